What follows belongs to an exercise in optimizing a design on an open flow for small area and a short achievable clock period; a production flow would make more cautious choices. Function was checked by simulation only, so behaviour that the tests miss may differ from the original. Runs are listed by start time; runs that overlapped did not see each other's results, and the first one shown may already differ from the original design. Some runs may be left out. An edit can pass the tests and still lose a function that they never use. The flow treats the clock pin as an ideal source, which a real chip does not have.

**flow/config.mk**
```make
export PLATFORM = sky130hd
export DESIGN_NAME = fofb_link
export DESIGN_NICKNAME = fofb_link
export VERILOG_FILES = /design/flow/design.v
export SDC_FILE = /design/flow/constraint.sdc
export NUM_CORES = 4
export LEC_CHECK = 0
export CAP_MARGIN = 20
export CORE_MARGIN = 2
export CORE_UTILIZATION = 40
export SLEW_MARGIN = 20
```
**flow/constraint.sdc**
```tcl
create_clock -name core_clock -period 5.0 [get_ports {ethClk}]
set_input_delay 1.0000 -clock core_clock [delete_from_list [all_inputs] [get_ports {ethClk}]]
set_output_delay 1.0000 -clock core_clock [all_outputs]
set_load 0.01 [all_outputs]
```
**flow/design.v**
```verilog
`timescale 1ns/100ps
package fofb_pkg;
  typedef struct packed {
    logic                     valid;
    logic                     last;    
    logic [32-1:0] value;
  } setpoint_beat_t;
  typedef struct packed {
    logic                   req;
    logic [11-1:0] length;   
  } tx_request_t;
  typedef struct packed {
    logic ack;
    logic strobe;   
    logic warn;     
  } tx_status_t;
  typedef struct packed {
    logic       ready;    
    logic       strobe;
    logic [7:0] data;
  } rx_byte_t;
  typedef union packed {
    logic [0:6-1][7:0] bytes;
    struct packed {
      logic [15:0]              supply;
      logic [32-1:0] value;
    } fields;
  } supply_record_u;
  typedef struct packed {
    logic                     valid;
    logic [7:0]               supply;
    logic [32-1:0] value;
  } rx_record_t;
endpackage
`timescale 1ns/100ps
module setpoint_stash (
  input  logic                           ethClk,
  input  logic                           arst_n,
  input  fofb_pkg::setpoint_beat_t       beat,
  input  logic [$clog2(32)-1:0]        raddr,
  output logic [32-1:0]       rdata,
  input  logic                           sent,
  output logic                           pending,
  output logic [$clog2(32):0]          supply_count
);
  localparam int ADDR_W  = $clog2(32);
  localparam int VALUE_W = 32;
  localparam int DEPTH   = 32;
  logic [VALUE_W-1:0] ram [0:DEPTH-1];
  logic [ADDR_W-1:0]  waddr;
  logic               toss;     
  logic               accept;
  assign accept = beat.valid && !toss && !pending;
  always_ff @(posedge ethClk) begin
    if (accept) begin
      ram[waddr] <= beat.value;
    end
    rdata <= ram[raddr];   
  end
  always_ff @(posedge ethClk or negedge arst_n) begin
    if (!arst_n) begin
      waddr        <= '0;
      toss         <= 1'b0;
      pending      <= 1'b0;
      supply_count <= '0;
    end else begin
      if (sent) begin
        pending <= 1'b0;   
      end
      if (beat.valid) begin
        if (toss) begin
          if (beat.last) begin
            toss <= 1'b0;
          end
        end else if (pending) begin
          if (!beat.last) begin
            toss <= 1'b1;
          end
        end else if (beat.last) begin
          supply_count <= {1'b0, waddr} + 1'b1;   
          waddr        <= '0;
          pending      <= 1'b1;
        end else begin
          waddr <= waddr + 1'b1;
        end
      end
    end
  end
endmodule
`timescale 1ns/100ps
module setpoint_tx (
  input  logic                         ethClk,
  input  logic                         arst_n,
  input  logic                         pending,
  input  logic [$clog2(32):0]        supply_count,
  output logic [$clog2(32)-1:0]      raddr,
  input  logic [32-1:0]     rdata,
  output logic                         sent,
  input  logic [4-1:0]       readback_cmd,
  output fofb_pkg::tx_request_t        req,
  input  fofb_pkg::tx_status_t         status,
  output logic [7:0]                   data_tx,
  output logic [64-1:0]     nonce
);
  localparam int          ADDR_W   = $clog2(32);
  localparam int          LEN_W    = 11;
  localparam int          CMD_W    = 4;
  localparam logic [3:0]  HDR_LAST = 4'(12 - 1);
  localparam logic [3:0]  REC_LAST = 4'(6 - 1);
  logic                                busy;
  logic                                in_hdr;       
  logic [3:0]                          pos;          
  logic [7:0]                          supply_idx;
  logic [LEN_W-1:0]                    pkt_len;
  logic [0:12-1][7:0]     hdr_bytes;
  fofb_pkg::supply_record_u            rec;
  assign hdr_bytes = {16'h7631, 8'h00, {(8 - CMD_W){1'b0}}, readback_cmd, nonce};
  always_comb begin
    rec.fields.supply = {8'h00, supply_idx};
    rec.fields.value  = rdata;   
  end
  assign raddr   = supply_idx[ADDR_W-1:0];
  assign data_tx = in_hdr ? hdr_bytes[pos] : rec.bytes[pos[2:0]];
  assign pkt_len = LEN_W'(12) +
                   LEN_W'(6) * LEN_W'(supply_count);
  always_ff @(posedge ethClk or negedge arst_n) begin
    if (!arst_n) begin
      busy       <= 1'b0;
      sent       <= 1'b0;
      req        <= '0;
      nonce      <= '0;
      in_hdr     <= 1'b1;
      pos        <= '0;
      supply_idx <= '0;
    end else begin
      sent <= 1'b0;
      if (busy) begin
        if (status.ack) begin
          req.req <= 1'b0;
        end
        if (status.strobe) begin
          if (!status.warn) begin
            busy <= 1'b0;   
            sent <= 1'b1;
          end else if (in_hdr) begin
            if (pos == HDR_LAST) begin
              in_hdr <= 1'b0;
              pos    <= '0;
            end else begin
              pos <= pos + 1'b1;
            end
          end else if (pos == REC_LAST) begin
            pos        <= '0;
            supply_idx <= supply_idx + 1'b1;   
          end else begin
            pos <= pos + 1'b1;
          end
        end
      end else begin
        in_hdr     <= 1'b1;
        pos        <= '0;
        supply_idx <= '0;
        if (pending && !sent) begin
          busy       <= 1'b1;
          req.req    <= 1'b1;
          req.length <= pkt_len;
          nonce      <= nonce + 1'b1;
        end
      end
    end
  end
endmodule
`timescale 1ns/100ps
module readback_rx (
  input  logic                       ethClk,
  input  logic                       arst_n,
  input  fofb_pkg::rx_byte_t         rx,
  input  logic [4-1:0]     readback_cmd,
  input  logic [64-1:0]   nonce,
  output fofb_pkg::rx_record_t       record,
  output logic                       hdr_bad
);
  localparam int         CMD_W    = 4;
  localparam logic [3:0] HDR_LAST = 4'(12 - 1);
  localparam logic [3:0] REC_LAST = 4'(6 - 1);
  logic                            in_hdr;
  logic [3:0]                      pos;
  logic                            valid_r;
  logic                            rec_wr;
  logic [0:12-1][7:0] hdr_bytes;    
  fofb_pkg::supply_record_u        rec_buf;
  assign hdr_bytes = {16'h7631, 8'h00, {(8 - CMD_W){1'b0}}, readback_cmd, nonce};
  always_ff @(posedge ethClk or negedge arst_n) begin
    if (!arst_n) begin
      in_hdr  <= 1'b1;
      pos     <= '0;
      valid_r <= 1'b0;
      hdr_bad <= 1'b0;
    end else begin
      valid_r <= 1'b0;
      if (rx.ready) begin
        in_hdr  <= 1'b1;   
        pos     <= '0;
        hdr_bad <= 1'b0;
      end else if (rx.strobe) begin
        if (in_hdr) begin
          if (rx.data != hdr_bytes[pos]) begin
            hdr_bad <= 1'b1;
          end
          if (pos == HDR_LAST) begin
            in_hdr <= 1'b0;
            pos    <= '0;
          end else begin
            pos <= pos + 1'b1;
          end
        end else begin
          if (pos == '0 && rx.data != 8'h00) begin
            hdr_bad <= 1'b1;   
          end
          if (pos == REC_LAST) begin
            pos     <= '0;
            valid_r <= 1'b1;
          end else begin
            pos <= pos + 1'b1;
          end
        end
      end
    end
  end
  assign rec_wr = rx.strobe && !rx.ready && !in_hdr;
  always_ff @(posedge ethClk) begin
    if (rec_wr) begin
      rec_buf.bytes[pos[2:0]] <= rx.data;
    end
  end
  always_comb begin
    record.valid  = valid_r;
    record.supply = rec_buf.fields.supply[7:0];
    record.value  = rec_buf.fields.value;
  end
endmodule
`timescale 1ns/100ps
module fofb_link (
  input  logic                       ethClk,
  input  logic                       arst_n,
  input  logic                       beat_valid,
  input  logic                       beat_last,
  input  logic [32-1:0]   beat_value,
  input  logic [4-1:0]     readback_cmd,
  input  logic                       tx_ack,
  input  logic                       tx_strobe,
  input  logic                       tx_warn,
  input  logic                       rx_ready,
  input  logic                       rx_strobe,
  input  logic [7:0]                 rx_data,
  output logic                       tx_req,
  output logic [11-1:0]     tx_length,
  output logic [7:0]                 data_tx,
  output logic                       record_valid,
  output logic [7:0]                 record_supply,
  output logic [32-1:0]   record_value,
  output logic                       hdr_bad
);
  fofb_pkg::setpoint_beat_t beat;
  fofb_pkg::tx_status_t     tx_status;
  fofb_pkg::rx_byte_t       rx_byte;
  fofb_pkg::tx_request_t    tx_req_s;
  fofb_pkg::rx_record_t     record;
  assign beat.valid       = beat_valid;
  assign beat.last        = beat_last;
  assign beat.value       = beat_value;
  assign tx_status.ack    = tx_ack;
  assign tx_status.strobe = tx_strobe;
  assign tx_status.warn   = tx_warn;
  assign rx_byte.ready    = rx_ready;
  assign rx_byte.strobe   = rx_strobe;
  assign rx_byte.data     = rx_data;
  assign tx_req           = tx_req_s.req;
  assign tx_length        = tx_req_s.length;
  assign record_valid     = record.valid;
  assign record_supply    = record.supply;
  assign record_value     = record.value;
  logic [$clog2(32)-1:0]  raddr;
  logic [32-1:0] rdata;
  logic                     sent;
  logic                     pending;
  logic [$clog2(32):0]    supply_count;
  logic [64-1:0] nonce;    
  setpoint_stash u_stash (
    .ethClk       (ethClk),
    .arst_n       (arst_n),
    .beat         (beat),
    .raddr        (raddr),
    .rdata        (rdata),
    .sent         (sent),
    .pending      (pending),
    .supply_count (supply_count)
  );
  setpoint_tx u_tx (
    .ethClk       (ethClk),
    .arst_n       (arst_n),
    .pending      (pending),
    .supply_count (supply_count),
    .raddr        (raddr),
    .rdata        (rdata),
    .sent         (sent),
    .readback_cmd (readback_cmd),
    .req          (tx_req_s),
    .status       (tx_status),
    .data_tx      (data_tx),
    .nonce        (nonce)
  );
  readback_rx u_rx (
    .ethClk       (ethClk),
    .arst_n       (arst_n),
    .rx           (rx_byte),
    .readback_cmd (readback_cmd),
    .nonce        (nonce),
    .record       (record),
    .hdr_bad      (hdr_bad)
  );
endmodule
```
**flow/run.sh**
```bash
#!/bin/bash
# synth_recipe.tcl (not shown) runs the flow's synth.tcl, then flattens the netlist and writes it again
# the make line also repeats each setting of config.mk as NAME=value (left out here)
make -C /OpenROAD-flow-scripts/flow DESIGN_CONFIG=/design/flow/config.mk WORK_HOME=/design/flow/orfs CLKGATE_MAP_FILE= SYNTH_SCRIPT=/design/flow/synth_recipe.tcl finish
```
==> impl_metrics.py, run 1 <==
metrics = {
    "detailed_routing": {
        "ant_nets": 0,
        "via_count": 23800,
        "wl_um": 116000,
        "drt_iter0_drc": 2215,
        "drt_pass1_iterations": 7,
        "wl_per_cell_um": 27.0,
        "drc": 0,
        "viasPerCell": 5.53,
    },
    "clocking": {
        "cts_tree": "built",
        "cts.sinks": 1205,
        "ctsHoldBuffers": 0,
        "cts_root_buf": "clkbuf_16",
        "numCtsBuffers": 132,
        "cts.clk_slew.worst_paths_ns": 0.06,
        "htree_levels": 4,
        "clk_latency_ns": 0.74,
        "clockBufferDepth": 3,
    },
    "yosys": {
        "seq_area_frac_synth_pct": 72.6,
        "dominantRegCellSynth": "edfxtp_1",
        "synth_cells": 2384,
        "syn_avg_cell_area_um2": 20.4,
        "synth_area_um2": 48600,
        "synth-seq-cells": 1205,
        "synth.distinct_cells": 72,
        "synthArstFlopShare_pct": 9.05,
        "synth-edff-count": 1064,
        "synth_warnings": 3,
    },
    "timing": {
        "skew_ns": 0.0428,
        "finalSetupViolations": 0,
        "period_share_pct": 93.8,
        "worstMarginPinSlew_ns": 0.974,
        "timing.fmax_ghz": 0.213,
        "rsz0062_at_grt": "false",
        "hold_violations": 0,
        "finalSetupTns_ns": 0,
        "finalMaxSlewViolations": 0,
        "finalCriticalPeriod_ns": 4.69,
        "relSlewSlack_pct": 34.9,
        "setup_slack_ns": 0.311,
    },
    "place": {
        "place.gp.congestion": 0.958,
        "portBuffers": 112,
        "place_ws_ns": 0.916,
        "dp_hpwl_um": 74900,
    },
    "worst_setup_path": {
        "reg2reg_slack_ns": 1.21,
        "critPathMaxStageDelay_ns": 0.71,
        "rr_startpoint": "u_rx.pos[2]",
        "r2r-end": "u_rx.hdr_bad",
        "cp_top_family": "buffers and inverters",
        "required_ns": 4.00,
        "cp-end-kind": "output pin",
        "path_buf_inv": 2,
        "worst-path-max-fanout": 17,
        "start_kind": "flop",
        "cpMaxStageDelayCell": "dfrtp_1",
        "r2r_cells": 9,
        "crit_top_cell": "nor2_1",
        "crit_cells": 8,
        "worst-setup-path-type": "flop to output pin",
        "crit_end": "data_tx[1]",
        "crit_start": "u_tx.pos[2]",
        "path_cells": "inv_2 > ha_1 > nor2_1 > a22oi_1 > nor2_1 > a31oi_1 > o22ai_1 > clkdlybuf4s50_1",
        "arrival_ns": 3.69,
    },
    "floorplanning": {
        "die_area_um2": 124000,
        "io_pins": 115,
        "core_area_um2": 120000,
        "core.rowCount": 127,
        "die_width_um": 353,
        "die-height_um": 353,
        "initial_core_util_pct": 40.4,
    },
    "final_layout": {
        "diodes": 0,
        "nFillCells": 9913,
        "drive_gt1_share_pct": 27.7,
        "areaGrowthSynthToFinish_pct": 16.4,
        "fin_nets": 2683,
    },
    "outcome": {
        "status": "complete, no violations",
    },
    "flow_run": {
        "timing.max_cap.violations": 0,
    },
    "grt": {
        "grt_pass1_wl_um": 172000,
        "grt_max_degree": 87,
        "grt_pass1_vias": 24800,
        "grt_antenna_before_repair": 6,
        "grt-ovfl-total": 0,
        "grt_usage_pct": 18.8,
    },
    "worst_hold_path": {
        "hp-class": "input port to asynchronous set/reset pin",
    },
}
-- sequential cells by signal (all words and copies together) (netlist names), 4 cells and up --
signal,flops
u_stash.waddr,5
u_rx.rec_buf,40
u_tx.pos,4
u_stash.ram,1024
u_tx.supply_idx,8
u_tx.nonce,64
u_rx.pos,4
u_stash.supply_count,6
u_stash.rdata,32
u_tx.req,10
-- Yosys cell counts (all sizes together), types with 5 or more instances --
master / instances / share of area (%)
xnor2: 53 / 0.95
edfxtp: 1064 / 66
inv: 30 / 0.23
ha: 36 / 0.93
o22ai: 10 / 0.13
a21oi: 21 / 0.22
o31ai: 5 / 0.077
mux2: 71 / 1.6
mux4: 350 / 16
o21ai: 36 / 0.37
xor2: 30 / 0.54
and4: 9 / 0.16
clkbuf: 79 / 0.62
nand2b: 15 / 0.19
nand4: 22 / 0.34
buf: 45 / 0.46
nor2b: 10 / 0.13
mux2i: 21 / 0.43
a31oi: 10 / 0.13
dfrtp: 107 / 5.5
dfxtp: 32 / 1.3
nor4: 6 / 0.14
a22oi: 11 / 0.17
nand3: 32 / 0.33
and3: 7 / 0.090
and2: 12 / 0.15
a22o: 8 / 0.14
nand2: 81 / 0.63
nand3b: 5 / 0.077
nor3: 16 / 0.20
a21o: 5 / 0.077
or2: 6 / 0.082
nor2: 95 / 0.73
-- cell usage in the layout (no fill, tap or decap), types with 33 or more instances in the layout --
| cell type | instances |
|---|---|
| clkbuf_1 | 36 |
| xnor2_1 | 53 |
| o21ai_0 | 36 |
| edfxtp_1 | 1064 |
| mux4_2 | 349 |
| clkdlybuf4s50_1 | 107 |
| clkbuf_16 | 134 |
| mux2_2 | 71 |
| dfrtp_1 | 101 |
| nand2_1 | 81 |
| nor2_1 | 62 |
| buf_4 | 74 |
| ha_1 | 36 |
| nor2_4 | 33 |
-- metrics by stage --
step	cells	hold slack, ns	util, %	cell area, um^2
after detailed placement	4069	0.479	43.4	52300
final	4307	0.387	47.1	56600
after floorplan	2385	0.454	-	48600
after global routing	4307	0.425	47.1	56600
after global placement	4069	0.470	43.4	52300
after CTS	4306	0.380	47.1	56600
-- what timing repair did --
item	in CTS	in global routing
setup endpoints to repair	0	3
gates resized for setup	0	1
setup buffers	0	0
-- routing by layer --
metal / up-vias / share of wire [%] / GRT usage (%)
met4: 2 / 2.2 / 4.93
met2: 717 / 53 / 33.2
met1: 12700 / 40 / 24.2
li1: 10200 / - / -
met3: 171 / 4.9 / 3.05
met5: - / 0.0077 / 0
-- area by class of cell --
| cell class | count | area [um^2] | area share [%] |
|---|---|---|---|
| sequential | 1205 | 35300 | 62.4 |
| clock buffer | 178 | 3600 | 6.36 |
| tap | 1612 | 2020 | 3.56 |
| clock inverter | 59 | 742 | 1.31 |
| multi-input combinational | 1025 | 12900 | 22.8 |
| inverter | 31 | 116 | 0.206 |
| timing repair buffer | 197 | 1890 | 3.33 |
-- worst min path at each step --
| stage | startpoint | end | slack [ns] | cells past startpoint |
|---|---|---|---|---|
| floorplan | u_tx.nonce[63] | u_tx.nonce[63] | 0.45 | 1 |
| global placement | u_tx.req[5] | u_tx.req[5] | 0.47 | 2 |
| detailed placement | u_tx.req[5] | u_tx.req[5] | 0.48 | 2 |
| CTS | arst_n | u_stash.supply_count[4] | 0.38 | 1 |
| global route | arst_n | u_stash.waddr[1] | 0.43 | 1 |
| finish | arst_n | u_stash.supply_count[4] | 0.39 | 1 |
-- kinds of logic (layout without fill, tap and decap cells) --
kind of cell,Yosys count,in the layout,share of synthesized area (%)
mux,442,442,18.3
simple gates,330,330,3.49
compound gates,130,130,1.74
buf+inv,155,465,1.32
other cells,1,2,0.00771
fa+ha+maj,38,38,1.01
xor+xnor,83,83,1.50
flops,1205,1205,72.6
Power of run 1 is not shown: the default activity estimate is doubtful for this run.
==> run 2, diff against run 1 <==
==> flow/design.v (replaced) <==
`timescale 1ns/100ps
package fofb_pkg;
  typedef struct packed {
    logic                     valid;
    logic                     last;    
    logic [32-1:0] value;
  } setpoint_beat_t;
  typedef struct packed {
    logic                   req;
    logic [11-1:0] length;   
  } tx_request_t;
  typedef struct packed {
    logic ack;
    logic strobe;   
    logic warn;     
  } tx_status_t;
  typedef struct packed {
    logic       ready;    
    logic       strobe;
    logic [7:0] data;
  } rx_byte_t;
  typedef union packed {
    logic [0:6-1][7:0] bytes;
    struct packed {
      logic [15:0]              supply;
      logic [32-1:0] value;
    } fields;
  } supply_record_u;
  typedef struct packed {
    logic                     valid;
    logic [7:0]               supply;
    logic [32-1:0] value;
  } rx_record_t;
endpackage
`timescale 1ns/100ps
module setpoint_stash (
  input  logic                       ethClk,
  input  logic                       arst_n,
  input  logic                       beat_valid,
  input  logic                       beat_last,
  input  logic [32-1:0]   beat_value,
  input  logic                       rd_shift,   
  input  logic                       sent,
  output logic                       pending,
  output logic [32-1:0]   head,
  output logic [6:0]                 len_half    
);
  localparam int VALUE_W = 32;
  localparam int DEPTH   = 32;
  logic [DEPTH*VALUE_W-1:0] words;    
  logic [4:0]               cnt;      
  logic                     toss;     
  logic                     accept;
  logic                     align;
  logic                     shift;
  assign accept = beat_valid && !toss && !pending;
  assign align  = pending && (cnt[3:0] != 4'd0);
  assign shift  = accept || align || rd_shift;
  assign head = cnt[4] ? words[16*VALUE_W +: VALUE_W] : words[0 +: VALUE_W];
  always_ff @(posedge ethClk) begin
    if (shift) begin
      words <= {beat_value, words[DEPTH*VALUE_W-1:VALUE_W]};
    end
  end
  always_ff @(posedge ethClk) begin
    if (accept) begin
      len_half <= (cnt == 5'd0) ? 7'd9 : len_half + 7'd3;
    end
  end
  always_ff @(posedge ethClk or negedge arst_n) begin
    if (!arst_n) begin
      cnt     <= '0;
      toss    <= 1'b0;
      pending <= 1'b0;
    end else begin
      if (sent) begin
        pending <= 1'b0;
        cnt     <= '0;
      end else if (accept || align) begin
        cnt <= cnt + 1'b1;
      end
      if (beat_valid) begin
        if (toss) begin
          if (beat_last) begin
            toss <= 1'b0;
          end
        end else if (pending) begin
          if (!beat_last) begin
            toss <= 1'b1;
          end
        end else if (beat_last) begin
          pending <= 1'b1;
        end
      end
    end
  end
endmodule
`timescale 1ns/100ps
module setpoint_tx (
  input  logic                         ethClk,
  input  logic                         arst_n,
  input  logic                         pending,
  input  logic [32-1:0]     head,
  output logic                         rd_shift,
  output logic                         sent,
  input  logic [4-1:0]       readback_cmd,
  output logic                         tx_req,
  input  logic                         tx_ack,
  input  logic                         tx_strobe,
  input  logic                         tx_warn,
  output logic [7:0]                   data_tx,
  output logic [64-1:0]     nonce
);
  localparam int CMD_W = 4;
  logic       busy;
  logic       in_hdr;    
  logic [3:0] pos;       
  logic [4:0] sidx;      
  logic [7:0] cur;       
  logic       is_cmd;    
  logic [7:0] nxt;
  logic       step;
  assign step     = busy && tx_strobe && tx_warn;
  assign rd_shift = step && !in_hdr && (pos == 4'd4);
  always_comb begin
    nxt = 8'h00;
    if (in_hdr) begin
      case (pos)
        4'd0:    nxt = 16'h7631 & 8'hff;
        4'd3:    nxt = nonce[63:56];
        4'd4:    nxt = nonce[55:48];
        4'd5:    nxt = nonce[47:40];
        4'd6:    nxt = nonce[39:32];
        4'd7:    nxt = nonce[31:24];
        4'd8:    nxt = nonce[23:16];
        4'd9:    nxt = nonce[15:8];
        4'd10:   nxt = nonce[7:0];
        default: nxt = 8'h00;
      endcase
    end else begin
      case (pos)
        4'd0:    nxt = {3'b000, sidx};
        4'd1:    nxt = head[31:24];
        4'd2:    nxt = head[23:16];
        4'd3:    nxt = head[15:8];
        4'd4:    nxt = head[7:0];
        default: nxt = 8'h00;
      endcase
    end
  end
  assign data_tx = {cur[7:4], cur[3:0] | (is_cmd ? readback_cmd : 4'h0)};
  always_ff @(posedge ethClk or negedge arst_n) begin
    if (!arst_n) begin
      busy   <= 1'b0;
      sent   <= 1'b0;
      tx_req <= 1'b0;
      nonce  <= '0;
    end else begin
      sent <= 1'b0;
      if (busy) begin
        if (tx_ack) begin
          tx_req <= 1'b0;
        end
        if (tx_strobe && !tx_warn) begin
          busy <= 1'b0;   
          sent <= 1'b1;
        end
      end else if (pending && !sent) begin
        busy   <= 1'b1;
        tx_req <= 1'b1;
        nonce  <= nonce + 1'b1;
      end
    end
  end
  always_ff @(posedge ethClk) begin
    if (!busy) begin
      in_hdr <= 1'b1;
      pos    <= '0;
      sidx   <= '0;
      cur    <= 16'h7631 >> 8;
      is_cmd <= 1'b0;
    end else if (step) begin
      cur    <= nxt;
      is_cmd <= in_hdr && (pos == 4'd2);
      if (in_hdr) begin
        if (pos == 4'(12 - 1)) begin
          in_hdr <= 1'b0;
          pos    <= '0;
        end else begin
          pos <= pos + 1'b1;
        end
      end else if (pos == 4'(6 - 1)) begin
        pos  <= '0;
        sidx <= sidx + 1'b1;
      end else begin
        pos <= pos + 1'b1;
      end
    end
  end
endmodule
`timescale 1ns/100ps
module readback_rx (
  input  logic                       ethClk,
  input  logic                       arst_n,
  input  logic                       rx_ready,
  input  logic                       rx_strobe,
  input  logic [7:0]                 rx_data,
  input  logic [4-1:0]     readback_cmd,
  input  logic [64-1:0]   nonce,
  output logic                       record_valid,
  output logic [7:0]                 record_supply,
  output logic [32-1:0]   record_value,
  output logic                       hdr_bad
);
  logic       in_hdr;
  logic [3:0] pos;
  logic [7:0] expect_b;
  logic       bad;
  logic       rec_end;
  logic [31:0] held;     
  logic [7:0]  last_b;   
  always_comb begin
    case (pos)
      4'd0:    expect_b = 16'h7631 >> 8;
      4'd1:    expect_b = 16'h7631 & 8'hff;
      4'd3:    expect_b = {4'h0, readback_cmd};
      4'd4:    expect_b = nonce[63:56];
      4'd5:    expect_b = nonce[55:48];
      4'd6:    expect_b = nonce[47:40];
      4'd7:    expect_b = nonce[39:32];
      4'd8:    expect_b = nonce[31:24];
      4'd9:    expect_b = nonce[23:16];
      4'd10:   expect_b = nonce[15:8];
      4'd11:   expect_b = nonce[7:0];
      default: expect_b = 8'h00;
    endcase
  end
  assign bad     = (in_hdr || pos == 4'd0) && (rx_data != (in_hdr ? expect_b : 8'h00));
  assign rec_end = !in_hdr && pos == 4'(6 - 1);
  always_ff @(posedge ethClk or negedge arst_n) begin
    if (!arst_n) begin
      in_hdr       <= 1'b1;
      pos          <= '0;
      record_valid <= 1'b0;
      hdr_bad      <= 1'b0;
    end else begin
      record_valid <= 1'b0;
      if (rx_ready) begin
        in_hdr  <= 1'b1;
        pos     <= '0;
        hdr_bad <= 1'b0;
      end else if (rx_strobe) begin
        if (bad) begin
          hdr_bad <= 1'b1;
        end
        if (in_hdr && pos == 4'(12 - 1)) begin
          in_hdr <= 1'b0;
          pos    <= '0;
        end else if (rec_end) begin
          pos          <= '0;
          record_valid <= 1'b1;
        end else begin
          pos <= pos + 1'b1;
        end
      end
    end
  end
  always_ff @(posedge ethClk) begin
    last_b <= rx_data;
    if (rx_strobe && !rec_end) begin
      held <= {held[23:0], rx_data};
    end
  end
  assign record_supply = held[31:24];
  assign record_value  = {held[23:0], last_b};
endmodule
`timescale 1ns/100ps
module fofb_link (
  input  logic                       ethClk,
  input  logic                       arst_n,
  input  logic                       beat_valid,
  input  logic                       beat_last,
  input  logic [32-1:0]   beat_value,
  input  logic [4-1:0]     readback_cmd,
  input  logic                       tx_ack,
  input  logic                       tx_strobe,
  input  logic                       tx_warn,
  input  logic                       rx_ready,
  input  logic                       rx_strobe,
  input  logic [7:0]                 rx_data,
  output logic                       tx_req,
  output logic [11-1:0]     tx_length,
  output logic [7:0]                 data_tx,
  output logic                       record_valid,
  output logic [7:0]                 record_supply,
  output logic [32-1:0]   record_value,
  output logic                       hdr_bad
);
  logic                     pending;
  logic                     sent;
  logic                     rd_shift;
  logic [32-1:0] head;
  logic [6:0]               len_half;
  logic [64-1:0] nonce;    
  assign tx_length = {3'b000, len_half, 1'b0};
  setpoint_stash u_stash (
    .ethClk     (ethClk),
    .arst_n     (arst_n),
    .beat_valid (beat_valid),
    .beat_last  (beat_last),
    .beat_value (beat_value),
    .rd_shift   (rd_shift),
    .sent       (sent),
    .pending    (pending),
    .head       (head),
    .len_half   (len_half)
  );
  setpoint_tx u_tx (
    .ethClk       (ethClk),
    .arst_n       (arst_n),
    .pending      (pending),
    .head         (head),
    .rd_shift     (rd_shift),
    .sent         (sent),
    .readback_cmd (readback_cmd),
    .tx_req       (tx_req),
    .tx_ack       (tx_ack),
    .tx_strobe    (tx_strobe),
    .tx_warn      (tx_warn),
    .data_tx      (data_tx),
    .nonce        (nonce)
  );
  readback_rx u_rx (
    .ethClk        (ethClk),
    .arst_n        (arst_n),
    .rx_ready      (rx_ready),
    .rx_strobe     (rx_strobe),
    .rx_data       (rx_data),
    .readback_cmd  (readback_cmd),
    .nonce         (nonce),
    .record_valid  (record_valid),
    .record_supply (record_supply),
    .record_value  (record_value),
    .hdr_bad       (hdr_bad)
  );
endmodule
==> run 2 against run 1 <==
  * Still clean on timing, DRC and antenna
  * Flip-flop and latch count down 34
  * Fmax grew 35%
  * Register-to-register slack improved by 0.33 ns
  * Synthesized area is 21% lower
  * Via count decreased by 31%
  * Synthesized cell count shrank 24%
  * First-iteration DRC count down 30%
  * Clock-buffer cell count shrank 40
  * Design area shrank 20%
  * Critical endpoint is now u_stash.words[1014]
  * Highest routed layer is now met4
==> impl_metrics.py, run 2 <==
metrics = {
    "outcome": {
        "status": "complete, no violations",
    },
    "timing": {
        "skew_ns": 0.0416,
        "relSlewSlack_pct": 30.4,
        "rsz0062_at_grt": "false",
        "finalMaxSlewViolations": 0,
        "hold_violations": 0,
        "period_share_pct": 69.2,
        "finalCriticalPeriod_ns": 3.46,
        "finalSetupViolations": 0,
        "timing.fmax_ghz": 0.289,
        "worstMarginPinSlew_ns": 1.04,
        "finalSetupTns_ns": 0,
    },
    "final_layout": {
        "instances_no_fill": 3383,
        "diodes": 0,
        "areaGrowthSynthToFinish_pct": 17.8,
        "mostFrequentLayoutCells": "1063 x edfxtp_1, 114 x clkbuf_16, 109 x clkdlybuf4s50_1, 79 x dfrtp_1, 68 x nor2_1",
        "layout_commonest_cell": "edfxtp_1",
        "drive_gt1_share_pct": 11.0,
        "fin_nets": 2086,
        "top_register": "u_stash.words",
        "largest_register_ffs": 1024,
    },
    "worst_setup_path": {
        "cp-end-kind": "flop",
        "r2r_cells": 6,
        "required_ns": 5.34,
        "crit_start": "u_tx.pos[0]",
        "start_kind": "flop",
        "cpMaxStageDelayCell": "o31ai_4",
        "arrival_ns": 3.80,
        "rr_startpoint": "u_tx.pos[0]",
        "path_cells": "inv_1 > ha_1 > nand3b_1 > o31ai_4 > buf_12 > buf_12",
        "worst-path-max-fanout": 65,
        "crit_top_cell": "buf_12",
        "critPathMaxStageDelay_ns": 0.87,
        "worst-setup-path-type": "flop to flop",
    },
    "grt": {
        "grt_max_degree": 82,
        "grtUsageMet1_pct": 16.2,
        "met2_usage_pct": 18.3,
        "grt_pass1_vias": 16300,
        "grt.met3_usage_pct": 2.64,
        "grt_usage_pct": 11.8,
        "grt_pass1_wl_um": 91900,
        "grt_antenna_before_repair": 0,
        "gr-max-usage-layer": "met2",
        "grt-ovfl-total": 0,
    },
    "clocking": {
        "numCtsBuffers": 113,
        "htree_levels": 3,
        "ctsHoldBuffers": 0,
        "cts_resized": 0,
        "cts_root_buf": "clkbuf_16",
        "cts_setup_buffers": 0,
        "cts.clk_slew.worst_paths_ns": 0.06,
        "clockBufferDepth": 3,
        "clk_latency_ns": 0.67,
        "cts_tree": "built",
        "cts.sinks": 1171,
    },
    "floorplanning": {
        "core_area_um2": 95300,
        "core.rowCount": 113,
        "initial_core_util_pct": 40.5,
        "io_pins": 115,
        "die-height_um": 315,
        "die_width_um": 315,
        "die_area_um2": 99000,
    },
    "detailed_routing": {
        "via_count": 16300,
        "ant_nets": 0,
        "wl_per_cell_um": 17.6,
        "drt_iter0_drc": 1555,
        "viasPerCell": 4.83,
        "wl_um": 59600,
        "drt_pass1_iterations": 8,
        "drc": 0,
    },
    "yosys": {
        "synth_common_cells": "1063 x edfxtp_1, 80 x dfrtp_1, 68 x nor2_1",
        "dominantRegCellSynth": "edfxtp_1",
        "synthArstFlopShare_pct": 6.92,
        "synth-edff-count": 1063,
        "synth_warnings": 3,
        "synth_area_leaders": "edfxtp_1 83%, dfrtp_1 5.2%, dfxtp_1 1.4%",
        "synth.distinct_cells": 63,
        "yosysMostFrequentCell": "edfxtp_1",
        "seq_area_frac_synth_pct": 89.4,
        "synth-seq-cells": 1171,
        "synth_area_um2": 38600,
        "syn_avg_cell_area_um2": 21.4,
        "synth_cells": 1800,
        "synth_top_area_cell": "edfxtp_1",
        "synth_top_area_share_pct": 82.7,
    },
    "place": {
        "place.gp.congestion": 0.917,
        "place_inst": 3167,
        "portBuffers": 110,
        "dp_hpwl_um": 35600,
    },
    "flow_run": {
        "timing.max_cap.violations": 0,
    },
    "worst_hold_path": {
        "hp-class": "input port to asynchronous set/reset pin",
    },
}
[run 2: final cells by class]
| cell class | instances | area [um^2] |
|---|---|---|
| clock buffers | 138 | 2960 |
| clock inverters | 78 | 933 |
| fillers | 7764 | 49800 |
| inverters | 24 | 90.1 |
| multi-input cells | 558 | 3840 |
| flip-flops and latches | 1171 | 34500 |
| well taps | 1265 | 1580 |
| repair buffers | 149 | 1580 |
[run 2: path summary, 6_finish.rpt]
path / end / slack [ns]
max in group asynchronous: u_tx.nonce[45] / 4.07
hold / removal: u_tx.nonce[20] / 0.40
hold reg to reg: u_stash.words[727] / 0.41
setup / recovery: u_stash.words[1014] / 1.54
setup reg to reg: u_stash.words[1014] / 1.54
min in group core_clock: u_stash.words[727] / 0.41
[run 2: cells by family (layout without fill, tap and decap cells)]
kind of cell	Yosys count	count (layout)	synth area share (%)
XOR/XNOR	80	80	1.82
buffers and inverters	74	389	0.804
multiplexers	36	36	0.940
AND/OR/NAND/NOR	251	251	3.39
flip-flops	1171	1171	89.4
AO/OA/AOI/OAI	171	171	3.15
adder cells (fa/ha/maj)	16	16	0.519
other	1	4	0.00972
[run 2: worst max-delay path: cells and delay by family (launching register included)]
kind / cells / cell delay (ns)
buffers and inverters: 3 / 0.75
AND/OR/NAND/NOR: 1 / 0.49
flip-flops: 1 / 0.36
adder cells (fa/ha/maj): 1 / 0.61
AO/OA/AOI/OAI: 1 / 0.87
[run 2: metrics by stage]
step	cell area [um^2]	hold WS [ns]	utilization [%]	setup WS, ns
floorplan	38600	0.400	-	-22.02
global placement	41600	0.400	43.6	1.36
detailed placement	41600	0.405	43.6	1.39
CTS	45500	0.400	47.7	1.58
global route	45500	0.400	47.7	1.31
finish	45500	0.399	47.7	1.54
[run 2: layer usage]
layer / wire length [um] / up-vias / share of wire (%)
met5: 0 / - / 0
met1: 26600 / 8169 / 45
met2: 27200 / 487 / 46
met4: 2280 / 0 / 3.8
met3: 3450 / 152 / 5.8
li1: - / 7515 / -
Power of run 2 is not shown: the default activity estimate is doubtful for this run.
==> run 3, diff against run 2 <==
--- a/flow/design.v
+++ b/flow/design.v
@@ -41,3 +41,3 @@
   input  logic [32-1:0]   beat_value,
-  input  logic                       rd_shift,   
+  input  logic                       rd_done,    
   input  logic                       sent,
@@ -54,6 +54,9 @@
   logic                     align;
+  logic                     auto_r;   
   logic                     shift;
+  logic                     pending_nx;
+  logic [4:0]               cnt_nx;
   assign accept = beat_valid && !toss && !pending;
   assign align  = pending && (cnt[3:0] != 4'd0);
-  assign shift  = accept || align || rd_shift;
+  assign shift  = accept || auto_r;
   assign head = cnt[4] ? words[16*VALUE_W +: VALUE_W] : words[0 +: VALUE_W];
@@ -69,2 +72,16 @@
   end
+  always_comb begin
+    pending_nx = pending;
+    if (sent) begin
+      pending_nx = 1'b0;
+    end else if (accept && beat_last) begin
+      pending_nx = 1'b1;
+    end
+    cnt_nx = cnt;
+    if (sent) begin
+      cnt_nx = '0;
+    end else if (accept || align) begin
+      cnt_nx = cnt + 1'b1;
+    end
+  end
   always_ff @(posedge ethClk or negedge arst_n) begin
@@ -74,9 +91,7 @@
       pending <= 1'b0;
+      auto_r  <= 1'b0;
     end else begin
-      if (sent) begin
-        pending <= 1'b0;
-        cnt     <= '0;
-      end else if (accept || align) begin
-        cnt <= cnt + 1'b1;
-      end
+      pending <= pending_nx;
+      cnt     <= cnt_nx;
+      auto_r  <= (pending_nx && (cnt_nx[3:0] != 4'd0)) || rd_done;
       if (beat_valid) begin
@@ -90,4 +105,2 @@
           end
-        end else if (beat_last) begin
-          pending <= 1'b1;
         end
@@ -103,3 +116,3 @@
   input  logic [32-1:0]     head,
-  output logic                         rd_shift,
+  output logic                         rd_done,
   output logic                         sent,
@@ -123,3 +136,3 @@
   assign step     = busy && tx_strobe && tx_warn;
-  assign rd_shift = step && !in_hdr && (pos == 4'd4);
+  assign rd_done  = step && !in_hdr && (pos == 4'd4);
   always_comb begin
@@ -300,3 +313,3 @@
   logic                     sent;
-  logic                     rd_shift;
+  logic                     rd_done;
   logic [32-1:0] head;
@@ -311,3 +324,3 @@
     .beat_value (beat_value),
-    .rd_shift   (rd_shift),
+    .rd_done    (rd_done),
     .sent       (sent),
@@ -322,3 +335,3 @@
     .head         (head),
-    .rd_shift     (rd_shift),
+    .rd_done     (rd_done),
     .sent         (sent),
--- a/flow/config.mk
+++ b/flow/config.mk
@@ -9,3 +9,4 @@
 export CORE_MARGIN = 2
-export CORE_UTILIZATION = 40
+export CORE_UTILIZATION = 60
+export SETUP_SLACK_MARGIN = 2.6
 export SLEW_MARGIN = 20
==> run 3 against run 2 <==
  * Sequential share of layout area is 0.40 points higher
  * Flip-flop and latch count grew 1
  * Synthesized area is 0.50% higher
  * Register-to-register slack improved by 0.80 ns
  * First-iteration DRC count is 4.1% higher
  * Core utilization up 23 points
  * Worst hold slack got worse by 0.033 ns
  * Fmax increased by 30%
  * Synthesized cell count rose by 1.6%
  * Critical path type unchanged
  * Largest cell class unchanged
  * Highest routed layer unchanged
==> impl_metrics.py, run 3 <==
metrics = {
    "outcome": {
        "status": "complete, no violations",
    },
    "worst_setup_path": {
        "cp-end-kind": "flop",
        "reg2reg_slack_ns": 2.34,
        "rr_startpoint": "u_rx.pos[1]",
        "worst-path-max-fanout": 16,
        "arrival_ns": 3.18,
        "r2r_cells": 11,
        "required_ns": 5.52,
        "r2r-end": "u_rx.hdr_bad",
        "start_kind": "flop",
        "worst-setup-path-type": "flop to flop",
    },
    "clocking": {
        "numCtsBuffers": 109,
        "clockBufferDepth": 3,
        "clk_latency_ns": 0.66,
        "htree_levels": 3,
        "cts.sinks": 1172,
        "ctsHoldBuffers": 0,
        "cts_root_buf": "clkbuf_16",
        "cts_tree": "built",
        "cts.clk_slew.worst_paths_ns": 0.06,
    },
    "timing": {
        "timing.fmax_ghz": 0.376,
        "skew_ns": 0.0332,
        "setup_slack_ns": 2.34,
        "finalCriticalPeriod_ns": 2.66,
        "period_share_pct": 53.2,
        "finalMaxSlewViolations": 0,
        "rsz0062_at_grt": "true",
        "finalSetupViolations": 0,
        "finalSetupTns_ns": 0,
        "hold_violations": 0,
        "worstMarginPinSlew_ns": 0.711,
        "relSlewSlack_pct": 52.6,
    },
    "yosys": {
        "dominantRegCellSynth": "edfxtp_1",
        "synth-seq-cells": 1172,
        "seq_area_frac_synth_pct": 89.0,
        "synth.distinct_cells": 76,
        "synthArstFlopShare_pct": 7.00,
        "synth_cells": 1829,
        "synth-edff-count": 1063,
        "synth_area_leaders": "edfxtp_1 82%, dfrtp_1 5.2%, dfxtp_1 1.4%",
        "synth_top_area_cell": "edfxtp_1",
        "synth_common_cells": "1063 x edfxtp_1, 81 x dfrtp_1, 68 x nor2_1",
        "syn_avg_cell_area_um2": 21.2,
        "synth_warnings": 3,
        "synth_area_um2": 38800,
        "synth_top_area_share_pct": 82.3,
        "yosysMostFrequentCell": "edfxtp_1",
    },
    "grt": {
        "grt-ovfl-total": 0,
        "grt_antenna_before_repair": 0,
        "grt_pass1_vias": 16100,
        "grt_pass1_wl_um": 91600,
        "grt_usage_pct": 17.9,
        "grt_max_degree": 160,
    },
    "place": {
        "place_inst": 2765,
        "place_ws_ns": 1.36,
        "dp_hpwl_um": 33700,
        "portBuffers": 110,
        "place.gp.congestion": 0.890,
    },
    "final_layout": {
        "instances_no_fill": 3026,
        "top_register": "u_stash.words",
        "areaGrowthSynthToFinish_pct": 16.8,
        "layout_commonest_cell": "edfxtp_1",
        "fin_nets": 2145,
        "regArea_um2": 34500,
        "mostFrequentLayoutCells": "1063 x edfxtp_1, 113 x clkbuf_16, 68 x dfrtp_1, 60 x nor2_1, 58 x nand2_1",
        "largest_register_ffs": 1024,
        "nFillCells": 3991,
        "multi_input_area_um2": 4360,
        "diodes": 0,
        "drive_gt1_share_pct": 14.0,
    },
    "floorplanning": {
        "core.rowCount": 93,
        "initial_core_util_pct": 60.4,
        "io_pins": 115,
        "die-height_um": 258,
        "die_area_um2": 66700,
        "core_area_um2": 64200,
        "die_width_um": 258,
    },
    "detailed_routing": {
        "viasPerCell": 5.56,
        "drt_iter0_drc": 1619,
        "wl_per_cell_um": 19.9,
        "ant_nets": 0,
        "via_count": 16800,
        "wl_um": 60300,
        "drc": 0,
        "drt_pass1_iterations": 8,
    },
    "flow_run": {
        "timing.max_cap.violations": 0,
    },
    "worst_hold_path": {
        "hp-class": "input port to asynchronous set/reset pin",
    },
}
## run 3: cell types whose count changed after synthesis, sizes merged, moves of 4 or more
cell / change
nand2: +15
a211oi: +14
a22o: -11
a22oi: +10
nand3: +10
o21ai: -9
a21o: -8
nor3: +8
clkbuf: -7
buf: +6
inv: -5
nand4: -4
## run 3: metrics by stage
step	area, um^2	util (%)	hold slack (ns)
floorplan	38800	-	0.400
global placement	41000	63.8	0.400
detailed placement	41000	63.8	0.405
CTS	44800	69.8	0.335
global route	45300	70.5	0.367
finish	45300	70.5	0.366
## run 3: how the worst max path moves through the flow
stage	to	depth (start not counted)	from
global route	u_rx.hdr_bad	9	u_rx.pos[0]
finish	u_rx.hdr_bad	11	u_rx.pos[1]
detailed placement	u_stash.words[92]	4	beat_valid
floorplan	u_stash.words[0]	2	beat_valid
global placement	u_stash.words[6]	4	beat_valid
CTS	u_rx.hdr_bad	9	u_rx.pos[1]
## run 3: routing by layer
layer,track usage [%],part of all wire (%),vias to the layer above
met1,27.0,46,8509
met4,5.67,2.3,0
met5,0,0,-
met2,27.0,46,486
li1,-,-,7723
met3,3.78,5.4,107
## run 3: worst max-delay path, cell delays in order, from the launching register on
cell and delay, ns:
dfrtp_2 0.41, buf_4 0.14, buf_4 0.14, ha_4 0.22
buf_4 0.15, a22oi_1 0.19, a21oi_1 0.12, a311o_1 0.37
nor4b_1 0.29, a211oi_1 0.09, nor4_1 0.30, o32ai_1 0.12
## run 3: layout make-up
cell class                 instances  area share, %
sequential                      1172           76.2
multi-input combinational        591           9.63
clock buffer                     157           6.62
timing repair buffer             185           4.23
tap                              855           2.36
clock inverter                    46          0.765
inverter                          20          0.166
## run 3: cell families (layout without fill, tap and decap cells)
group                    after synthesis  count (layout)  synth area share (%)
buffers and inverters                 69             408                 0.774
adder cells (fa/ha/maj)               13              13                 0.419
AO/OA/AOI/OAI                        176             176                  3.30
flip-flops                          1172            1172                  89.0
AND/OR/NAND/NOR                      281             281                  3.74
XOR/XNOR                              79              79                  1.78
other                                  1               4               0.00967
multiplexers                          38              38                 0.984
## run 3: repair_timing
action                                   CTS  global route
endpoints found under the setup margin  1151           441
pin swaps                                 14            28
resized for setup                        156            52
setup buffers                             25            27
gates cloned                               3             3
Power of run 3 is not shown: the default activity estimate is doubtful for this run.
==> run 4, diff against run 3 <==
--- a/flow/config.mk
+++ b/flow/config.mk
@@ -10,3 +10,3 @@
 export CORE_UTILIZATION = 60
-export SETUP_SLACK_MARGIN = 2.6
+export SETUP_SLACK_MARGIN = 2.2
 export SLEW_MARGIN = 20
==> run 4 against run 3 <==
  * Synthesized area stayed put
  * Fmax is 3.1% lower
  * First-iteration DRC count is 5.5% higher
  * Wire length is 1.1% lower
  * Die area stayed put
  * Clock-buffer cell count is 20 lower
  * Worst hold slack better by 0.043 ns
  * Flip-flop and latch count stayed put
  * Register-to-register slack worse by 0.09 ns
  * Critical endpoint unchanged
  * Largest cell class unchanged
==> impl_metrics.py, run 4 <==
metrics = {
    "yosys": {
        "synth_cells": 1829,
        "synth-seq-cells": 1172,
        "synth_top_area_cell": "edfxtp_1",
        "synth_comb_area_leader": "simple AND/OR/NAND/NOR gates",
        "synth_fa_ha_area_share_pct": 0.419,
        "synth-simple-area-share_pct": 3.74,
        "seq_area_frac_synth_pct": 89.0,
        "synthMuxAreaShare_pct": 0.984,
        "dominantRegCellSynth": "edfxtp_1",
        "synth_common_cells": "1063 x edfxtp_1, 81 x dfrtp_1, 68 x nor2_1",
        "synth_top_area_share_pct": 82.3,
        "synth_warnings": 3,
        "synth.distinct_cells": 76,
        "synth-edff-count": 1063,
        "synthArstFlopShare_pct": 7.00,
        "synth_xor_area_share_pct": 1.78,
        "synth_compound_gate_area_share_pct": 3.30,
        "synth_area_um2": 38800,
        "syn_avg_cell_area_um2": 21.2,
        "synth_area_leaders": "edfxtp_1 82%, dfrtp_1 5.2%, dfxtp_1 1.4%",
        "yosysMostFrequentCell": "edfxtp_1",
    },
    "timing": {
        "finalSetupTns_ns": 0,
        "rsz0062_at_grt": "true",
        "worstMarginPinSlew_ns": 0.798,
        "finalCriticalPeriod_ns": 2.74,
        "hold_violations": 0,
        "finalSetupViolations": 0,
        "relSlewSlack_pct": 46.8,
        "period_share_pct": 54.9,
        "whs_ns": 0.409,
        "skew_ns": 0.0423,
        "finalMaxSlewViolations": 0,
        "timing.fmax_ghz": 0.364,
    },
    "worst_setup_path": {
        "cpMaxStageDelayCell": "dfrtp_2",
        "critPathMaxStageDelay_ns": 0.45,
        "required_ns": 5.53,
        "path_buf_inv": 2,
        "crit_start": "u_rx.pos[1]",
        "worst-setup-path-type": "flop to flop",
        "start_kind": "flop",
        "cp-end-kind": "flop",
        "path_cells": "inv_1 > ha_4 > buf_4 > a211o_1 > a32o_1 > a221o_1 > o41ai_2 > a211oi_1 > nor4_1 > o32ai_1",
        "arrival_ns": 3.28,
        "worst-path-max-fanout": 12,
        "rr_startpoint": "u_rx.pos[1]",
        "reg2reg_slack_ns": 2.26,
        "cp_top_family": "compound AO/OA/AOI/OAI gates",
    },
    "floorplanning": {
        "core_area_um2": 64200,
        "die_area_um2": 66700,
        "initial_core_util_pct": 60.4,
        "die_width_um": 258,
        "die-height_um": 258,
        "core.rowCount": 93,
        "io_pins": 115,
    },
    "clocking": {
        "cts_tree": "built",
        "htree_levels": 3,
        "cts.clk_slew.worst_paths_ns": 0.06,
        "numCtsBuffers": 111,
        "clk_latency_ns": 0.67,
        "cts.sinks": 1172,
        "clockBufferDepth": 3,
        "cts_root_buf": "clkbuf_16",
    },
    "detailed_routing": {
        "ant_nets": 0,
        "drt_pass1_iterations": 6,
        "wl_um": 59600,
        "viasPerCell": 5.52,
        "drt_iter0_drc": 1708,
        "wl_per_cell_um": 19.9,
        "drc": 0,
        "via_count": 16500,
    },
    "grt": {
        "grt-ovfl-total": 0,
        "grt.met3_usage_pct": 3.35,
        "grt_pass1_vias": 16100,
        "grt_pass1_wl_um": 91500,
        "grt_max_degree": 140,
        "grt_usage_pct": 17.9,
        "gr-max-usage-layer": "met2",
        "grtUsageMet1_pct": 26.8,
        "grt_antenna_before_repair": 3,
        "met2_usage_pct": 27.0,
    },
    "place": {
        "place.gp.congestion": 0.897,
        "place_inst": 2772,
        "dp_hpwl_um": 34500,
        "portBuffers": 110,
    },
    "final_layout": {
        "fin_nets": 2110,
        "areaGrowthSynthToFinish_pct": 16.1,
        "top_register": "u_stash.words",
        "largest_register_ffs": 1024,
        "diodes": 0,
        "nFillCells": 3996,
        "instances_no_fill": 2994,
        "mostFrequentLayoutCells": "1063 x edfxtp_1, 112 x clkbuf_16, 102 x clkdlybuf4s50_1, 77 x dfrtp_1, 68 x nor2_1",
        "layout_commonest_cell": "edfxtp_1",
        "drive_gt1_share_pct": 11.2,
    },
    "flow_run": {
        "timing.max_cap.violations": 0,
    },
    "outcome": {
        "status": "complete, no violations",
    },
    "worst_hold_path": {
        "min-delay-start": "u_stash.words[586]",
        "hp-class": "flop to flop",
    },
}
-- run 4: cell type report --
class / instances / area, um^2 / share of cell area, %
timing repair buffer: 147 / 1500 / 3.32
clock inverter: 71 / 797 / 1.77
multi-input combinational: 592 / 4110 / 9.12
sequential: 1172 / 34500 / 76.7
clock buffer: 137 / 2960 / 6.57
inverter: 20 / 75.1 / 0.167
tap: 855 / 1070 / 2.38
-- run 4: cell families (layout without fill, tap and decap cells) --
logic type,count (synthesis),after routing
buf+inv,69,375
fa+ha+maj,13,13
compound gates,176,176
mux,38,38
flops,1172,1172
simple gates,281,282
xor+xnor,79,79
other cells,1,4
-- run 4: metrics by stage --
stage / worst slack, ns / util, % / instance area (um^2)
after detailed placement: 1.27 / 63.9 / 41100
after global placement: 1.41 / 63.9 / 41000
after floorplan: -4.29 / - / 38800
final: 2.26 / 70.1 / 45000
after CTS: 2.23 / 69.9 / 44900
after global routing: 2.09 / 70.1 / 45000
-- run 4: final timing paths --
check,endpoint,cells after the start
max,u_rx.hdr_bad,10
max in group asynchronous,u_rx.pos[0],1
min in group asynchronous,u_rx.record_valid,1
max reg2reg,u_rx.hdr_bad,10
min reg2reg,u_stash.words[554],0
min,u_stash.words[554],0
-- run 4: per-layer routing --
| metal | vias up | share of wire [%] | wire length (um) |
|---|---|---|---|
| met5 | - | 0 | 0 |
| met4 | 0 | 3.0 | 1790 |
| met3 | 116 | 4.9 | 2950 |
| met2 | 456 | 46 | 27300 |
| met1 | 8300 | 46 | 27600 |
| li1 | 7653 | - | - |
-- run 4: what timing repair did --
action / 4_1_cts / 5_1_grt
setup buffers: 7 / 6
hold buffers: 0 / 0
gates cloned: 1 / 0
resized for setup: 27 / 13
endpoints found under the setup margin: 914 / 10
pin swaps: 3 / 2
Power of run 4 is not shown: the default activity estimate is doubtful for this run.
==> run 5, diff against run 4 <==
--- a/flow/design.v
+++ b/flow/design.v
@@ -126,6 +126,5 @@
 );
-  localparam int CMD_W = 4;
   logic       busy;
   logic       in_hdr;    
-  logic [3:0] pos;       
+  logic [3:0] npos;      
   logic [4:0] sidx;      
@@ -135,4 +134,8 @@
   logic       step;
-  assign step     = busy && tx_strobe && tx_warn;
-  assign rd_done  = step && !in_hdr && (pos == 4'd4);
+  logic       start;
+  logic [6:0] ones;      
+  logic [7:0] carry;     
+  assign step    = busy && tx_strobe && tx_warn;
+  assign rd_done = step && !in_hdr && (npos == 4'd5);
+  assign start   = !busy && pending && !sent;
   always_comb begin
@@ -140,23 +143,31 @@
     if (in_hdr) begin
-      case (pos)
-        4'd0:    nxt = 16'h7631 & 8'hff;
-        4'd3:    nxt = nonce[63:56];
-        4'd4:    nxt = nonce[55:48];
-        4'd5:    nxt = nonce[47:40];
-        4'd6:    nxt = nonce[39:32];
-        4'd7:    nxt = nonce[31:24];
-        4'd8:    nxt = nonce[23:16];
-        4'd9:    nxt = nonce[15:8];
-        4'd10:   nxt = nonce[7:0];
-        default: nxt = 8'h00;
-      endcase
+      if (npos[3] || npos[2]) begin
+        if (npos != 4'd12) begin
+          case ({npos[3], npos[1:0]})
+            3'd0:    nxt = nonce[63:56];
+            3'd1:    nxt = nonce[55:48];
+            3'd2:    nxt = nonce[47:40];
+            3'd3:    nxt = nonce[39:32];
+            3'd4:    nxt = nonce[31:24];
+            3'd5:    nxt = nonce[23:16];
+            3'd6:    nxt = nonce[15:8];
+            default: nxt = nonce[7:0];
+          endcase
+        end
+      end else if (npos[1:0] == 2'd1) begin
+        nxt = 16'h7631 & 8'hff;
+      end
     end else begin
-      case (pos)
-        4'd0:    nxt = {3'b000, sidx};
-        4'd1:    nxt = head[31:24];
-        4'd2:    nxt = head[23:16];
-        4'd3:    nxt = head[15:8];
-        4'd4:    nxt = head[7:0];
-        default: nxt = 8'h00;
-      endcase
+      if (npos[2] || npos[1]) begin
+        if (npos != 4'd6) begin
+          case ({~npos[1], npos[0]})
+            2'd0:    nxt = head[31:24];
+            2'd1:    nxt = head[23:16];
+            2'd2:    nxt = head[15:8];
+            default: nxt = head[7:0];
+          endcase
+        end
+      end else begin
+        nxt = {3'b000, sidx};
+      end
     end
@@ -164,2 +175,8 @@
   assign data_tx = {cur[7:4], cur[3:0] | (is_cmd ? readback_cmd : 4'h0)};
+  always_comb begin
+    carry[0] = 1'b1;
+    for (int k = 1; k < 8; k++) begin
+      carry[k] = carry[k-1] && ones[k-1];
+    end
+  end
   always_ff @(posedge ethClk or negedge arst_n) begin
@@ -170,4 +187,8 @@
       nonce  <= '0;
+      ones   <= '0;
     end else begin
       sent <= 1'b0;
+      for (int k = 0; k < 7; k++) begin
+        ones[k] <= &nonce[8*k +: 8];
+      end
       if (busy) begin
@@ -180,6 +201,8 @@
         end
-      end else if (pending && !sent) begin
+      end else if (start) begin
         busy   <= 1'b1;
         tx_req <= 1'b1;
-        nonce  <= nonce + 1'b1;
+        for (int k = 0; k < 8; k++) begin
+          nonce[8*k +: 8] <= nonce[8*k +: 8] + {7'd0, carry[k]};
+        end
       end
@@ -190,3 +213,3 @@
       in_hdr <= 1'b1;
-      pos    <= '0;
+      npos   <= 4'd1;
       sidx   <= '0;
@@ -196,15 +219,15 @@
       cur    <= nxt;
-      is_cmd <= in_hdr && (pos == 4'd2);
+      is_cmd <= in_hdr && (npos == 4'd3);
       if (in_hdr) begin
-        if (pos == 4'(12 - 1)) begin
+        if (npos == 4'(12)) begin
           in_hdr <= 1'b0;
-          pos    <= '0;
+          npos   <= 4'd1;
         end else begin
-          pos <= pos + 1'b1;
+          npos <= npos + 1'b1;
         end
-      end else if (pos == 4'(6 - 1)) begin
-        pos  <= '0;
+      end else if (npos == 4'(6)) begin
+        npos <= 4'd1;
         sidx <= sidx + 1'b1;
       end else begin
-        pos <= pos + 1'b1;
+        npos <= npos + 1'b1;
       end
@@ -235,16 +258,21 @@
   always_comb begin
-    case (pos)
-      4'd0:    expect_b = 16'h7631 >> 8;
-      4'd1:    expect_b = 16'h7631 & 8'hff;
-      4'd3:    expect_b = {4'h0, readback_cmd};
-      4'd4:    expect_b = nonce[63:56];
-      4'd5:    expect_b = nonce[55:48];
-      4'd6:    expect_b = nonce[47:40];
-      4'd7:    expect_b = nonce[39:32];
-      4'd8:    expect_b = nonce[31:24];
-      4'd9:    expect_b = nonce[23:16];
-      4'd10:   expect_b = nonce[15:8];
-      4'd11:   expect_b = nonce[7:0];
-      default: expect_b = 8'h00;
-    endcase
+    if (pos[3] || pos[2]) begin
+      case ({pos[3], pos[1:0]})
+        3'd0:    expect_b = nonce[63:56];
+        3'd1:    expect_b = nonce[55:48];
+        3'd2:    expect_b = nonce[47:40];
+        3'd3:    expect_b = nonce[39:32];
+        3'd4:    expect_b = nonce[31:24];
+        3'd5:    expect_b = nonce[23:16];
+        3'd6:    expect_b = nonce[15:8];
+        default: expect_b = nonce[7:0];
+      endcase
+    end else begin
+      case (pos[1:0])
+        2'd0:    expect_b = 16'h7631 >> 8;
+        2'd1:    expect_b = 16'h7631 & 8'hff;
+        2'd2:    expect_b = 8'h00;
+        default: expect_b = {4'h0, readback_cmd};
+      endcase
+    end
   end
--- a/flow/config.mk
+++ b/flow/config.mk
@@ -10,3 +10,3 @@
 export CORE_UTILIZATION = 60
-export SETUP_SLACK_MARGIN = 2.2
+export SETUP_SLACK_MARGIN = 2.6
 export SLEW_MARGIN = 20
==> run 5 against run 4 <==
  * Register-to-register slack improved by 0.36 ns
  * First-iteration DRC count rose by 1.0%
  * Clock skew is 0.024 ns lower
  * Final cell count increased by 0.23%
  * Design area up 1.8%
  * Worst hold slack worse by 0.0042 ns
  * Die area increased by 0.26%
  * Critical path depth fell by 7
  * Clock-buffer cell count grew 3
  * Synthesized cell count fell by 2.3%
  * Synthesized area increased by 0.26%
  * Critical path type is now input port to output pin
==> impl_metrics.py, run 5 <==
metrics = {
    "timing": {
        "period_share_pct": 49.3,
        "rsz0062_at_grt": "true",
        "finalMaxSlewViolations": 0,
        "finalCriticalPeriod_ns": 2.47,
        "skew_ns": 0.0183,
        "setup_slack_ns": 2.53,
        "hold_violations": 0,
        "relSlewSlack_pct": 42.0,
        "timing.fmax_ghz": 0.405,
        "worstMarginPinSlew_ns": 0.870,
        "finalSetupViolations": 0,
        "whs_ns": 0.405,
        "finalSetupTns_ns": 0,
    },
    "grt": {
        "grt_antenna_before_repair": 1,
        "grt-ovfl-total": 0,
        "grt_pass1_vias": 16400,
        "grt_max_degree": 124,
        "grt_pass1_wl_um": 90400,
        "grt_usage_pct": 17.5,
    },
    "yosys": {
        "synth_top_area_share_pct": 82.1,
        "syn_avg_cell_area_um2": 21.8,
        "synth_warnings": 3,
        "synth-seq-cells": 1179,
        "synth_common_cells": "1063 x edfxtp_1, 88 x dfrtp_1, 60 x nand2_1",
        "synth_area_um2": 38900,
        "synthArstFlopShare_pct": 7.55,
        "dominantRegCellSynth": "edfxtp_1",
        "synth_area_leaders": "edfxtp_1 82%, dfrtp_1 5.7%, dfxtp_1 1.4%",
        "synth-edff-count": 1063,
        "seq_area_frac_synth_pct": 89.2,
        "synth_cells": 1787,
        "synth_top_area_cell": "edfxtp_1",
        "synth.distinct_cells": 69,
        "yosysMostFrequentCell": "edfxtp_1",
    },
    "final_layout": {
        "fin_nets": 2133,
        "areaGrowthSynthToFinish_pct": 17.8,
        "diodes": 0,
        "drive_gt1_share_pct": 15.8,
        "layout_commonest_cell": "edfxtp_1",
        "top_register": "u_stash.words",
        "fin_util_pct": 71.3,
        "mostFrequentLayoutCells": "1063 x edfxtp_1, 115 x clkbuf_16, 84 x dfrtp_1, 60 x nand2_1, 56 x buf_4",
        "nFillCells": 3984,
        "largest_register_ffs": 1024,
    },
    "clocking": {
        "clockBufferDepth": 3,
        "cts_tree": "built",
        "htree_levels": 3,
        "cts.sinks": 1179,
        "numCtsBuffers": 111,
        "cts_root_buf": "clkbuf_16",
        "clk_latency_ns": 0.65,
        "cts.clk_slew.worst_paths_ns": 0.06,
    },
    "worst_setup_path": {
        "worst-setup-path-type": "input port to output pin",
        "arrival_ns": 1.47,
        "worst-path-max-fanout": 2,
        "rr_startpoint": "u_tx.npos[1]",
        "required_ns": 4.00,
        "reg2reg_slack_ns": 2.62,
        "cp-end-kind": "output pin",
        "start_kind": "input port",
        "crit_start": "readback_cmd[3]",
    },
    "floorplanning": {
        "core.rowCount": 93,
        "die_area_um2": 66900,
        "die-height_um": 259,
        "core_area_um2": 64200,
        "die_width_um": 259,
        "initial_core_util_pct": 60.5,
        "io_pins": 115,
    },
    "place": {
        "portBuffers": 110,
        "dp_hpwl_um": 31300,
        "place.gp.congestion": 0.872,
        "place_ws_ns": 1.12,
    },
    "detailed_routing": {
        "wl_per_cell_um": 19.4,
        "viasPerCell": 5.53,
        "drt_iter0_drc": 1725,
        "ant_nets": 0,
        "via_count": 16600,
        "drc": 0,
        "wl_um": 58100,
        "drt_pass1_iterations": 8,
    },
    "worst_hold_path": {
        "min-delay-start": "u_stash.words[162]",
        "hp-class": "flop to flop",
    },
    "flow_run": {
        "timing.max_cap.violations": 0,
    },
    "outcome": {
        "status": "complete, no violations",
    },
}
-- run 5: cell types whose count changed after synthesis, moves of 11 or more --
cell	before	now
a222oi_1	14	27
nor3_1	19	6
o22ai_1	19	4
ha_1	13	28
inv_1	19	33
buf_2	3	16
a211oi_1	17	6
mux2_2	1	19
nor2_1	68	35
mux2i_1	37	8
-- run 5: layout make-up --
cell class	instances	area (um^2)	share of cell area [%]
Sequential cell	1179	34700	75.7
Multi-Input combinational cell	529	4050	8.84
Clock buffer	140	2990	6.53
Timing Repair Buffer	198	2140	4.66
Tap cell	855	1070	2.33
Clock inverter	67	744	1.62
Inverter	33	129	0.281
-- run 5: worst paths after layout --
kind                                      end  depth (start not counted)
setup / recovery                   data_tx[3]                          3
max in group asynchronous      u_tx.nonce[32]                          2
hold reg to reg            u_stash.words[130]                          0
hold / removal             u_stash.words[130]                          0
min in group asynchronous      u_stash.cnt[4]                          1
setup reg to reg                  u_tx.cur[1]                          9
-- run 5: routing by layer --
metal / GRT usage [%] / share of wire, %
met5: 0 / 0
met3: 4.23 / 6.5
met2: 26.0 / 46
met4: 6.25 / 2.6
met1: 25.8 / 45
-- run 5: worst max-delay path, cell delays in order --
cell and delay (ns):
buf_8 0.11, a21o_1 0.20, buf_2 0.16
-- run 5: cell families after synthesis --
kind of cell / count (synthesis) / share of synthesized area (%)
compound gates: 167 / 3.27
xor+xnor: 61 / 1.37
other cells: 1 / 0.00964
simple gates: 233 / 3.12
fa+ha+maj: 28 / 0.901
flops: 1179 / 89.2
mux: 33 / 1.10
buf+inv: 85 / 1.02
-- run 5: repair_timing --
item | 4_1_cts | 5_1_grt
endpoints found under the setup margin | 1143 | 719
gates resized for setup | 148 | 35
pin swaps | 10 | 18
setup buffers | 34 | 8
hold buffers | 0 | 0
cloned | 7 | 2
-- run 5: per-stage QoR --
step	instances	instance area (um^2)
floorplan	1790	38900
global placement	2743	41300
detailed placement	2743	41300
CTS	2991	45600
global route	3001	45800
finish	3001	45800
Power of run 5 is not shown: the default activity estimate is doubtful for this run.
==> run 6, diff against run 5 <==
==> flow/flow/run.sh (new file) <==
#!/bin/bash
# Standard layout, with every port buffered by a plain buffer (buf_1) in
# place of the delay cell buffer_ports picks by default.
set -euo pipefail
bash standard.sh "BUFFER_PORTS_ARGS=-buffer_cell sky130_fd_sc_hd__buf_1" finish > standard_flow.log 2>&1
==> flow/standard.sh (new file) <==
#!/bin/bash
# synth_recipe.tcl (not shown) runs the flow's synth.tcl, then flattens the netlist and writes it again
# the make line also repeats each setting of config.mk as NAME=value (left out here)
make -C /OpenROAD-flow-scripts/flow DESIGN_CONFIG=/design/flow/config.mk WORK_HOME=/design/flow/orfs CLKGATE_MAP_FILE= SYNTH_SCRIPT=/design/flow/synth_recipe.tcl "${@:-finish}"
removed: flow/run.sh
==> run 6 against run 5 <==
  * Worst setup slack improved by 0.0056 ns
  * First-iteration DRC count grew 2.0%
  * Largest cell class unchanged
  * Die area did not move
  * Clock-buffer cell count is the same
  * Via count decreased by 1.4%
  * Critical endpoint unchanged
  * Non-clock buffer count fell by 40
  * Design area decreased by 2.7%
  * Fmax up 0.23%
  * Flip-flop and latch count stayed put
  * Sequential share of layout area up 2.1 points
  * Synthesized cell count stayed put
  * Register-to-register slack worse by 0.05 ns
==> impl_metrics.py, run 6 <==
metrics = {
    "worst_setup_path": {
        "reg2reg_slack_ns": 2.57,
        "arrival_ns": 1.46,
        "worst-setup-path-type": "input port to output pin",
        "rr_startpoint": "u_rx.pos[0]",
        "r2r-end": "u_rx.hdr_bad",
        "r2r_cells": 8,
        "worst-path-max-fanout": 2,
        "start_kind": "input port",
        "required_ns": 4.00,
        "cp-end-kind": "output pin",
    },
    "detailed_routing": {
        "wl_per_cell_um": 18.8,
        "drt_iter0_drc": 1760,
        "wl_um": 55900,
        "drc": 0,
        "ant_nets": 0,
        "drt_pass1_iterations": 8,
        "viasPerCell": 5.52,
        "via_count": 16400,
    },
    "grt": {
        "grt-ovfl-total": 0,
        "grt_pass1_vias": 15900,
        "grt_pass1_wl_um": 86600,
        "grt_usage_pct": 16.6,
        "grt_max_degree": 118,
        "grt_antenna_before_repair": 0,
    },
    "timing": {
        "finalSetupViolations": 0,
        "relSlewSlack_pct": 42.5,
        "worstMarginPinSlew_ns": 0.862,
        "hold_violations": 0,
        "period_share_pct": 49.2,
        "finalMaxSlewViolations": 0,
        "timing.fmax_ghz": 0.406,
        "skew_ns": 0.0208,
        "rsz0062_at_grt": "true",
        "finalSetupTns_ns": 0,
        "finalCriticalPeriod_ns": 2.46,
    },
    "floorplanning": {
        "initial_core_util_pct": 60.5,
        "core.rowCount": 93,
        "die_width_um": 259,
        "core_area_um2": 64200,
        "io_pins": 115,
        "die_area_um2": 66900,
        "die-height_um": 259,
    },
    "yosys": {
        "synth_warnings": 3,
        "synth-seq-cells": 1179,
        "seq_area_frac_synth_pct": 89.2,
        "synth_top_area_cell": "edfxtp_1",
        "synthArstFlopShare_pct": 7.55,
        "synth_top_area_share_pct": 82.1,
        "synth_cells": 1787,
        "synth_area_leaders": "edfxtp_1 82%, dfrtp_1 5.7%, dfxtp_1 1.4%",
        "yosysMostFrequentCell": "edfxtp_1",
        "dominantRegCellSynth": "edfxtp_1",
        "synth.distinct_cells": 69,
        "synth-edff-count": 1063,
        "synth_common_cells": "1063 x edfxtp_1, 88 x dfrtp_1, 60 x nand2_1",
        "synth_area_um2": 38900,
        "syn_avg_cell_area_um2": 21.8,
    },
    "final_layout": {
        "regArea_um2": 34700,
        "drive_gt1_share_pct": 13.2,
        "nFillCells": 4111,
        "areaGrowthSynthToFinish_pct": 14.7,
        "multi_input_area_um2": 3980,
        "largest_register_ffs": 1024,
        "fin_nets": 2093,
        "layout_commonest_cell": "edfxtp_1",
        "diodes": 0,
        "mostFrequentLayoutCells": "1063 x edfxtp_1, 113 x clkbuf_16, 101 x buf_1, 84 x dfrtp_1, 60 x nand2_1",
        "top_register": "u_stash.words",
    },
    "place": {
        "dp_hpwl_um": 30700,
        "place.gp.congestion": 0.915,
        "portBuffers": 110,
    },
    "clocking": {
        "numCtsBuffers": 112,
        "cts.sinks": 1179,
        "htree_levels": 3,
        "clk_latency_ns": 0.66,
        "cts.clk_slew.worst_paths_ns": 0.06,
        "cts_root_buf": "clkbuf_16",
        "clockBufferDepth": 3,
        "cts_tree": "built",
    },
    "worst_hold_path": {
        "hp-class": "flop to flop",
        "hold_depth": 0,
        "min-delay-start": "u_stash.words[80]",
        "holdPathEnd": "u_stash.words[48]",
    },
    "flow_run": {
        "timing.max_cap.violations": 0,
    },
    "outcome": {
        "status": "complete, no violations",
    },
}
-- run 6: cell counts after synthesis --
No cell type changed its count.
-- run 6: metal layers --
| metal | wire (um) | up-vias | track usage [%] |
|---|---|---|---|
| li1 | - | 7536 | - |
| met1 | 25300 | 8258 | 24.2 |
| met2 | 26100 | 448 | 25.4 |
| met3 | 2790 | 130 | 3.31 |
| met4 | 1690 | 0 | 6.55 |
| met5 | 0 | - | 0 |
-- run 6: logic make-up after synthesis --
kind of cell             Yosys count  share of synthesized area [%]
buffers and inverters             85                           1.02
AO/OA/AOI/OAI                    167                           3.27
adder cells (fa/ha/maj)           28                          0.901
XOR/XNOR                          61                           1.37
other                              1                        0.00964
flip-flops                      1179                           89.2
multiplexers                      33                           1.10
AND/OR/NAND/NOR                  233                           3.12
-- run 6: critical path, stage by stage --
cell	delay (ns)
buf_8	0.11
a21o_1	0.19
buf_2	0.16
-- run 6: worst max path at each step --
stage	end	slack [ns]	start
finish	data_tx[3]	2.54	readback_cmd[3]
global route	u_rx.hdr_bad	2.43	u_rx.pos[0]
CTS	u_rx.hdr_bad	2.26	u_rx.pos[0]
detailed placement	u_stash.words[802]	1.48	beat_valid
global placement	u_stash.words[962]	1.58	beat_valid
floorplan	u_stash.words[0]	-4.35	beat_valid
-- run 6: per-stage QoR --
step	std cells	hold slack, ns	cell area (um^2)	util [%]	worst slack [ns]
floorplan	1790	0.400	38900	-	-4.35
global placement	2732	0.400	40500	63.0	1.58
detailed placement	2733	0.405	40500	63.0	1.48
CTS	2960	0.411	44400	69.2	2.26
global route	2964	0.415	44600	69.4	2.43
finish	2964	0.409	44600	69.4	2.54
-- run 6: final cells by class --
class / count / area share, %
Timing Repair Buffer: 158 / 2.39
Multi-Input combinational cell: 528 / 8.93
Inverter: 33 / 0.289
Clock inverter: 71 / 1.56
Sequential cell: 1179 / 77.8
Clock buffer: 140 / 6.59
Tap cell: 855 / 2.40
-- run 6: what timing repair did --
item / in CTS / in global routing
setup buffers: 12 / 4
gates cloned: 4 / 0
resized for setup: 46 / 25
endpoints found under the hold margin: 0 / 0
hold buffers: 0 / 0
pin swaps: 13 / 12
endpoints found under the setup margin: 999 / 49
Power of run 6 is not shown: the default activity estimate is doubtful for this run.
==> run 7, diff against run 6 <==
--- a/flow/config.mk
+++ b/flow/config.mk
@@ -9,3 +9,5 @@
 export CORE_MARGIN = 2
-export CORE_UTILIZATION = 60
+export CORE_UTILIZATION = 70
+export CTS_CLUSTER_DIAMETER = 100
+export CTS_CLUSTER_SIZE = 30
 export SETUP_SLACK_MARGIN = 2.6
==> run 7 against run 6 <==
  * First-iteration DRC count is 7.6% lower
  * Still clean
  * Wire length is 5.3% lower
  * Critical path depth stayed put
  * Critical endpoint is now data_tx[2]
  * Flip-flop and latch count stayed put
  * Synthesized area stayed put
  * Core utilization is 7.0 points higher
  * Final cell count is 8.5% lower
  * Clock-buffer cell count is 70 lower
  * Highest routed layer unchanged
==> impl_metrics.py, run 7 <==
metrics = {
    "outcome": {
        "status": "complete, no violations",
    },
    "clocking": {
        "ctsHoldBuffers": 0,
        "htree_levels": 2,
        "cts_tree": "built",
        "cts_root_buf": "clkbuf_16",
        "cts.sinks": 1179,
        "clockBufferDepth": 3,
        "numCtsBuffers": 45,
        "cts.clk_slew.worst_paths_ns": 0.11,
        "clk_latency_ns": 0.63,
    },
    "timing": {
        "worstMarginPinSlew_ns": 0.749,
        "relSlewSlack_pct": 49.9,
        "rsz0062_at_grt": "true",
        "period_share_pct": 49.0,
        "finalMaxSlewViolations": 0,
        "timing.fmax_ghz": 0.408,
        "skew_ns": 0.0228,
        "hold_violations": 0,
        "finalSetupTns_ns": 0,
        "finalCriticalPeriod_ns": 2.45,
        "finalSetupViolations": 0,
    },
    "detailed_routing": {
        "drt_iter0_drc": 1627,
        "drc": 0,
        "wl_um": 52900,
        "viasPerCell": 5.83,
        "via_count": 15800,
        "ant_nets": 0,
        "drt_pass1_iterations": 9,
        "wl_per_cell_um": 19.5,
    },
    "yosys": {
        "synth_warnings": 3,
        "synth-seq-cells": 1179,
        "synth_top_area_share_pct": 82.1,
        "synth.distinct_cells": 69,
        "synth_comb_area_leader": "compound AO/OA/AOI/OAI gates",
        "synth_xor_area_share_pct": 1.37,
        "synth-edff-count": 1063,
        "synth_fa_ha_area_share_pct": 0.901,
        "synth_compound_gate_area_share_pct": 3.27,
        "synthArstFlopShare_pct": 7.55,
        "synth_area_um2": 38900,
        "seq_area_frac_synth_pct": 89.2,
        "dominantRegCellSynth": "edfxtp_1",
        "synth_cells": 1787,
        "yosysMostFrequentCell": "edfxtp_1",
        "synth_top_area_cell": "edfxtp_1",
        "synth_common_cells": "1063 x edfxtp_1, 88 x dfrtp_1, 60 x nand2_1",
        "synth_area_leaders": "edfxtp_1 82%, dfrtp_1 5.7%, dfxtp_1 1.4%",
        "syn_avg_cell_area_um2": 21.8,
        "synth-simple-area-share_pct": 3.12,
        "synthMuxAreaShare_pct": 1.10,
    },
    "worst_setup_path": {
        "worst-setup-path-type": "input port to output pin",
        "arrival_ns": 1.45,
        "cp-end-kind": "output pin",
        "worst-path-max-fanout": 2,
        "required_ns": 4.00,
        "path_cells": "buf_8 > a21o_1 > buf_2",
        "start_kind": "input port",
        "cpMaxStageDelayCell": "a21o_1",
        "critPathMaxStageDelay_ns": 0.19,
    },
    "floorplanning": {
        "io_pins": 115,
        "die_width_um": 240,
        "core.rowCount": 86,
        "die_area_um2": 57500,
        "core_area_um2": 55000,
        "die-height_um": 240,
        "initial_core_util_pct": 70.7,
    },
    "final_layout": {
        "nFillCells": 2998,
        "top_register": "u_stash.words",
        "layout_commonest_cell": "edfxtp_1",
        "areaGrowthSynthToFinish_pct": 8.00,
        "largest_register_ffs": 1024,
        "fin_nets": 2018,
        "diodes": 0,
        "drive_gt1_share_pct": 8.45,
        "mostFrequentLayoutCells": "1063 x edfxtp_1, 101 x buf_1, 83 x dfrtp_1, 60 x nand2_1, 46 x clkbuf_16",
    },
    "place": {
        "place.gp.congestion": 0.922,
        "dp_hpwl_um": 30100,
        "portBuffers": 110,
    },
    "grt": {
        "grt_max_degree": 101,
        "grt_pass1_wl_um": 80700,
        "grt_usage_pct": 18.4,
        "grt-ovfl-total": 0,
        "grt_pass1_vias": 14800,
        "grt_antenna_before_repair": 1,
    },
    "worst_hold_path": {
        "hp-class": "input port to asynchronous set/reset pin",
    },
    "flow_run": {
        "timing.max_cap.violations": 0,
    },
}
==> run 7: cell counts after synthesis <==
No cell type changed its count.
==> run 7: layout make-up <==
type                       count  area, um^2  area share [%]
tap                          748         936            2.23
multi-input combinational    529        3970            9.46
clock inverter                 5        88.8           0.212
timing repair buffer         149         925            2.20
sequential                  1179       34700            82.6
inverter                      33         129           0.307
clock buffer                  70        1240            2.96
==> run 7: path summary, 6_finish.rpt <==
kind | startpoint | to | slack, ns | cells after the start
worst max-delay path | readback_cmd[2] | data_tx[2] | 2.55 | 3
worst min register to register | u_stash.words[809] | u_stash.words[777] | 0.42 | 0
min in group core_clock | u_stash.words[809] | u_stash.words[777] | 0.42 | 0
worst max register to register | u_rx.pos[0] | u_rx.hdr_bad | 2.59 | 7
max in group asynchronous | arst_n | u_rx.pos[3] | 3.51 | 2
worst min-delay path | arst_n | u_tx.nonce[57] | 0.42 | 1
==> run 7: what timing repair did <==
| action | CTS | global route |
|---|---|---|
| pin swaps | 10 | 12 |
| resized for setup | 41 | 21 |
| cloned | 2 | 1 |
| setup endpoints to repair | 1015 | 49 |
| setup buffers | 8 | 6 |
==> run 7: cells by family after synthesis <==
logic type                 Yosys count
DFF                               1179
and+or+nand+nor                    233
AOI/OAI and AO/OA                  167
buffers and inverters               85
xor gates and xnor gates            61
muxes                               33
adders and majority gates           28
other                                1
==> run 7: metal layers <==
metal,GRT usage [%],share of wire (%),routed length [um]
met2,27.7,45,24100
met4,6.40,3.0,1600
met3,2.86,5.6,2980
met1,28.5,46,24300
met5,0,0,0
==> run 7: worst max-delay path: cells and delay by family <==
family / cells / cell delay (ns)
AO/OA/AOI/OAI: 1 / 0.19
buffers and inverters: 2 / 0.26
==> run 7: metrics by stage <==
stage                     util, %  hold WS (ns)  setup slack, ns  std cells  area (um^2)
after floorplan                 -         0.400            -4.35       1790        38900
after global placement       73.3         0.400             1.58       2621        40300
after detailed placement     73.3         0.405             1.49       2621        40300
after CTS                    76.2         0.415             2.39       2706        41900
after global routing         76.4         0.427             2.45       2713        42000
final                        76.4         0.419             2.55       2713        42000
Power of run 7 is not shown: the default activity estimate is doubtful for this run.
==> run 8, diff against run 7 <==
==> flow/flow/run.sh (replaced) <==
#!/bin/bash
# Standard layout, with every port buffered by a plain buffer (buf_1) in
# place of the delay cell buffer_ports picks by default, and the command
# input pins placed beside the data output pins they drive combinationally.
set -euo pipefail
here=$(pwd)
bash standard.sh "BUFFER_PORTS_ARGS=-buffer_cell sky130_fd_sc_hd__buf_1" \
  "IO_CONSTRAINTS=$here/flow/io.tcl" finish > standard_flow.log 2>&1
==> flow/flow/io.tcl (new file) <==
# Keep the command inputs next to the data outputs they reach through one gate.
set_io_pin_constraint -group -order -pin_names {data_tx[0] readback_cmd[0] data_tx[1] readback_cmd[1] data_tx[2] readback_cmd[2] data_tx[3] readback_cmd[3]}
==> run 8 against run 7 <==
  * Still clean on timing, DRC and antenna
  * Clock skew rose by 0.0029 ns
  * Worst setup slack improved by 0.066 ns
  * Fmax rose by 2.8%
  * Die area did not move
  * Final cell count rose by 0.26%
  * Core utilization rose by 0.35 points
  * Non-clock buffer count rose by 17
  * Critical path depth did not move
  * Largest cell class unchanged
  * Highest routed layer unchanged
==> impl_metrics.py, run 8 <==
metrics = {
    "yosys": {
        "syn_avg_cell_area_um2": 21.8,
        "synth_top_area_cell": "edfxtp_1",
        "synth_common_cells": "1063 x edfxtp_1, 88 x dfrtp_1, 60 x nand2_1",
        "synth-edff-count": 1063,
        "synthArstFlopShare_pct": 7.55,
        "synth_area_um2": 38900,
        "seq_area_frac_synth_pct": 89.2,
        "synth_xor_area_share_pct": 1.37,
        "synth_cells": 1787,
        "synth_compound_gate_area_share_pct": 3.27,
        "dominantRegCellSynth": "edfxtp_1",
        "synth.distinct_cells": 69,
        "synth-seq-cells": 1179,
        "synthMuxAreaShare_pct": 1.10,
        "yosysMostFrequentCell": "edfxtp_1",
        "synth-simple-area-share_pct": 3.12,
        "synth_fa_ha_area_share_pct": 0.901,
        "synth_warnings": 3,
        "synth_area_leaders": "edfxtp_1 82%, dfrtp_1 5.7%, dfxtp_1 1.4%",
        "synth_comb_area_leader": "compound AO/OA/AOI/OAI gates",
        "synth_top_area_share_pct": 82.1,
    },
    "detailed_routing": {
        "via_count": 15700,
        "wl_per_cell_um": 19.6,
        "wl_um": 53300,
        "drt_iter0_drc": 1700,
        "drt_pass1_iterations": 9,
        "drc": 0,
        "viasPerCell": 5.77,
        "ant_nets": 0,
    },
    "timing": {
        "period_share_pct": 47.7,
        "worstMarginPinSlew_ns": 0.742,
        "finalMaxSlewViolations": 0,
        "timing.fmax_ghz": 0.419,
        "relSlewSlack_pct": 50.6,
        "finalSetupViolations": 0,
        "hold_violations": 0,
        "rsz0062_at_grt": "true",
        "skew_ns": 0.0257,
        "finalSetupTns_ns": 0,
        "finalCriticalPeriod_ns": 2.39,
    },
    "flow_run": {
        "timing.max_cap.violations": 0,
    },
    "worst_setup_path": {
        "cp_top_family": "buffers and inverters",
        "rr_startpoint": "u_rx.pos[0]",
        "reg2reg_slack_ns": 2.65,
        "path_buf_inv": 2,
        "r2r-end": "u_rx.hdr_bad",
        "required_ns": 4.00,
        "arrival_ns": 1.39,
        "worst-setup-path-type": "input port to output pin",
        "path_cells": "buf_6 > a21o_1 > buf_2",
        "critPathMaxStageDelay_ns": 0.15,
        "cp-end-kind": "output pin",
        "worst-path-max-fanout": 2,
        "cpMaxStageDelayCell": "a21o_1",
        "r2r_cells": 8,
        "start_kind": "input port",
    },
    "grt": {
        "grt_pass1_wl_um": 80400,
        "grt_pass1_vias": 15000,
        "grt-ovfl-total": 0,
        "grt_usage_pct": 18.3,
        "grt_antenna_before_repair": 1,
        "grt_max_degree": 146,
    },
    "floorplanning": {
        "initial_core_util_pct": 70.7,
        "core_area_um2": 55000,
        "io_pins": 115,
        "die_width_um": 240,
        "die_area_um2": 57500,
        "die-height_um": 240,
        "core.rowCount": 86,
    },
    "clocking": {
        "cts.sinks": 1179,
        "cts_tree": "built",
        "numCtsBuffers": 45,
        "cts.clk_slew.worst_paths_ns": 0.11,
        "clk_latency_ns": 0.62,
        "htree_levels": 2,
        "ctsHoldBuffers": 0,
        "cts_root_buf": "clkbuf_16",
        "clockBufferDepth": 3,
    },
    "final_layout": {
        "nFillCells": 2963,
        "largest_register_ffs": 1024,
        "stdcell_area_um2": 42200,
        "fin_nets": 2035,
        "drive_gt1_share_pct": 9.48,
        "fin_util_pct": 76.7,
        "regArea_um2": 34700,
        "top_register": "u_stash.words",
        "mostFrequentLayoutCells": "1063 x edfxtp_1, 101 x buf_1, 84 x dfrtp_1, 60 x nand2_1, 46 x clkbuf_16",
        "diodes": 0,
        "areaGrowthSynthToFinish_pct": 8.49,
        "layout_commonest_cell": "edfxtp_1",
        "multi_input_area_um2": 4050,
    },
    "place": {
        "dp_hpwl_um": 30900,
        "placed_cell_area_um2": 40300,
        "portBuffers": 110,
        "place.gp.congestion": 0.878,
    },
    "outcome": {
        "status": "complete, no violations",
    },
    "worst_hold_path": {
        "hp-class": "input port to asynchronous set/reset pin",
    },
}
## run 8: cell types whose count changed in the layout (fill, tap and decap cells not counted), sizes merged
| cell | before | now |
|---|---|---|
| bufinv | 1 | 0 |
| clkbuf | 71 | 63 |
| or2 | 4 | 3 |
| nor2b | 12 | 13 |
| buf | 148 | 164 |
## run 8: worst register-to-register path, cell delays in order, from the launching register on
cell and delay (ns):
dfrtp_2 0.45, buf_4 0.15, buf_4 0.13, ha_2 0.22, o21ba_2 0.23, o21ai_0 0.12, or3b_1 0.46, a2111oi_4 0.36
a31oi_1 0.12
## run 8: through the flow
stage | std cells | hold slack [ns] | setup WS (ns)
finish | 2720 | 0.406 | 2.61
global route | 2720 | 0.418 | 2.53
CTS | 2704 | 0.391 | 2.54
detailed placement | 2620 | 0.405 | 1.56
global placement | 2619 | 0.400 | 1.64
floorplan | 1790 | 0.400 | -4.35
## run 8: worst max path at each step
stage | slack, ns | depth (start not counted) | end | from
finish | 2.61 | 3 | data_tx[0] | readback_cmd[0]
global route | 2.53 | 8 | u_tx.cur[4] | u_tx.npos[0]
CTS | 2.54 | 7 | u_tx.cur[5] | u_tx.npos[1]
detailed placement | 1.56 | 5 | u_stash.words[976] | beat_valid
global placement | 1.64 | 6 | u_tx.cur[4] | u_tx.npos[1]
floorplan | -4.35 | 2 | u_stash.words[0] | beat_valid
## run 8: kinds of logic (layout without fill, tap and decap cells)
logic type	Yosys count	in the layout
compound gates	167	167
other cells	1	4
mux	33	33
xor+xnor	61	61
buf+inv	85	264
simple gates	233	236
fa+ha+maj	28	28
flops	1179	1179
## run 8: per-layer routing
layer  wire length (um)  GRT usage [%]  part of all wire (%)  vias to the layer above
met3               2720           3.16                   5.1                       95
met5                  0              0                     0                        -
li1                   -              -                     -                     7317
met1              24000           27.1                    45                     7910
met2              25300           29.2                    47                      381
met4               1340           5.06                   2.5                        0
## run 8: layout make-up
| type | count | share of cell area (%) |
|---|---|---|
| Timing Repair Buffer | 166 | 2.66 |
| Multi-Input combinational cell | 529 | 9.59 |
| Clock buffer | 61 | 2.81 |
| Sequential cell | 1179 | 82.3 |
| Clock inverter | 4 | 0.160 |
| Inverter | 33 | 0.300 |
| Tap cell | 748 | 2.22 |
## run 8: repair_timing
action	CTS	global route
setup endpoints to repair	990	54
gates cloned	2	2
resized for setup	48	20
pin swaps	14	21
setup buffers	17	14
Power of run 8 is not shown: the default activity estimate is doubtful for this run.
==> run 9, diff against run 8 <==
--- a/flow/config.mk
+++ b/flow/config.mk
@@ -10,4 +10,5 @@
 export CORE_UTILIZATION = 70
-export CTS_CLUSTER_DIAMETER = 100
-export CTS_CLUSTER_SIZE = 30
+export CTS_BUF_LIST = sky130_fd_sc_hd__clkbuf_8
+export CTS_CLUSTER_DIAMETER = 80
+export CTS_CLUSTER_SIZE = 20
 export SETUP_SLACK_MARGIN = 2.6
==> run 9 against run 8 <==
  * Still clean
  * First-iteration DRC count is 0.59% higher
  * Non-clock buffer count rose by 4
  * Sequential share of layout area grew 0.37 points
  * Die area unchanged
  * Worst hold slack lost 0.042 ns
  * Core utilization decreased by 0.33 points
  * Synthesized area stayed put
  * Critical path depth unchanged
  * Final cell count up 1.1%
  * Via count up 0.68%
  * Largest cell class unchanged
==> impl_metrics.py, run 9 <==
metrics = {
    "final_layout": {
        "instances_no_fill": 2750,
        "drive_gt1_share_pct": 10.9,
        "diodes": 0,
        "mostFrequentLayoutCells": "1063 x edfxtp_1, 101 x buf_1, 84 x dfrtp_1, 71 x clkbuf_8, 60 x nand2_1",
        "regArea_um2": 34700,
        "layout_commonest_cell": "edfxtp_1",
        "multi_input_area_um2": 4030,
        "top_register": "u_stash.words",
        "nFillCells": 3007,
        "largest_register_ffs": 1024,
        "fin_nets": 2061,
        "fin_util_pct": 76.4,
        "areaGrowthSynthToFinish_pct": 8.03,
    },
    "clocking": {
        "cts.clk_slew.worst_paths_ns": 0.12,
        "cts_root_buf": "clkbuf_8",
        "cts_tree": "built",
        "numCtsBuffers": 68,
        "htree_levels": 3,
        "clk_latency_ns": 0.67,
        "clockBufferDepth": 3,
        "cts.sinks": 1179,
    },
    "yosys": {
        "seq_area_frac_synth_pct": 89.2,
        "synth.distinct_cells": 69,
        "synthArstFlopShare_pct": 7.55,
        "synth_area_leaders": "edfxtp_1 82%, dfrtp_1 5.7%, dfxtp_1 1.4%",
        "synth_common_cells": "1063 x edfxtp_1, 88 x dfrtp_1, 60 x nand2_1",
        "synth_area_um2": 38900,
        "dominantRegCellSynth": "edfxtp_1",
        "syn_avg_cell_area_um2": 21.8,
        "synth-seq-cells": 1179,
        "synth_cells": 1787,
        "synth_warnings": 3,
        "synth_top_area_cell": "edfxtp_1",
        "yosysMostFrequentCell": "edfxtp_1",
        "synth_top_area_share_pct": 82.1,
        "synth-edff-count": 1063,
    },
    "worst_hold_path": {
        "hp-class": "input port to asynchronous set/reset pin",
    },
    "floorplanning": {
        "core_area_um2": 55000,
        "die_width_um": 240,
        "core.rowCount": 86,
        "die-height_um": 240,
        "io_pins": 115,
        "initial_core_util_pct": 70.7,
        "die_area_um2": 57500,
    },
    "flow_run": {
        "timing.max_cap.violations": 0,
    },
    "grt": {
        "grt_antenna_before_repair": 0,
        "grt_pass1_wl_um": 79300,
        "grt_pass1_vias": 15000,
        "grt_max_degree": 146,
        "grt-ovfl-total": 0,
        "grt_usage_pct": 18.1,
    },
    "worst_setup_path": {
        "required_ns": 4.00,
        "worst-setup-path-type": "input port to output pin",
        "reg2reg_slack_ns": 2.65,
        "worst-path-max-fanout": 2,
        "cp-end-kind": "output pin",
        "arrival_ns": 1.42,
        "start_kind": "input port",
    },
    "timing": {
        "finalSetupViolations": 0,
        "relSlewSlack_pct": 43.1,
        "hold_violations": 0,
        "finalCriticalPeriod_ns": 2.42,
        "setup_slack_ns": 2.58,
        "rsz0062_at_grt": "true",
        "period_share_pct": 48.3,
        "worstMarginPinSlew_ns": 0.851,
        "skew_ns": 0.0258,
        "finalMaxSlewViolations": 0,
        "timing.fmax_ghz": 0.414,
    },
    "outcome": {
        "status": "complete, no violations",
    },
    "detailed_routing": {
        "drt_iter0_drc": 1710,
        "via_count": 15800,
        "met3_length_um": 2840,
        "viasPerCell": 5.75,
        "drt_pass1_iterations": 9,
        "drc": 0,
        "wl_met2_um": 24500,
        "wl_um": 52600,
        "drt-met1-wl_um": 23800,
        "highest_layer": "met4",
        "wl_per_cell_um": 19.1,
        "ant_nets": 0,
    },
    "place": {
        "place_ws_ns": 1.56,
        "place.gp.congestion": 0.878,
        "portBuffers": 110,
        "place_inst": 2620,
        "dp_hpwl_um": 30900,
    },
}
## run 9: timing repair
action / in CTS / in global routing
gates resized for setup: 46 / 26
setup buffers: 16 / 19
endpoints found under the setup margin: 993 / 35
pin swaps: 13 / 20
cloned: 1 / 2
hold buffers: 0 / 0
## run 9: worst max-delay path, stage by stage
cell,delay [ns]
buf_4,0.13
a21o_1,0.15
buf_2,0.13
## run 9: routing by layer
| metal | track usage (%) | vias up |
|---|---|---|
| li1 | - | 7360 |
| met1 | 27.0 | 7891 |
| met2 | 27.8 | 441 |
| met3 | 3.15 | 118 |
| met4 | 6.84 | 0 |
| met5 | 0 | - |
## run 9: logic make-up after synthesis
family | count (synthesis) | share of synthesized area (%)
XOR/XNOR | 61 | 1.37
buffers and inverters | 85 | 1.02
other | 1 | 0.00964
AO/OA/AOI/OAI | 167 | 3.27
multiplexers | 33 | 1.10
AND/OR/NAND/NOR | 233 | 3.12
flip-flops | 1179 | 89.2
adder cells (fa/ha/maj) | 28 | 0.901
## run 9: path summary, 6_finish.rpt
path,start,end,cells past startpoint
worst max-delay path,readback_cmd[0],data_tx[0],3
worst min-delay path,arst_n,u_tx.nonce[30],1
worst max register to register,u_tx.npos[1],u_tx.cur[5],7
worst min register to register,u_stash.words[90],u_stash.words[58],0
max in group asynchronous,arst_n,u_rx.pos[0],2
min in group core_clock,u_stash.words[90],u_stash.words[58],0
## run 9: metrics by stage
step	cell area (um^2)	setup TNS [ns]	hold slack, ns
after global routing	42000	0	0.374
after detailed placement	40300	0	0.405
after CTS	41700	0	0.315
final	42000	0	0.364
after floorplan	38900	-4455.36	0.400
after global placement	40300	0	0.400
## run 9: cell type report
type / instances / area share, %
Clock buffer: 71 / 2.33
Clock inverter: 21 / 0.229
Inverter: 33 / 0.301
Multi-Input combinational cell: 528 / 9.60
Sequential cell: 1179 / 82.6
Tap cell: 748 / 2.23
Timing Repair Buffer: 170 / 2.69
Power of run 9 is not shown: the default activity estimate is doubtful for this run.
==> run 10, diff against run 9 <==
--- a/flow/config.mk
+++ b/flow/config.mk
@@ -10,6 +10,5 @@
 export CORE_UTILIZATION = 70
-export CTS_BUF_LIST = sky130_fd_sc_hd__clkbuf_8
-export CTS_CLUSTER_DIAMETER = 80
-export CTS_CLUSTER_SIZE = 20
-export SETUP_SLACK_MARGIN = 2.6
+export CTS_CLUSTER_DIAMETER = 100
+export CTS_CLUSTER_SIZE = 30
+export SETUP_SLACK_MARGIN = 2.75
 export SLEW_MARGIN = 20
==> run 10 against run 9 <==
  * Still clean
  * Worst hold slack better by 0.046 ns
  * Via count is 1.8% higher
  * Clock skew is 0.0016 ns lower
  * Critical path type is now flop to flop
  * Critical endpoint is now u_rx.hdr_bad
==> impl_metrics.py, run 10 <==
metrics = {
    "timing": {
        "hold_violations": 0,
        "relSlewSlack_pct": 49.2,
        "period_share_pct": 47.6,
        "skew_ns": 0.0242,
        "finalMaxSlewViolations": 0,
        "rsz0062_at_grt": "true",
        "finalSetupTns_ns": 0,
        "finalSetupViolations": 0,
        "worstMarginPinSlew_ns": 0.760,
        "timing.fmax_ghz": 0.420,
        "finalCriticalPeriod_ns": 2.38,
    },
    "final_layout": {
        "areaGrowthSynthToFinish_pct": 9.34,
        "largest_register_ffs": 1024,
        "top_register": "u_stash.words",
        "diodes": 0,
        "layout_commonest_cell": "edfxtp_1",
        "fin_nets": 2058,
        "drive_gt1_share_pct": 11.6,
        "mostFrequentLayoutCells": "1063 x edfxtp_1, 97 x buf_1, 83 x dfrtp_1, 59 x nand2_1, 51 x buf_4",
    },
    "yosys": {
        "synth_area_leaders": "edfxtp_1 82%, dfrtp_1 5.7%, dfxtp_1 1.4%",
        "synth_area_um2": 38900,
        "yosysMostFrequentCell": "edfxtp_1",
        "synth.distinct_cells": 69,
        "synth_warnings": 3,
        "synthArstFlopShare_pct": 7.55,
        "synth_cells": 1787,
        "synth_common_cells": "1063 x edfxtp_1, 88 x dfrtp_1, 60 x nand2_1",
        "synth-edff-count": 1063,
        "seq_area_frac_synth_pct": 89.2,
        "syn_avg_cell_area_um2": 21.8,
        "dominantRegCellSynth": "edfxtp_1",
        "synth_top_area_cell": "edfxtp_1",
        "synth-seq-cells": 1179,
        "synth_top_area_share_pct": 82.1,
    },
    "clocking": {
        "cts.sinks": 1179,
        "clk_latency_ns": 0.64,
        "htree_levels": 2,
        "cts.clk_slew.worst_paths_ns": 0.11,
        "numCtsBuffers": 45,
        "cts_tree": "built",
        "clockBufferDepth": 3,
        "cts_root_buf": "clkbuf_16",
    },
    "floorplanning": {
        "io_pins": 115,
        "initial_core_util_pct": 70.7,
        "die_area_um2": 57500,
        "die_width_um": 240,
        "core_area_um2": 55000,
        "core.rowCount": 86,
        "die-height_um": 240,
    },
    "grt": {
        "grt_antenna_before_repair": 1,
        "grt_pass1_vias": 15400,
        "grt_max_degree": 133,
        "grt_usage_pct": 19.1,
        "grt-ovfl-total": 0,
        "grt_pass1_wl_um": 83500,
    },
    "detailed_routing": {
        "wl_um": 55100,
        "ant_nets": 0,
        "drt_pass1_iterations": 9,
        "drc": 0,
        "viasPerCell": 5.87,
        "wl_per_cell_um": 20.1,
        "via_count": 16100,
        "drt_iter0_drc": 1374,
    },
    "worst_setup_path": {
        "start_kind": "flop",
        "cp-end-kind": "flop",
        "required_ns": 5.52,
        "worst-path-max-fanout": 12,
        "worst-setup-path-type": "flop to flop",
        "arrival_ns": 2.90,
    },
    "place": {
        "dp_hpwl_um": 31400,
        "place.gp.congestion": 0.866,
        "portBuffers": 110,
    },
    "outcome": {
        "status": "complete, no violations",
    },
    "worst_hold_path": {
        "hp-class": "flop to flop",
    },
    "flow_run": {
        "timing.max_cap.violations": 0,
    },
}
[run 10: metal layers]
layer  global-route usage, %  routed length (um)  vias up
met5                       0                   0        -
met4                    6.91                1840        0
met3                    2.55                2680      115
met2                    30.7               26200      427
met1                    27.9               24300     8173
li1                        -                   -     7380
[run 10: final cells by class]
class                   instances  area (um^2)
clock buffers                  60         1200
clock inverters                 4         88.8
fillers                      2903        12500
inverters                      33          129
multi-input cells             531         4140
flip-flops and latches       1179        34700
well taps                     748          936
repair buffers                187         1320
[run 10: worst max-delay path, cell delays in order (launching register included)]
cell,delay [ns]
dfrtp_2,0.45
inv_1,0.13
ha_4,0.23
buf_4,0.20
a22oi_1,0.17
nand2_1,0.10
a221oi_2,0.26
mux2_2,0.37
a2111oi_2,0.23
a31oi_1,0.12
[run 10: through the flow]
stage | setup WS, ns | instances | util [%] | hold WS, ns | instance area (um^2)
CTS | 2.62 | 2731 | 76.8 | 0.414 | 42200
global route | 2.53 | 2742 | 77.3 | 0.428 | 42500
floorplan | -4.35 | 1790 | - | 0.400 | 38900
detailed placement | 1.48 | 2629 | 73.5 | 0.405 | 40400
global placement | 1.58 | 2629 | 73.5 | 0.400 | 40400
finish | 2.62 | 2742 | 77.3 | 0.411 | 42500
[run 10: repair_timing]
| item | in CTS | in global routing |
|---|---|---|
| cloned | 4 | 3 |
| setup buffers | 34 | 8 |
| hold buffers | 0 | 0 |
| setup endpoints to repair | 1083 | 76 |
| gates resized for setup | 66 | 40 |
| pin swaps | 25 | 21 |
[run 10: path summary, 6_finish.rpt]
check / from / endpoint / slack [ns] / cells after the start
setup reg to reg: u_rx.pos[0] / u_rx.hdr_bad / 2.62 / 9
min in group asynchronous: arst_n / u_tx.nonce[17] / 0.44 / 1
max in group asynchronous: arst_n / u_rx.pos[0] / 3.55 / 2
hold reg to reg: u_stash.words[331] / u_stash.words[299] / 0.41 / 0
setup / recovery: u_rx.pos[0] / u_rx.hdr_bad / 2.62 / 9
hold / removal: u_stash.words[331] / u_stash.words[299] / 0.41 / 0
[run 10: kinds of logic after synthesis]
| family | count (synthesis) | share of synthesized area [%] |
|---|---|---|
| AO/OA/AOI/OAI | 167 | 3.27 |
| AND/OR/NAND/NOR | 233 | 3.12 |
| adder cells (fa/ha/maj) | 28 | 0.901 |
| XOR/XNOR | 61 | 1.37 |
| flip-flops | 1179 | 89.2 |
| buffers and inverters | 85 | 1.02 |
| other | 1 | 0.00964 |
| multiplexers | 33 | 1.10 |
Power of run 10 is not shown: the default activity estimate is doubtful for this run.
==> run 11, diff against run 10 <==
--- a/flow/config.mk
+++ b/flow/config.mk
@@ -9,6 +9,6 @@
 export CORE_MARGIN = 2
-export CORE_UTILIZATION = 70
+export CORE_UTILIZATION = 82
 export CTS_CLUSTER_DIAMETER = 100
 export CTS_CLUSTER_SIZE = 30
-export SETUP_SLACK_MARGIN = 2.75
+export SETUP_SLACK_MARGIN = 2.6
 export SLEW_MARGIN = 20
==> run 11 against run 10 <==
  * The flow now stops in detailed placement
  * Synthesized area stayed put
  * Synthesized cell count stayed put
==> impl_metrics.py, run 11 <==
metrics = {
    "outcome": {
        "failed_stage": "detailed placement",
        "status": "stopped before the end",
        "firstError": "[ERROR DPL-0033] detailed placement checks failed during check placement.",
    },
    "yosys": {
        "synth_top_area_share_pct": 82.1,
        "syn_avg_cell_area_um2": 21.8,
        "synth_cells": 1787,
        "yosysMostFrequentCell": "edfxtp_1",
        "synth-edff-count": 1063,
        "dominantRegCellSynth": "edfxtp_1",
        "synth-seq-cells": 1179,
        "synth_area_um2": 38900,
        "seq_area_frac_synth_pct": 89.2,
        "synth_common_cells": "1063 x edfxtp_1, 88 x dfrtp_1, 60 x nand2_1",
        "synth_warnings": 3,
        "synthArstFlopShare_pct": 7.55,
        "synth_top_area_cell": "edfxtp_1",
        "synth_area_leaders": "edfxtp_1 82%, dfrtp_1 5.7%, dfxtp_1 1.4%",
        "synth.distinct_cells": 69,
    },
    "floorplanning": {
        "core.rowCount": 79,
        "io_pins": 115,
        "die-height_um": 222,
        "die_width_um": 222,
        "initial_core_util_pct": 83.4,
    },
    "place": {
        "portBuffers": 110,
        "dp_hpwl_um": 44100,
        "place.gp.congestion": 0.957,
    },
}
run 11: cell counts after synthesis:
No cell type changed its count.
run 11: cells by family after synthesis:
logic type / share of synthesized area [%]
other: 0.00964
AO/OA/AOI/OAI: 3.27
AND/OR/NAND/NOR: 3.12
adder cells (fa/ha/maj): 0.901
flip-flops: 89.2
buffers and inverters: 1.02
multiplexers: 1.10
XOR/XNOR: 1.37
run 11: worst min path at each step:
stage,from,endpoint,slack [ns],cells after the start
3_3_place_gp,u_stash.words[555],u_stash.words[523],0.40,0
2_1_floorplan,u_stash.words[32],u_stash.words[0],0.40,0
run 11: through the flow:
stage	setup TNS (ns)	std cells	worst slack [ns]
floorplan	-4455.36	1790	-4.35
global placement	0	2478	1.73
==> run 12, diff against run 11 <==
--- a/flow/config.mk
+++ b/flow/config.mk
@@ -9,6 +9,6 @@
 export CORE_MARGIN = 2
-export CORE_UTILIZATION = 82
+export CORE_UTILIZATION = 70
 export CTS_CLUSTER_DIAMETER = 100
 export CTS_CLUSTER_SIZE = 30
-export SETUP_SLACK_MARGIN = 2.6
+export SETUP_SLACK_MARGIN = 2.5
 export SLEW_MARGIN = 20
==> run 12 against run 11 <==
  * Now clean on timing, DRC and antenna
  * Synthesized cell count unchanged
  * Synthesized area unchanged
==> impl_metrics.py, run 12 <==
metrics = {
    "floorplanning": {
        "core.rowCount": 86,
        "die-height_um": 240,
        "die_width_um": 240,
        "core_area_um2": 55000,
        "die_area_um2": 57500,
        "initial_core_util_pct": 70.7,
        "io_pins": 115,
    },
    "timing": {
        "setup_slack_ns": 2.54,
        "hold_violations": 0,
        "finalMaxSlewViolations": 0,
        "rsz0062_at_grt": "true",
        "finalSetupTns_ns": 0,
        "finalCriticalPeriod_ns": 2.46,
        "relSlewSlack_pct": 38.8,
        "period_share_pct": 49.2,
        "skew_ns": 0.0155,
        "worstMarginPinSlew_ns": 0.914,
        "finalSetupViolations": 0,
        "timing.fmax_ghz": 0.406,
    },
    "yosys": {
        "synth_fa_ha_area_share_pct": 0.901,
        "synth_top_area_share_pct": 82.1,
        "synth_comb_area_leader": "compound AO/OA/AOI/OAI gates",
        "yosysMostFrequentCell": "edfxtp_1",
        "synth-simple-area-share_pct": 3.12,
        "seq_area_frac_synth_pct": 89.2,
        "synth_xor_area_share_pct": 1.37,
        "synth_area_leaders": "edfxtp_1 82%, dfrtp_1 5.7%, dfxtp_1 1.4%",
        "synth_cells": 1787,
        "synth-edff-count": 1063,
        "synthArstFlopShare_pct": 7.55,
        "syn_avg_cell_area_um2": 21.8,
        "synth_compound_gate_area_share_pct": 3.27,
        "synth-seq-cells": 1179,
        "synthMuxAreaShare_pct": 1.10,
        "synth_common_cells": "1063 x edfxtp_1, 88 x dfrtp_1, 60 x nand2_1",
        "synth_area_um2": 38900,
        "dominantRegCellSynth": "edfxtp_1",
        "synth.distinct_cells": 69,
        "synth_top_area_cell": "edfxtp_1",
        "synth_warnings": 3,
    },
    "worst_hold_path": {
        "min-delay-start": "u_stash.words[923]",
        "hold_depth": 0,
        "hp-class": "flop to flop",
        "holdPathEnd": "u_stash.words[891]",
    },
    "final_layout": {
        "largest_register_ffs": 1024,
        "top_register": "u_stash.words",
        "stdcell_area_um2": 42000,
        "mostFrequentLayoutCells": "1063 x edfxtp_1, 106 x buf_1, 85 x dfrtp_1, 60 x nand2_1, 46 x clkbuf_16",
        "multi_input_area_um2": 3960,
        "diodes": 0,
        "nFillCells": 3023,
        "layout_commonest_cell": "edfxtp_1",
        "drive_gt1_share_pct": 8.73,
        "regArea_um2": 34700,
        "areaGrowthSynthToFinish_pct": 8.04,
        "fin_util_pct": 76.4,
        "fin_nets": 2035,
    },
    "clocking": {
        "cts_root_buf": "clkbuf_16",
        "cts.sinks": 1179,
        "cts_tree": "built",
        "htree_levels": 2,
        "cts.clk_slew.worst_paths_ns": 0.10,
        "clk_latency_ns": 0.62,
        "clockBufferDepth": 3,
        "ctsHoldBuffers": 0,
        "numCtsBuffers": 45,
    },
    "worst_setup_path": {
        "r2r-end": "u_rx.hdr_bad",
        "start_kind": "input port",
        "cpMaxStageDelayCell": "buf_1",
        "reg2reg_slack_ns": 2.55,
        "rr_startpoint": "u_rx.pos[0]",
        "path_buf_inv": 2,
        "worst-setup-path-type": "input port to output pin",
        "path_cells": "buf_1 > a21o_1 > buf_1",
        "worst-path-max-fanout": 2,
        "cp-end-kind": "output pin",
        "cp_top_family": "buffers and inverters",
        "r2r_cells": 8,
        "critPathMaxStageDelay_ns": 0.18,
        "arrival_ns": 1.46,
        "crit_top_cell": "buf_1",
        "required_ns": 4.00,
    },
    "grt": {
        "grt_usage_pct": 18.5,
        "grt_pass1_vias": 14900,
        "grt-ovfl-total": 0,
        "grt_antenna_before_repair": 0,
        "grt_pass1_wl_um": 81500,
        "grt_max_degree": 106,
    },
    "detailed_routing": {
        "wl_per_cell_um": 19.7,
        "drt_iter0_drc": 1655,
        "ant_nets": 0,
        "drt_pass1_iterations": 5,
        "viasPerCell": 5.82,
        "via_count": 15800,
        "drc": 0,
        "wl_um": 53500,
    },
    "flow_run": {
        "timing.max_cap.violations": 0,
    },
    "place": {
        "dp_hpwl_um": 31000,
        "place.gp.congestion": 0.936,
        "place_ws_ns": 1.46,
        "portBuffers": 110,
        "placed_cell_area_um2": 40400,
    },
    "outcome": {
        "status": "complete, no violations",
    },
}
-- run 12: through the flow --
stage               cells  hold slack (ns)
floorplan            1790            0.400
global placement     2630            0.400
detailed placement   2630            0.405
CTS                  2702            0.421
global route         2719            0.427
finish               2719            0.417
-- run 12: area by class of cell --
class | instances | area share (%)
tap | 748 | 2.23
multi-input combinational | 529 | 9.42
sequential | 1179 | 82.6
timing repair buffer | 166 | 2.37
clock inverter | 5 | 0.214
inverter | 33 | 0.295
clock buffer | 59 | 2.88
-- run 12: worst register-to-register path, delay by kind of cell (launching register included) --
| kind | cells | cell delay, ns |
|---|---|---|
| AO/OA/AOI/OAI | 3 | 0.74 |
| buffers and inverters | 1 | 0.13 |
| flip-flops | 1 | 0.49 |
| AND/OR/NAND/NOR | 2 | 0.37 |
| multiplexers | 1 | 0.36 |
| adder cells (fa/ha/maj) | 1 | 0.24 |
-- run 12: per-layer routing --
metal	routed length, um	track usage [%]
met1	24100	27.8
met2	25500	29.2
met3	2580	2.66
met4	1350	5.64
met5	0	0
-- run 12: kinds of logic after synthesis --
kind of cell / count (synthesis)
buffers and inverters: 85
other: 1
adders and majority gates: 28
xor gates and xnor gates: 61
AOI/OAI and AO/OA: 167
muxes: 33
and+or+nand+nor: 233
DFF: 1179
-- run 12: worst max path at each step --
stage,start,end,slack (ns),cells past startpoint
floorplan,beat_valid,u_stash.words[0],-4.35,2
global placement,beat_valid,u_stash.words[323],1.56,5
detailed placement,beat_valid,u_stash.words[704],1.46,5
CTS,u_rx.pos[0],u_rx.hdr_bad,2.34,7
global route,u_rx.pos[0],u_rx.hdr_bad,2.45,8
finish,readback_cmd[3],data_tx[3],2.54,3
-- run 12: what timing repair did --
action | in CTS | in global routing
setup endpoints to repair | 1010 | 39
pin swaps | 6 | 4
resized for setup | 16 | 18
gates cloned | 3 | 0
setup buffers | 5 | 17
Power of run 12 is not shown: the default activity estimate is doubtful for this run.
==> run 13, diff against run 12 <==
--- a/flow/config.mk
+++ b/flow/config.mk
@@ -9,6 +9,6 @@
 export CORE_MARGIN = 2
-export CORE_UTILIZATION = 70
+export CORE_UTILIZATION = 76
 export CTS_CLUSTER_DIAMETER = 100
 export CTS_CLUSTER_SIZE = 30
-export SETUP_SLACK_MARGIN = 2.5
+export SETUP_SLACK_MARGIN = 2.6
 export SLEW_MARGIN = 20
==> run 13 against run 12 <==
  * The flow now stops in detailed placement
  * Synthesized area is the same
  * Synthesized cell count is the same
==> impl_metrics.py, run 13 <==
metrics = {
    "floorplanning": {
        "io_pins": 115,
        "die-height_um": 230,
        "core.rowCount": 82,
        "die_width_um": 230,
        "initial_core_util_pct": 77.2,
    },
    "yosys": {
        "synth-seq-cells": 1179,
        "dominantRegCellSynth": "edfxtp_1",
        "synth_area_leaders": "edfxtp_1 82%, dfrtp_1 5.7%, dfxtp_1 1.4%",
        "synth.distinct_cells": 69,
        "syn_avg_cell_area_um2": 21.8,
        "synth_top_area_cell": "edfxtp_1",
        "synth-edff-count": 1063,
        "synth_top_area_share_pct": 82.1,
        "yosysMostFrequentCell": "edfxtp_1",
        "seq_area_frac_synth_pct": 89.2,
        "synthArstFlopShare_pct": 7.55,
        "synth_warnings": 3,
        "synth_area_um2": 38900,
        "synth_cells": 1787,
        "synth_common_cells": "1063 x edfxtp_1, 88 x dfrtp_1, 60 x nand2_1",
    },
    "place": {
        "portBuffers": 110,
        "place.gp.congestion": 0.931,
        "dp_hpwl_um": 32900,
    },
    "outcome": {
        "failed_stage": "detailed placement",
        "firstError": "[ERROR DPL-0033] detailed placement checks failed during check placement.",
        "status": "stopped before the end",
    },
}
[run 13: cell counts after synthesis]
Identical to the previous run, type by type.
[run 13: cells by family after synthesis]
kind of cell	synth area share, %
other cells	0.00964
compound gates	3.27
mux	1.10
simple gates	3.12
buf+inv	1.02
fa+ha+maj	0.901
xor+xnor	1.37
flops	89.2
[run 13: per-stage QoR]
stage / setup WS, ns / instances
2_1_floorplan: -4.35 / 1790
3_3_place_gp: 1.58 / 2547
[run 13: worst min path at each step]
stage	startpoint	endpoint	slack, ns	cells after the start
3_3_place_gp	u_stash.words[160]	u_stash.words[128]	0.40	0
2_1_floorplan	u_stash.words[32]	u_stash.words[0]	0.40	0
==> run 14, diff against run 13 <==
==> flow/flow/run.sh (replaced) <==
#!/bin/bash
# Standard layout, with every port buffered by a plain buffer (buf_1) in
# place of the delay cell buffer_ports picks by default, the command input
# pins placed beside the data output pins they drive combinationally, and
# clock tree synthesis without dummy loads.
set -euo pipefail
here=$(pwd)
bash standard.sh "BUFFER_PORTS_ARGS=-buffer_cell sky130_fd_sc_hd__buf_1" \
  "IO_CONSTRAINTS=$here/flow/io.tcl" \
  "CTS_ARGS=-sink_clustering_enable -repair_clock_nets -sink_clustering_size 30 -sink_clustering_max_diameter 100 -dont_use_dummy_load" \
  finish > standard_flow.log 2>&1
--- a/flow/config.mk
+++ b/flow/config.mk
@@ -9,3 +9,3 @@
 export CORE_MARGIN = 2
-export CORE_UTILIZATION = 76
+export CORE_UTILIZATION = 70
 export CTS_CLUSTER_DIAMETER = 100
==> run 14 against run 13 <==
  * The run now finishes clean
  * Synthesized area unchanged
  * Synthesized cell count stayed put
==> impl_metrics.py, run 14 <==
metrics = {
    "clocking": {
        "numCtsBuffers": 45,
        "htree_levels": 2,
        "ctsHoldBuffers": 0,
        "cts_root_buf": "clkbuf_16",
        "cts_tree": "built",
        "cts.clk_slew.worst_paths_ns": 0.10,
        "clockBufferDepth": 3,
        "cts.sinks": 1179,
        "clk_latency_ns": 0.61,
    },
    "final_layout": {
        "diodes": 0,
        "fin_util_pct": 76.8,
        "mostFrequentLayoutCells": "1063 x edfxtp_1, 101 x buf_1, 84 x dfrtp_1, 60 x nand2_1, 47 x clkbuf_16",
        "largest_register_ffs": 1024,
        "areaGrowthSynthToFinish_pct": 8.52,
        "stdcell_area_um2": 42200,
        "top_register": "u_stash.words",
        "layout_commonest_cell": "edfxtp_1",
        "nFillCells": 2964,
        "fin_nets": 2046,
        "drive_gt1_share_pct": 10.0,
    },
    "place": {
        "portBuffers": 110,
        "place.gp.congestion": 0.878,
        "placed_cell_area_um2": 40300,
        "dp_hpwl_um": 30900,
    },
    "detailed_routing": {
        "viasPerCell": 5.79,
        "wl_um": 53000,
        "drc": 0,
        "wl_per_cell_um": 19.6,
        "ant_nets": 0,
        "drt_pass1_iterations": 8,
        "drt_iter0_drc": 1698,
        "via_count": 15700,
    },
    "yosys": {
        "synth-seq-cells": 1179,
        "synth_warnings": 3,
        "synth_area_leaders": "edfxtp_1 82%, dfrtp_1 5.7%, dfxtp_1 1.4%",
        "synth.distinct_cells": 69,
        "synthArstFlopShare_pct": 7.55,
        "synth_area_um2": 38900,
        "synth_cells": 1787,
        "synth_top_area_share_pct": 82.1,
        "synth-edff-count": 1063,
        "synth_common_cells": "1063 x edfxtp_1, 88 x dfrtp_1, 60 x nand2_1",
        "seq_area_frac_synth_pct": 89.2,
        "syn_avg_cell_area_um2": 21.8,
        "dominantRegCellSynth": "edfxtp_1",
        "yosysMostFrequentCell": "edfxtp_1",
        "synth_top_area_cell": "edfxtp_1",
    },
    "floorplanning": {
        "core.rowCount": 86,
        "initial_core_util_pct": 70.7,
        "die-height_um": 240,
        "die_area_um2": 57500,
        "die_width_um": 240,
        "io_pins": 115,
        "core_area_um2": 55000,
    },
    "timing": {
        "relSlewSlack_pct": 52.0,
        "finalSetupTns_ns": 0,
        "hold_violations": 0,
        "finalMaxSlewViolations": 0,
        "rsz0062_at_grt": "true",
        "period_share_pct": 47.7,
        "finalCriticalPeriod_ns": 2.39,
        "finalSetupViolations": 0,
        "worstMarginPinSlew_ns": 0.721,
        "timing.fmax_ghz": 0.419,
        "skew_ns": 0.0421,
    },
    "worst_setup_path": {
        "arrival_ns": 1.39,
        "required_ns": 4.00,
        "start_kind": "input port",
        "reg2reg_slack_ns": 2.62,
        "r2r_cells": 8,
        "worst-setup-path-type": "input port to output pin",
        "worst-path-max-fanout": 2,
        "cp-end-kind": "output pin",
        "rr_startpoint": "u_tx.npos[1]",
        "r2r-end": "u_tx.cur[5]",
    },
    "flow_run": {
        "timing.max_cap.violations": 0,
    },
    "worst_hold_path": {
        "hp-class": "flop to flop",
        "hold_depth": 0,
        "min-delay-start": "u_stash.words[919]",
        "holdPathEnd": "u_stash.words[887]",
    },
    "grt": {
        "grt_pass1_vias": 14900,
        "grt_antenna_before_repair": 0,
        "grt_pass1_wl_um": 79300,
        "grt_usage_pct": 18.0,
        "grt_max_degree": 146,
        "grt-ovfl-total": 0,
    },
    "outcome": {
        "status": "complete, no violations",
    },
}
run 14: layer usage:
metal | part of all wire (%) | global-route usage, % | vias up
met5 | 0 | 0 | -
met4 | 2.6 | 5.27 | 0
met3 | 5.0 | 3.25 | 100
met2 | 47 | 28.4 | 391
met1 | 45 | 26.6 | 7905
li1 | - | - | 7310
run 14: worst max-delay path by stage:
stage	startpoint	slack, ns	to
after CTS	u_tx.npos[1]	2.52	u_tx.cur[5]
final	readback_cmd[0]	2.61	data_tx[0]
after detailed placement	beat_valid	1.56	u_stash.words[976]
after global routing	u_tx.npos[1]	2.50	u_tx.cur[5]
after global placement	u_tx.npos[1]	1.64	u_tx.cur[4]
after floorplan	beat_valid	-4.35	u_stash.words[0]
run 14: stage by stage:
stage / cells / setup WS, ns / hold WS (ns)
final: 2711 / 2.61 / 0.374
after global routing: 2711 / 2.50 / 0.374
after CTS: 2685 / 2.52 / 0.373
after detailed placement: 2620 / 1.56 / 0.405
after global placement: 2619 / 1.64 / 0.400
after floorplan: 1790 / -4.35 / 0.400
run 14: timing repair:
item,in CTS,in global routing
gates resized for setup,50,25
endpoints found under the setup margin,993,60
pin swaps,17,25
setup buffers,18,23
cloned,2,3
run 14: cell families after synthesis:
group           Yosys count  synth area share [%]
simple gates            233                  3.12
fa+ha+maj                28                 0.901
other cells               1               0.00964
compound gates          167                  3.27
mux                      33                  1.10
xor+xnor                 61                  1.37
buf+inv                  85                  1.02
flops                  1179                  89.2
run 14: area by class of cell:
cell class | instances | area, um^2 | area share (%)
clock buffers | 45 | 1130 | 2.67
inverters | 33 | 129 | 0.305
multi-input cells | 529 | 4060 | 9.62
flip-flops and latches | 1179 | 34700 | 82.2
well taps | 748 | 936 | 2.22
repair buffers | 177 | 1250 | 2.96
run 14: worst max-delay path, cell delays in order:
cell,delay [ns]
buf_6,0.11
a21o_1,0.15
buf_2,0.13
Power of run 14 is not shown: the default activity estimate is doubtful for this run.
==> run 15, diff against run 14 <==
--- a/flow/config.mk
+++ b/flow/config.mk
@@ -12,3 +12,3 @@
 export CTS_CLUSTER_SIZE = 30
-export SETUP_SLACK_MARGIN = 2.6
+export SETUP_SLACK_MARGIN = 2.65
 export SLEW_MARGIN = 20
==> run 15 against run 14 <==
  * Sequential share of layout area shrank 0.088 points
  * Global-route usage up 0.084 points
  * Synthesized area unchanged
  * Die area is the same
  * Final cell count barely moved
  * Critical path depth unchanged
  * Flip-flop and latch count stayed put
  * Via count fell by 0.38%
  * Non-clock buffer count decreased by 1
  * Highest routed layer unchanged
==> impl_metrics.py, run 15 <==
metrics = {
    "outcome": {
        "status": "complete, no violations",
    },
    "clocking": {
        "htree_levels": 2,
        "clockBufferDepth": 3,
        "numCtsBuffers": 45,
        "cts.sinks": 1179,
        "clk_latency_ns": 0.61,
        "cts_root_buf": "clkbuf_16",
        "cts.clk_slew.worst_paths_ns": 0.09,
        "cts_tree": "built",
    },
    "yosys": {
        "synth-edff-count": 1063,
        "synth_warnings": 3,
        "synth_common_cells": "1063 x edfxtp_1, 88 x dfrtp_1, 60 x nand2_1",
        "synth-seq-cells": 1179,
        "synth_area_leaders": "edfxtp_1 82%, dfrtp_1 5.7%, dfxtp_1 1.4%",
        "synth_cells": 1787,
        "yosysMostFrequentCell": "edfxtp_1",
        "seq_area_frac_synth_pct": 89.2,
        "synthArstFlopShare_pct": 7.55,
        "synth_area_um2": 38900,
        "syn_avg_cell_area_um2": 21.8,
        "synth.distinct_cells": 69,
        "synth_top_area_share_pct": 82.1,
        "synth_top_area_cell": "edfxtp_1",
        "dominantRegCellSynth": "edfxtp_1",
    },
    "place": {
        "place.gp.congestion": 0.878,
        "place_ws_ns": 1.56,
        "portBuffers": 110,
        "dp_hpwl_um": 30900,
    },
    "detailed_routing": {
        "drt_pass1_iterations": 8,
        "viasPerCell": 5.77,
        "via_count": 15600,
        "drt_iter0_drc": 1582,
        "wl_um": 52600,
        "ant_nets": 0,
        "wl_per_cell_um": 19.4,
        "drc": 0,
    },
    "floorplanning": {
        "die_width_um": 240,
        "io_pins": 115,
        "core.rowCount": 86,
        "die-height_um": 240,
        "die_area_um2": 57500,
        "core_area_um2": 55000,
        "initial_core_util_pct": 70.7,
    },
    "worst_setup_path": {
        "start_kind": "input port",
        "r2r_cells": 7,
        "worst-setup-path-type": "input port to output pin",
        "worst-path-max-fanout": 2,
        "rr_startpoint": "u_tx.npos[1]",
        "required_ns": 4.00,
        "arrival_ns": 1.37,
        "reg2reg_slack_ns": 2.65,
        "cp-end-kind": "output pin",
        "r2r-end": "u_tx.cur[5]",
    },
    "grt": {
        "grt_pass1_wl_um": 79600,
        "grt-ovfl-total": 0,
        "grt_pass1_vias": 14900,
        "grt_antenna_before_repair": 0,
        "grt_max_degree": 146,
        "grt_usage_pct": 18.1,
    },
    "timing": {
        "relSlewSlack_pct": 51.2,
        "skew_ns": 0.0417,
        "period_share_pct": 47.3,
        "finalSetupViolations": 0,
        "rsz0062_at_grt": "true",
        "setup_slack_ns": 2.63,
        "finalCriticalPeriod_ns": 2.37,
        "hold_violations": 0,
        "worstMarginPinSlew_ns": 0.732,
        "finalMaxSlewViolations": 0,
        "timing.fmax_ghz": 0.422,
    },
    "worst_hold_path": {
        "min-delay-start": "u_stash.words[919]",
        "hold_depth": 0,
        "hp-class": "flop to flop",
        "holdPathEnd": "u_stash.words[887]",
    },
    "final_layout": {
        "mostFrequentLayoutCells": "1063 x edfxtp_1, 101 x buf_1, 84 x dfrtp_1, 60 x nand2_1, 46 x clkbuf_16",
        "fin_nets": 2045,
        "diodes": 0,
        "drive_gt1_share_pct": 10.3,
        "largest_register_ffs": 1024,
        "top_register": "u_stash.words",
        "layout_commonest_cell": "edfxtp_1",
        "areaGrowthSynthToFinish_pct": 8.64,
    },
    "flow_run": {
        "timing.max_cap.violations": 0,
    },
}
run 15: cell type report:
type | instances | area (um^2)
flip-flops and latches | 1179 | 34700
fillers | 2957 | 12700
multi-input cells | 529 | 4090
repair buffers | 176 | 1250
clock buffers | 45 | 1130
well taps | 748 | 936
inverters | 33 | 131
run 15: repair_timing:
action	in CTS	in global routing
setup buffers	26	15
resized for setup	64	34
gates cloned	2	2
hold buffers	0	0
pin swaps	22	36
endpoints found under the setup margin	996	222
run 15: logic make-up (layout without fill, tap and decap cells):
family	Yosys count	in the layout	share of synthesized area, %
mux	33	33	1.10
xor+xnor	61	61	1.37
fa+ha+maj	28	28	0.901
buf+inv	85	254	1.02
simple gates	233	236	3.12
flops	1179	1179	89.2
other cells	1	4	0.00964
compound gates	167	167	3.27
run 15: how the worst max path moves through the flow:
stage                              end  slack, ns       startpoint
finish                      data_tx[0]       2.63  readback_cmd[0]
detailed placement  u_stash.words[976]       1.56       beat_valid
global route               u_tx.cur[4]       2.52     u_tx.npos[1]
CTS                        u_tx.cur[5]       2.53     u_tx.npos[1]
global placement           u_tx.cur[4]       1.64     u_tx.npos[1]
floorplan             u_stash.words[0]      -4.35       beat_valid
run 15: worst max-delay path, cell delays in order:
cell and delay (ns):
buf_8 0.09, a21o_1 0.14, buf_2 0.13
run 15: metrics by stage:
step	cells	setup TNS, ns	util (%)	cell area [um^2]	hold slack (ns)
after floorplan	1790	-4455.36	-	38900	0.400
after global placement	2619	0	73.3	40300	0.400
after detailed placement	2620	0	73.4	40300	0.405
after CTS	2693	0	76.3	41900	0.373
after global routing	2710	0	76.8	42200	0.374
final	2710	0	76.8	42200	0.376
run 15: routing by layer:
layer | track usage [%] | share of wire, %
met5 | 0 | 0
met4 | 5.45 | 2.8
met3 | 3.19 | 5.2
met2 | 28.5 | 47
met1 | 26.7 | 45
Power of run 15 is not shown: the default activity estimate is doubtful for this run.

[static timing again, ports no longer ideal]
The results above use ideal ports. As a check the final layouts listed here were re-extracted and re-timed, cells and wires unchanged. Step 1 (the two cells are an assumption about what drives the block):
set clk [get_ports {ethClk}]
set_driving_cell -lib_cell sky130_fd_sc_hd__clkbuf_16 $clk
set_driving_cell -lib_cell sky130_fd_sc_hd__buf_2 [delete_from_list [all_inputs] $clk]
Step 2, shift: input delay + t, output delay - t, t = (earliest + latest rising clock arrival at the registers) / 2. This alone moves slack from input paths to output paths. a / b / c = no drivers / after step 1 / after step 2; a / b = the first two.
run	shift t [ns]	slack for setup (ns)	worst register clock-pin slew, ns
run 1	0.795	0.311 / 0.235 / 1.030	0.07 / 0.07
run 2	0.714	1.539 / 1.539 / 1.389	0.06 / 0.06
run 3	0.709	2.342 / 2.342 / 1.915	0.06 / 0.06
run 4	0.708	2.256 / 2.229 / 1.648	0.06 / 0.06
run 5	0.708	2.533 / 2.487 / 2.082	0.06 / 0.06
run 6	0.715	2.539 / 2.492 / 2.120	0.06 / 0.06
run 7	0.676	2.549 / 2.507 / 2.114	0.11 / 0.11
run 8	0.664	2.615 / 2.583 / 2.079	0.11 / 0.11
run 9	0.716	2.583 / 2.558 / 2.066	0.12 / 0.12
run 10	0.678	2.620 / 2.582 / 2.144	0.11 / 0.11
run 12	0.674	2.538 / 2.516 / 2.150	0.11 / 0.11
run 14	0.645	2.614 / 2.583 / 2.061	0.12 / 0.12
run 15	0.646	2.633 / 2.595 / 2.182	0.11 / 0.11
After both steps every run listed still meets setup and hold. The setup slack of run 4, which loses most, moves by -0.027 ns with the drivers and by -0.608 ns with both steps.
